Source: an optimization exercise on an open RTL-to-GDS flow (aim: small area). Production flows keep margins and buffers that such runs may drop. The RTL was checked by simulation tests, not by an equivalence proof against the original design. Order is by start time. A run may have started before the one above it ended, and the first run may already hold edits. Not every run is shown, and edits may drop behaviour that the tests do not exercise. No activity file was given, so power comes from the tool's default toggle rates. The flow treats the clock pin as an ideal source, which a real chip does not have.

## design/flow/run.sh

```bash
#!/bin/bash
# synth_recipe.tcl (not shown) runs the flow's synth.tcl, then flattens the netlist and writes it again
# the make line also repeats each setting of config.mk as NAME=value (left out here)
make -C /OpenROAD-flow-scripts/flow DESIGN_CONFIG=/design/flow/config.mk WORK_HOME=/design/flow/orfs CLKGATE_MAP_FILE= SYNTH_SCRIPT=/design/flow/synth_recipe.tcl finish
```

## design/flow/constraint.sdc

```tcl
create_clock -name core_clock -period 12.0 [get_ports {clk}]
set_input_delay 2.4000 -clock core_clock [delete_from_list [all_inputs] [get_ports {clk}]]
set_output_delay 2.4000 -clock core_clock [all_outputs]
set_load 0.01 [all_outputs]
```

## design/flow/design.v

```verilog
`default_nettype none
package corePkg;
	typedef enum logic [7-1:0]
	{
		OP_ADD = 7'h00,
		OP_SUB = 7'h01,
		OP_MUL = 7'h02,
		OP_MOV = 7'h14,
		OP_MOVI = 7'h15,
		OP_NOP = 7'h7f
	} opcodeT;
	typedef logic [5-1:0] regIdxT;
	typedef logic [3-1:0] robIdxT;
	typedef logic [32-1:0] wordT;
endpackage
`default_nettype wire
`timescale 1ns/10ps
`default_nettype none
module issueQueue
(
	input logic clk,
	input logic rst,
	input logic instValid,
	input logic [32-1:0] inst,
	input logic headTake,
	output logic headValid,
	output logic [32-1:0] headInst,
	output logic instCredit
);
	localparam int PtrBits = $clog2(4);
	localparam int CountBits = $clog2(4 + 1);
	logic [32-1:0] mem [4];
	logic [PtrBits-1:0] rdPtr;
	logic [PtrBits-1:0] wrPtr;
	logic [CountBits-1:0] count;
	logic popFire;
	assign headValid = count != '0;
	assign headInst = mem[rdPtr];
	assign popFire = headTake && headValid;
	always_ff @(posedge clk)
	begin
		if (instValid)
			mem[wrPtr] <= inst;
	end
	always_ff @(posedge clk)
	begin
		if (rst)
		begin
			rdPtr <= '0;
			wrPtr <= '0;
			count <= '0;
			instCredit <= 1'b0;
		end
		else
		begin
			if (instValid)
				wrPtr <= wrPtr + 1'b1;
			if (popFire)
				rdPtr <= rdPtr + 1'b1;
			count <= count + CountBits'(instValid) - CountBits'(popFire);
			instCredit <= popFire;
		end
	end
endmodule
`default_nettype wire
`timescale 1ns/10ps
`default_nettype none
module registerFile
(
	input logic clk,
	input logic rst,
	input corePkg::regIdxT readIdx1,
	input corePkg::regIdxT readIdx2,
	input logic wbEnable,
	input corePkg::regIdxT wbIdx,
	input corePkg::wordT wbData,
	output corePkg::wordT readData1,
	output corePkg::wordT readData2
);
	corePkg::wordT regs [2**5];
	assign readData1 = regs[readIdx1];
	assign readData2 = regs[readIdx2];
	always_ff @(posedge clk)
	begin
		if (rst)
		begin
			for (int i = 0; i < 2**5; i++)
				regs[i] <= '0;
		end
		else if (wbEnable)
			regs[wbIdx] <= wbData;
	end
endmodule
`default_nettype wire
`timescale 1ns/10ps
`default_nettype none
module dispatchUnit
(
	input logic clk,
	input logic rst,
	input logic headValid,
	input logic [32-1:0] headInst,
	input corePkg::wordT readData1,
	input corePkg::wordT readData2,
	input logic robFull,
	input corePkg::robIdxT robTail,
	input logic wbEnable,
	input corePkg::regIdxT wbIdx,
	output logic headTake,
	output corePkg::regIdxT readIdx1,
	output corePkg::regIdxT readIdx2,
	output logic robAlloc,
	output corePkg::regIdxT allocDst,
	output corePkg::robIdxT allocIdx,
	output logic aluIssue,
	output logic [7-1:0] aluOp,
	output corePkg::wordT aluA,
	output corePkg::wordT aluB,
	output corePkg::robIdxT aluRob,
	output logic multIssue,
	output corePkg::wordT multA,
	output corePkg::wordT multB,
	output corePkg::robIdxT multRob
);
	logic [7-1:0] opcode;
	corePkg::regIdxT dst;
	corePkg::regIdxT src1;
	corePkg::regIdxT src2;
	corePkg::wordT imm;
	logic isAlu;
	logic isMul;
	logic useSrc1;
	logic useSrc2;
	logic stall;
	logic issueFire;
	logic [2**5-1:0] pending;
	assign opcode = headInst[31:25];
	assign dst = headInst[24:20];
	assign src1 = headInst[19:15];
	assign src2 = headInst[14:10];
	assign imm = {{(32 - 20){headInst[19]}}, headInst[19:0]};
	assign isMul = opcode == corePkg::OP_MUL;
	assign isAlu = (opcode == corePkg::OP_ADD) || (opcode == corePkg::OP_SUB) ||
		(opcode == corePkg::OP_MOV) || (opcode == corePkg::OP_MOVI);
	assign useSrc1 = (opcode == corePkg::OP_ADD) || (opcode == corePkg::OP_SUB) ||
		(opcode == corePkg::OP_MUL) || (opcode == corePkg::OP_MOV);
	assign useSrc2 = (opcode == corePkg::OP_ADD) || (opcode == corePkg::OP_SUB) ||
		(opcode == corePkg::OP_MUL);
	assign stall = robFull || (useSrc1 && pending[src1]) || (useSrc2 && pending[src2]) ||
		pending[dst];
	assign issueFire = headValid && (isAlu || isMul) && !stall;
	assign headTake = issueFire || (headValid && !isAlu && !isMul);
	assign readIdx1 = src1;
	assign readIdx2 = src2;
	assign robAlloc = issueFire;
	assign allocDst = dst;
	assign allocIdx = robTail;
	assign aluIssue = issueFire && isAlu;
	assign aluOp = opcode;
	assign aluA = (opcode == corePkg::OP_MOVI) ? imm : readData1;
	assign aluB = ((opcode == corePkg::OP_ADD) || (opcode == corePkg::OP_SUB)) ? readData2 : '0;
	assign aluRob = robTail;
	assign multIssue = issueFire && isMul;
	assign multA = readData1;
	assign multB = readData2;
	assign multRob = robTail;
	always_ff @(posedge clk)
	begin
		if (rst)
			pending <= '0;
		else
		begin
			if (wbEnable)
				pending[wbIdx] <= 1'b0;
			if (robAlloc)
				pending[allocDst] <= 1'b1;
		end
	end
endmodule
`default_nettype wire
`timescale 1ns/10ps
`default_nettype none
module executeUnit
(
	input logic clk,
	input logic rst,
	input logic aluIssue,
	input logic [7-1:0] aluOp,
	input corePkg::wordT aluA,
	input corePkg::wordT aluB,
	input corePkg::robIdxT aluRob,
	input logic multIssue,
	input corePkg::wordT multA,
	input corePkg::wordT multB,
	input corePkg::robIdxT multRob,
	output logic aluDone,
	output corePkg::robIdxT aluDoneRob,
	output corePkg::wordT aluResult,
	output logic multDone,
	output corePkg::robIdxT multDoneRob,
	output corePkg::wordT multResult
);
	logic [3-1:0] multValid;
	corePkg::robIdxT multRobPipe [3];
	corePkg::wordT multPipe [3];
	always_ff @(posedge clk)
	begin
		if (rst)
			aluDone <= 1'b0;
		else
			aluDone <= aluIssue;
	end
	always_ff @(posedge clk)
	begin
		aluDoneRob <= aluRob;
		aluResult <= (aluOp == corePkg::OP_SUB) ? aluA - aluB : aluA + aluB;
	end
	always_ff @(posedge clk)
	begin
		if (rst)
			multValid <= '0;
		else
			multValid <= {multValid[3-2:0], multIssue};
	end
	always_ff @(posedge clk)
	begin
		multRobPipe[0] <= multRob;
		multPipe[0] <= multA * multB;
		for (int i = 1; i < 3; i++)
		begin
			multRobPipe[i] <= multRobPipe[i-1];
			multPipe[i] <= multPipe[i-1];
		end
	end
	assign multDone = multValid[3-1];
	assign multDoneRob = multRobPipe[3-1];
	assign multResult = multPipe[3-1];
endmodule
`default_nettype wire
`timescale 1ns/10ps
`default_nettype none
module reorderBuffer
(
	input logic clk,
	input logic rst,
	input logic robAlloc,
	input corePkg::regIdxT allocDst,
	input corePkg::robIdxT allocIdx,
	input logic aluDone,
	input corePkg::robIdxT aluDoneRob,
	input corePkg::wordT aluResult,
	input logic multDone,
	input corePkg::robIdxT multDoneRob,
	input corePkg::wordT multResult,
	input logic commitCredit,
	output logic robFull,
	output corePkg::robIdxT robTail,
	output logic wbEnable,
	output corePkg::regIdxT wbIdx,
	output corePkg::wordT wbData,
	output logic commitValid,
	output corePkg::regIdxT commitDst,
	output corePkg::wordT commitData
);
	localparam int CountBits = 3 + 1;
	localparam int CreditBits = $clog2(4 + 1);
	corePkg::regIdxT dstMem [8];
	corePkg::wordT dataMem [8];
	logic [8-1:0] done;
	corePkg::robIdxT head;
	corePkg::robIdxT tail;
	logic [CountBits-1:0] count;
	logic [CreditBits-1:0] credits;
	logic commitFire;
	assign robFull = count == CountBits'(8);
	assign robTail = tail;
	assign commitFire = (count != '0) && done[head] && (credits != '0);
	assign wbEnable = commitFire;
	assign wbIdx = dstMem[head];
	assign wbData = dataMem[head];
	assign commitValid = commitFire;
	assign commitDst = wbIdx;
	assign commitData = wbData;
	always_ff @(posedge clk)
	begin
		if (robAlloc)
			dstMem[allocIdx] <= allocDst;
		if (aluDone)
			dataMem[aluDoneRob] <= aluResult;
		if (multDone)
			dataMem[multDoneRob] <= multResult;
	end
	always_ff @(posedge clk)
	begin
		if (rst)
		begin
			done <= '0;
			head <= '0;
			tail <= '0;
			count <= '0;
			credits <= CreditBits'(4);
		end
		else
		begin
			if (robAlloc)
			begin
				done[allocIdx] <= 1'b0;
				tail <= tail + 1'b1;
			end
			if (aluDone)
				done[aluDoneRob] <= 1'b1;
			if (multDone)
				done[multDoneRob] <= 1'b1;
			if (commitFire)
				head <= head + 1'b1;
			count <= count + CountBits'(robAlloc) - CountBits'(commitFire);
			credits <= credits + CreditBits'(commitCredit) - CreditBits'(commitFire);
		end
	end
endmodule
`default_nettype wire
`timescale 1ns/10ps
`default_nettype none
module execCore
(
	input logic clk,
	input logic rst,
	input logic instValid,
	input logic [32-1:0] inst,
	input logic commitCredit,
	output logic instCredit,
	output logic commitValid,
	output corePkg::regIdxT commitDst,
	output corePkg::wordT commitData
);
	logic headValid;
	logic [32-1:0] headInst;
	logic headTake;
	corePkg::regIdxT readIdx1;
	corePkg::regIdxT readIdx2;
	corePkg::wordT readData1;
	corePkg::wordT readData2;
	logic robFull;
	corePkg::robIdxT robTail;
	logic robAlloc;
	corePkg::regIdxT allocDst;
	corePkg::robIdxT allocIdx;
	logic aluIssue;
	logic [7-1:0] aluOp;
	corePkg::wordT aluA;
	corePkg::wordT aluB;
	corePkg::robIdxT aluRob;
	logic multIssue;
	corePkg::wordT multA;
	corePkg::wordT multB;
	corePkg::robIdxT multRob;
	logic aluDone;
	corePkg::robIdxT aluDoneRob;
	corePkg::wordT aluResult;
	logic multDone;
	corePkg::robIdxT multDoneRob;
	corePkg::wordT multResult;
	logic wbEnable;
	corePkg::regIdxT wbIdx;
	corePkg::wordT wbData;
	issueQueue issueQueue_inst (.*);
	dispatchUnit dispatchUnit_inst (.*);
	registerFile registerFile_inst (.*);
	executeUnit executeUnit_inst (.*);
	reorderBuffer reorderBuffer_inst (.*);
endmodule
`default_nettype wire
```

## design/flow/config.mk

```make
export PLATFORM = sky130hd
export DESIGN_NAME = execCore
export DESIGN_NICKNAME = execCore
export VERILOG_FILES = /design/flow/design.v
export SDC_FILE = /design/flow/constraint.sdc
export NUM_CORES = 4
export LEC_CHECK = 0
export CAP_MARGIN = 20
export CORE_MARGIN = 2
export CORE_UTILIZATION = 40
export SLEW_MARGIN = 20
```

==> impl_results.md, run 1 <==
- Worst hold stages: 0
- Syn_area_per_cell: between 10 and 15 um^2
- Type of the worst setup path: flop to flop
- Synth Flop Type: edfxtp_1
- Initial Util: 0.4022
- Most used cell, CP: xnor2_1
- Register area share after synthesis: 0.4927
- Initial antenna violation count: 8
- Width of the die: a little under 500 um
- Fin. max-slew vios: 0
- Cell area after synthesis: ~97000 um^2
- Layout area overhead: 11.56%
- CP Capture Type: flop
- Critical path arrival: about 12 ns
- Ys async rst share: 0
- Crit path max-delay family: adder cells
- # DRC: 0
- Congestion Overflow GR: 0
- Period utilisation layout: 0.9319
- Setup slack, reg-to-reg: 0.82 ns
- Number of enable flip-flop cells after synthesis: about 1.4k
- Setup bufs post-CTS: 0
- Relative slew slack: 0.2000
- FF-to-FF path depth: 28
- Vias in the first global route: 69.04k
- Synth warn: 7
- Hold_ws: roughly 0.32 ns
- Synth area leader: edfxtp_1
- I/O pins: 75
- DIE HEIGHT: slightly below 500 um
- DR iter-0 viols: 11.04k
- CTS tree: built
- First-pass GRT wire length: between 500000 and 600000 um
- Total wire length: 363000 um
- Crit path max fanout: 22
- Ratio of cells with drive above 1 in the final layout: 0.2180
- Post-cts resize count: 0
- Setup TNS: 0 ns
- Core area: around 240000 um^2
- Post-Route Skew: 0.06742 ns
- HP Start: executeUnit_inst.multPipe[0][11]
- Placer Congestion: 0.9327
- Req. time, crit path: between 10 and 15 ns
- RSZ-0062 raised after global routing: false
- Core Rows: between 150 and 200
- Via/cell ratio: 6.275
- Post-Place Worst Slack: 0.9999 ns
- Status: timing/DRC/antenna clean
- 1st-pass router iterations: 6
- Synth cell types: 80
- Most instantiated cells after synthesis: nor2_1 (1464), edfxtp_1 (1448), inv_1 (570)
- Die area: around 250000 um^2
- Worst Setup Slack, final: between 0.8 and 0.9 ns
- Fmax: a little under 90 MHz
- Synthesized Nets: just over 8k
- IO buf count: 74
- Routed Antenna Nets: 0
- Final hold violation count: 0
- R2R Path End: executeUnit_inst.multPipe[0][31]
- TritonCTS Sinks: 1655
- Clk root buf: clkbuf_16
- Hold endpoint: executeUnit_inst.multPipe[1][11]
- Via count: 68.62k
- Final setup viols: 0
- Synth area leaders: edfxtp_1 (45%), mux4_2 (13%), fa_1 (8.5%), nor2_1 (5.7%), dfxtp_1 (4.3%)
- Slowest Stage Delay on Critical Path: roughly 0.9 ns
- Top-area cell type share of the netlist area: 0.4499
- Syn Inst Count: 7628
- HP Class: flop to flop
- Slew @ Worst Pin: ~1.2 ns
- Num CTS Buffers: approximately 170
- Bufs on Longest Clock Path: 3
- Most common cell in the synthesized netlist: nor2_1
- Synth Register Bits: 1655
- Final min period: between 10 and 15 ns
- Crit start category: flop
- Final Net Count: roughly 8.2k
- Clock transition at the registers of the reported paths: ~0.060 ns
- Total Routing Usage GR: 0.2932
- Largest net degree at the start of global routing: 65
- Max-Cap Viols: 0
- Final Non-Filler Cells: 10.94k
- CP bufs+invs: 3
- Placed cell count: approximately 11k
- # hold bufs at CTS: 0
- Clock latency on the worst-skew pair: 0.88 ns
- CP max-delay cell: mux4_2
- Htree depth: 4
- Per-cell routed wire length: between 30 and 40 um
- Post-DP HPWL: approximately 230000 um
[per-stage QoR]
| stage | area, um^2 | utilization |
|---|---|---|
| 2_1_floorplan | 96660 | - |
| 3_3_place_gp | 102100 | 0.4250 |
| 3_5_place_dp | 102100 | 0.4250 |
| 4_1_cts | 107800 | 0.4487 |
| 5_1_grt | 107800 | 0.4487 |
| 6_report | 107800 | 0.4487 |
[worst register-to-register path: cells and delay by family, from the launching register on]
kind,cells,cell delay (ns)
muxes,1,0.91
buffers and inverters,3,0.62
xor gates and xnor gates,11,2.19
AOI/OAI and AO/OA,1,0.35
DFF,1,0.77
adders and majority gates,8,4.00
and+or+nand+nor,4,2.22
[metal layers]
layer,vias to the layer above,global-route usage,wire (um)
li1,27166,-,-
met1,35106,0.3868,133900
met2,5202,0.4381,158700
met3,1135,0.08301,46780
met4,8,0.1592,23440
met5,-,0.002124,121
[final cells by class]
class	count	area, um^2
antenna	4	10.01
clock buffer	225	4648
clock inverter	94	1040
fill	21518	132500
inverter	571	2143
multi-input combinational	4827	45210
sequential	1655	47640
tap	3185	3985
timing repair buffer	374	3151
[state kept, by name, summed over array words and instances, names as in the netlist, named ones only]
register,flops
executeUnit_inst.multValid,3
registerFile_inst.regs,1024
reorderBuffer_inst.tail,3
issueQueue_inst.instCredit,1
reorderBuffer_inst.dstMem,40
issueQueue_inst.wrPtr,2
executeUnit_inst.aluDone,1
executeUnit_inst.aluResult,32
issueQueue_inst.count,3
issueQueue_inst.mem,128
dispatchUnit_inst.pending,32
executeUnit_inst.multPipe,96
reorderBuffer_inst.dataMem,256
executeUnit_inst.multRobPipe,9
reorderBuffer_inst.count,4
reorderBuffer_inst.head,3
reorderBuffer_inst.done,8
issueQueue_inst.rdPtr,2
reorderBuffer_inst.credits,3
[how the worst max path moves through the flow]
stage	slack (ns)	to	depth (start not counted)
2_1_floorplan	1.84	executeUnit_inst.multPipe[0][31]	37
3_3_place_gp	1.02	executeUnit_inst.multPipe[0][31]	29
3_5_place_dp	1.0	executeUnit_inst.multPipe[0][31]	29
4_1_cts	0.92	executeUnit_inst.multPipe[0][31]	29
5_1_grt	0.43	executeUnit_inst.multPipe[0][31]	29
6_report	0.82	executeUnit_inst.multPipe[0][31]	28
[cells by family after synthesis]
logic type,share of synthesized area
fa+ha+maj,0.1097
xor+xnor,0.01329
compound gates,0.04413
simple gates,0.1061
buf+inv,0.04822
flops,0.4927
mux,0.1858
[cells in the final DEF, fill, tap and decap left out, drive strengths merged, types with 8 or more instances in the layout]
master / instances
mux4: 559
and4: 8
o21bai: 17
a21o: 30
nand4: 33
dfxtp: 207
xnor2: 106
nor2b: 53
inv: 578
clkdlybuf4s50: 73
and2: 30
a22o: 20
nand2: 383
mux2: 269
a211oi: 21
clkinv: 68
nor2: 1466
ha: 188
or2: 145
bufinv: 15
nand3: 87
clkbuf: 225
buf: 301
or3: 10
mux2i: 233
fa: 412
a21oi: 157
a32oi: 21
xor2: 33
a22oi: 127
nor3b: 8
o21ai: 108
o211ai: 21
nor3: 39
and3: 34
edfxtp: 1448
a31oi: 25
a221oi: 22
nand2b: 72
Power of run 1 is not shown: default switching activity piles up to over one toggle a cycle in this logic, so the estimate is an artifact.
==> inputs of run 2 (changes only) <==
==> design/flow/design.v (replaced) <==
`default_nettype none
package corePkg;
	typedef enum logic [7-1:0]
	{
		OP_ADD = 7'h00,
		OP_SUB = 7'h01,
		OP_MUL = 7'h02,
		OP_MOV = 7'h14,
		OP_MOVI = 7'h15,
		OP_NOP = 7'h7f
	} opcodeT;
	typedef logic [5-1:0] regIdxT;
	typedef logic [3-1:0] robIdxT;
	typedef logic [32-1:0] wordT;
endpackage
`default_nettype wire
`timescale 1ns/10ps
`default_nettype none
module issueQueue
(
	input logic clk,
	input logic rst,
	input logic instValid,
	input logic [32-1:0] inst,
	input logic pop,
	output logic headValid,
	output logic [2:0] headOp,
	output logic [24:0] headBits
);
	logic [2:0] op;
	logic [27:0] mem [4];
	logic [2:0] rdPtr;
	logic [2:0] wrPtr;
	always_comb
	begin
		case (inst[31:25])
			7'h00: op = 3'd4;
			7'h01: op = 3'd5;
			7'h02: op = 3'd6;
			7'h14: op = 3'd1;
			7'h15: op = 3'd3;
			default: op = 3'd0;
		endcase
	end
	always_ff @(posedge clk)
	begin
		if (instValid)
			mem[wrPtr[1:0]] <= {op, inst[24:0]};
	end
	always_ff @(posedge clk)
	begin
		if (rst)
		begin
			rdPtr <= '0;
			wrPtr <= '0;
		end
		else
		begin
			if (instValid)
				wrPtr <= wrPtr + 1'b1;
			if (pop)
				rdPtr <= rdPtr + 1'b1;
		end
	end
	assign headValid = rdPtr != wrPtr;
	assign {headOp, headBits} = mem[rdPtr[1:0]];
endmodule
`default_nettype wire
`timescale 1ns/10ps
`default_nettype none
module registerFile
(
	input logic clk,
	input logic clr,
	input logic [4:0] rs1,
	input logic [4:0] rs2,
	input logic we,
	input logic [4:0] rd,
	input logic wbit,
	output logic rs1bit,
	output logic rs2bit
);
	logic [31:0] col;
	for (genvar r = 0; r < 32; r++)
	begin : g_reg
		logic [31:0] ring;
		logic inBit;
		assign col[r] = ring[0];
		assign inBit = clr ? 1'b0 : ((we && rd == 5'(r)) ? wbit : ring[0]);
		always_ff @(posedge clk)
			ring <= {inBit, ring[31:1]};
	end
	assign rs1bit = col[rs1];
	assign rs2bit = col[rs2];
endmodule
`default_nettype wire
`timescale 1ns/10ps
`default_nettype none
module execCore
(
	input logic clk,
	input logic rst,
	input logic instValid,
	input logic [32-1:0] inst,
	input logic commitCredit,
	output logic instCredit,
	output logic commitValid,
	output corePkg::regIdxT commitDst,
	output corePkg::wordT commitData
);
	logic [4:0] t;
	logic clr;
	logic busy;
	logic done;
	logic [4:0] frame;
	logic [2:0] credits;
	logic headValid;
	logic [2:0] headOp;
	logic [24:0] headBits;
	logic pop;
	logic [4:0] rd;
	logic [4:0] rs1;
	logic [4:0] rs2;
	logic [31:0] immx;
	logic isOp;
	logic isMul;
	logic isSub;
	logic useB;
	logic isImm;
	logic rs1bit;
	logic rs2bit;
	logic we;
	logic newBit;
	logic aPrev;
	logic c1;
	logic c2;
	logic bHi;
	logic bLo;
	logic nbHi;
	logic nbLo;
	logic [33:0] acc;
	logic t0;
	logic t31;
	logic lastFrame;
	logic capture;
	logic capHi;
	logic capLo;
	logic x1;
	logic y1;
	logic ci1;
	logic s1;
	logic y2;
	logic ci2;
	issueQueue issueQueue_inst
	(
		.clk(clk),
		.rst(rst),
		.instValid(instValid),
		.inst(inst),
		.pop(pop),
		.headValid(headValid),
		.headOp(headOp),
		.headBits(headBits)
	);
	registerFile registerFile_inst
	(
		.clk(clk),
		.clr(clr),
		.rs1(rs1),
		.rs2(rs2),
		.we(we),
		.rd(rd),
		.wbit(newBit),
		.rs1bit(rs1bit),
		.rs2bit(rs2bit)
	);
	assign rd = headBits[24:20];
	assign rs1 = headBits[19:15];
	assign rs2 = headBits[14:10];
	assign immx = {{12{headBits[19]}}, headBits[19:0]};
	assign isOp = headOp != 3'd0;
	assign isMul = headOp == 3'd6;
	assign isSub = headOp == 3'd5;
	assign useB = headOp[2] && !headOp[1];
	assign isImm = headOp == 3'd3;
	assign t0 = t == 5'd0;
	assign t31 = t == 5'd31;
	assign lastFrame = !isMul || frame == 5'd16;
	assign capture = t[4:1] == ~frame[3:0];
	assign capHi = capture && t[0];
	assign capLo = capture && !t[0];
	assign x1 = isMul ? (acc[0] && (t[4:1] != 4'd0) && (frame != 5'd1)) :
		(isImm ? immx[t] : rs1bit);
	assign y1 = isMul ? (bLo && rs1bit) : (useB && (rs2bit ^ isSub));
	assign ci1 = t0 ? isSub : c1;
	assign s1 = x1 ^ y1 ^ ci1;
	assign y2 = isMul && bHi && aPrev && !t0;
	assign ci2 = !t0 && c2;
	assign newBit = s1 ^ y2 ^ ci2;
	assign we = busy && lastFrame;
	assign commitValid = done && t0 && (credits != 3'd0);
	assign commitDst = rd;
	assign commitData = acc[33:2];
	assign pop = commitValid || (headValid && !isOp && !busy && !done);
	assign instCredit = pop;
	always_ff @(posedge clk)
	begin
		c1 <= (x1 & y1) | (x1 & ci1) | (y1 & ci1);
		c2 <= (s1 & y2) | (s1 & ci2) | (y2 & ci2);
		aPrev <= rs1bit;
		acc <= {busy ? newBit : acc[2], acc[33:1]};
		if (capHi)
			nbHi <= rs2bit;
		if (capLo)
			nbLo <= rs2bit;
		if (t31)
		begin
			bHi <= capHi ? rs2bit : nbHi;
			bLo <= nbLo;
		end
	end
	always_ff @(posedge clk)
	begin
		if (rst)
		begin
			t <= '0;
			clr <= 1'b1;
			busy <= 1'b0;
			done <= 1'b0;
			frame <= '0;
			credits <= 3'(4);
		end
		else
		begin
			t <= t + 1'b1;
			if (t31)
				clr <= 1'b0;
			if (t31)
			begin
				if (busy)
				begin
					if (lastFrame)
					begin
						busy <= 1'b0;
						done <= 1'b1;
					end
					frame <= frame + 1'b1;
				end
				else if (!done && headValid && isOp)
				begin
					busy <= 1'b1;
					frame <= '0;
				end
			end
			if (commitValid)
				done <= 1'b0;
			credits <= credits + 3'(commitCredit) - 3'(commitValid);
		end
	end
endmodule
`default_nettype wire
==> run 2 against run 1 <==
Still clean. First-iteration DRC count shrank 95%. Register-to-register slack gained 6.3 ns. Sequential cell count shrank 454. Maximum frequency grew 91%. Sequential share of layout area grew 30 points.
==> impl_results.md, run 2 <==
- Status: timing/DRC/antenna clean
- Cell area after synthesis: 28610 um^2 (-70%)
- Final setup viols: 0 (unchanged)
- Logic gate share of total power: 0.030
- Sw Ratio: 0.2038
- Leak pwr: approximately 13 nW
- Period utilisation layout: 0.4882 (-0.4437)
- CTS tree: built
- Power Total: approximately 7.7 mW
- Flop pwr share: 0.533
- Worst hold stages: 0 (unchanged)
- Synth Register Bits: 1201 (-27%)
- Worst Setup Slack, final: 6.142 ns (+5.325 ns)
- Type of the worst setup path: flop to output port
- Placer Congestion: 0.7937 (-15%)
- # fillers: 6015 (-72%)
- Register area share after synthesis: 0.8805 (+0.3878)
- Clk root buf: clkbuf_16
- Die area: 73690 um^2 (-70%)
- Fmax: 170.7 MHz (+91%)
- Synth cell types: 46 (-43%)
- I/O pins: 75 (unchanged)
- R2R Path End: registerFile_inst.g_reg[0].ring[31]
- Most common cell in the synthesized netlist: dfxtp_1
- Largest register by flop count: registerFile_inst.g.ring
- Initial Util: 0.4023 (about the same)
- Relative slew slack: 0.4897 (+0.2897)
- # DRC: 0 (unchanged)
- Initial antenna violation count: 1 (-7)
- Clk pwr share: 0.437
- IO buf count: 74 (unchanged)
- Req. time, crit path: 9.60 ns (-3.11 ns)
- Synthesized Nets: 1703 (-79%)
- Compound-Gate Fraction of Synth Area: 0.01662 (-0.02751)
- Xor/xnor share of the synthesized area: 0.005510 (-0.007784)
- Final Net Count: 1826 (-78%)
- PwrDens: between 200 and 250 nW/um^2
- Adder-cell share of the synthesized area: 0.007784 (-0.1019)
- Vias in the first global route: 11.91k (-83%)
- Syn Inst Count: 1651 (-78%)
- FF-to-FF path depth: 11 (-61%)
- Synth area leader: dfxtp_1
- Final hold violation count: 0 (unchanged)
- HP Class: flop to flop
- Synth area leaders: dfxtp_1 (76%), edfxtp_1 (12%), mux4_2 (2.5%), mux2i_1 (1.7%), buf_4 (0.89%)
- DR iter-0 viols: 601 (-95%)
- Main combinational cell family by area after synthesis: multiplexers
- Ys async rst share: 0 (unchanged)
- Clock transition at the registers of the reported paths: 0.06 ns (about the same)
- Post-DP HPWL: 22770 um (-90%)
- Total Routing Usage GR: 0.1087 (-0.1845)
- Hold endpoint: registerFile_inst.g_reg[20].ring[18]
- Post-synthesis simple-gate area fraction: 0.03000 (-0.07612)
- Max-Cap Viols: 0 (unchanged)
- Slew @ Worst Pin: 0.7631 ns (-0.4341 ns)
- Post-cts resize count: 0 (unchanged)
- Most frequent cells in the layout: dfxtp_1 (1084), edfxtp_1 (115), clkbuf_16 (109)
- Maximum vdd ir drop: between 0.15 and 0.2 mV
- Bufs on Longest Clock Path: 3 (unchanged)
- Setup slack, reg-to-reg: 7.16 ns (+6.34 ns)
- Num CTS Buffers: 105 (-39%)
- Largest net degree at the start of global routing: 34 (-48%)
- Post-Place Worst Slack: 6.401 ns (+5.401 ns)
- CP max-delay cell: dfxtp_4
- Crit path cell chain: mux4_2, or3_1, nor3b_1, nor2_1, inv_2, clkdlybuf4s50_1
- Final min period: 5.858 ns (-5.325 ns)
- Core Rows: 98 (-46%)
- Internal Power: around 6 mW
- Per-cell routed wire length: 14.00 um (-58%)
- Hold_ws: 0.2832 ns (-0.03764 ns)
- First-pass GRT wire length: 63330 um (-88%)
- Total wire length: 39340 um (-89%)
- Setup TNS: 0 ns (unchanged)
- Max reg flops: 1024 (unchanged)
- Ratio of cells with drive above 1 in the final layout: 0.1189 (-0.09910)
- Synth Flop Type: dfxtp_1
- DIE HEIGHT: 271.5 um (-45%)
- Layout area overhead: 18.06%
- # hold bufs at CTS: 0 (unchanged)
- Number of enable flip-flop cells after synthesis: 115 (-92%)
- Setup bufs post-CTS: 0 (unchanged)
- Fin. max-slew vios: 0 (unchanged)
- RSZ-0062 raised after global routing: false
- Syn_area_per_cell: 17.33 um^2 (+37%)
- 1st-pass router iterations: 7 (+1)
- Most common cell after layout, fill and taps aside: dfxtp_1
- Core area: 71120 um^2 (-70%)
- Width of the die: 271.5 um (-45%)
- Crit path max fanout: 28 (+27%)
- HP Start: registerFile_inst.g_reg[20].ring[19]
- Crit start category: flop
- Mux contribution to synthesized area: 0.04386 (-0.1420)
- Via/cell ratio: 4.158 (-34%)
- Most instantiated cells after synthesis: dfxtp_1 (1086), edfxtp_1 (115), nor2_1 (61)
- Clock latency on the worst-skew pair: 0.66 ns (-0.22 ns)
- Via count: 11.68k (-83%)
- Synth warn: 3 (-4)
- TritonCTS Sinks: 1201 (-27%)
- Critical path arrival: 3.46 ns (-8.44 ns)
- CP Capture Type: output port
- NetSw: 1.563 mW
- Htree depth: 3 (-1)
- Slowest Stage Delay on Critical Path: 0.73 ns (-0.17 ns)
- Post-Route Skew: 0.04644 ns (-0.02098 ns)
- Top-area cell type share of the netlist area: 0.7598 (+0.3100)
- Routed Antenna Nets: 0 (unchanged)
- Congestion Overflow GR: 0 (unchanged)
run 2: how the worst max path moves through the flow:
| stage | start | to | depth (start not counted) |
|---|---|---|---|
| final | flop | instCredit | 6 |
| after floorplan | flop | instCredit | 6 |
| after CTS | flop | instCredit | 6 |
| after global placement | flop | instCredit | 6 |
| after detailed placement | flop | instCredit | 6 |
| after global routing | flop | instCredit | 6 |
run 2: area by class of cell:
type | count | area [um^2] | share of cell area
antenna | 1 | 2.502 | 0.00007408
clock buffer | 151 | 3085 | 0.09134
clock inverter | 40 | 505.5 | 0.01496
inverter | 11 | 41.29 | 0.001222
multi-input combinational | 375 | 2973 | 0.08800
sequential | 1201 | 25200 | 0.7460
tap | 950 | 1189 | 0.03519
timing repair buffer | 80 | 785.8 | 0.02326
run 2: routing by layer:
metal | vias up | global-route usage | share of wire
met3 | 100 | 0.03087 | 0.048
li1 | 5669 | - | -
met2 | 233 | 0.1589 | 0.42
met1 | 5678 | 0.1529 | 0.50
met4 | 0 | 0.04208 | 0.028
met5 | - | 0 | 0
run 2: power by group through the flow:
stage	clock network, mW	logic, mW	registers (mW)
floorplan	0	0.168	4.17
global placement	0	0.224	4.18
detailed placement	0	0.226	4.18
CTS	3.45	0.227	4.09
global route	3.60	0.246	4.09
finish	3.35	0.228	4.09
run 2: kinds of logic after synthesis:
group	count (synthesis)
flops	1201
simple gates	178
mux	85
compound gates	78
buf+inv	75
xor+xnor	18
fa+ha+maj	16
run 2: critical path: cells and delay by family, from the launching register on:
| family | cells | cell delay (ns) |
|---|---|---|
| simple gates | 3 | 0.73 |
| flops | 1 | 0.73 |
| mux | 1 | 0.68 |
| buf+inv | 2 | 0.65 |
run 2: per-stage QoR:
step / cells / instance area (um^2) / utilization
after floorplan: 1651 / 28610 / -
after global placement: 2617 / 30180 / 0.4244
after detailed placement: 2617 / 30180 / 0.4244
after CTS: 2808 / 33770 / 0.4749
after global routing: 2808 / 33780 / 0.4750
final: 2809 / 33780 / 0.4750
==> inputs of run 3 (changes only) <==
--- a/design/flow/config.mk
+++ b/design/flow/config.mk
@@ -7,5 +7,8 @@
 export LEC_CHECK = 0
+export ABC_AREA = 1
 export CAP_MARGIN = 20
 export CORE_MARGIN = 2
-export CORE_UTILIZATION = 40
+export CORE_UTILIZATION = 60
+export CTS_BUF_LIST = sky130_fd_sc_hd__clkbuf_4
+export CTS_CLUSTER_SIZE = 30
 export SLEW_MARGIN = 20
==> run 3 against run 2 <==
Hold slack worse by 0.035 ns. Maximum frequency is 9.6% lower. Still clean. Final cell count is 6.2% higher. Final area is 1.3% lower. Routed wire length is 11% higher.
==> impl_results.md, run 3 <==
- Crit start category: flop
- Period utilisation layout: 0.5399 (+0.05178)
- Post-DP HPWL: 24810 um (+9.0%)
- Crit path max-delay family: buffers and inverters
- Maximum vdd ir drop: 0.1356 mV (-17%)
- Crit path max fanout: 57 (+100%)
- Synth area leader: dfxtp_1
- Syn_area_per_cell: 15.14 um^2 (-13%)
- Largest net degree at the start of global routing: 58 (+71%)
- Final Non-Filler Cells: 2984 (+6.2%)
- Post-Route Skew: 0.08337 ns (+0.03693 ns)
- IO buf count: 74 (unchanged)
- Most frequent cells in the layout: dfxtp_1 (1086), clkbuf_4 (416), nand2_1 (174)
- Final instance area: 33330 um^2 (-1.3%)
- Clock latency on the worst-skew pair: 1.02 ns (+0.36 ns)
- Status: timing/DRC/antenna clean
- Final hold violation count: 0 (unchanged)
- Core area: 47650 um^2 (-33%)
- CP Capture Type: output port
- Num CTS Buffers: 285 (+170%)
- Setup TNS: 0 ns (unchanged)
- Via/cell ratio: 4.664 (+12%)
- Ys async rst share: 0 (unchanged)
- CP max-delay cell: inv_2
- Placed cell count: 2536 (-3.1%)
- Core Rows: 80 (-18%)
- Clk root buf: clkbuf_4
- CTS tree: built
- Die area: 49980 um^2 (-32%)
- Vias in the first global route: 14.45k (+21%)
- Largest register by flop count: registerFile_inst.g.ring
- PwrDens: 220.2 nW/um^2 (-3.1%)
- Final Net Count: 2260 (+24%)
- Relative slew slack: 0.3699 (-0.1198)
- Ratio of cells with drive above 1 in the final layout: 0.2045 (+0.08553)
- Htree depth: 5 (+2)
- Crit path cell chain: buf_4, inv_2, nand2_1, a32oi_4, clkdlybuf4s50_1
- Number of enable flip-flop cells after synthesis: 115 (unchanged)
- Type of the worst setup path: flop to output port
- Critical path arrival: 4.08 ns (+0.62 ns)
- Width of the die: 223.6 um (-18%)
- TritonCTS Sinks: 1201 (unchanged)
- I/O pins: 75 (unchanged)
- Most common cell in the synthesized netlist: dfxtp_1
- Top-area cell type share of the netlist area: 0.7516 (-0.008249)
- Routed Antenna Nets: 0 (unchanged)
- Logic gate share of total power: 0.040 (+0.010)
- Clk pwr share: 0.404 (-0.033)
- Fin. max-slew vios: 0 (unchanged)
- Initial antenna violation count: 2 (+1)
- Cell area after synthesis: 28930 um^2 (+1.1%)
- Per-cell routed wire length: 14.58 um (+4.1%)
- Clock transition at the registers of the reported paths: 0.07 ns (about the same)
- First-pass GRT wire length: 70370 um (+11%)
- NetSw: 1.575 mW (+0.72%)
- DR iter-0 viols: 585 (-2.7%)
- Power Total: 7.338 mW (-4.3%)
- Max reg flops: 1024 (unchanged)
- Post-Place Worst Slack: 6.463 ns (+0.06243 ns)
- FF-to-FF path depth: 19 (+8)
- RSZ-0062 raised after global routing: false
- CP bufs+invs: 3 (+1)
- # hold bufs at CTS: 0 (unchanged)
- Worst hold stages: 0 (unchanged)
- Hold_ws: 0.2484 ns (-0.03482 ns)
- Total wire length: 43520 um (+11%)
- Final min period: 6.479 ns (+0.6213 ns)
- HP Class: flop to flop
- Synthesized Nets: 1962 (+15%)
- Most common cell after layout, fill and taps aside: dfxtp_1
- # DRC: 0 (unchanged)
- Fmax: 154.3 MHz (-9.6%)
- Leak pwr: 13.46 nW (+4.2%)
- 1st-pass router iterations: 5 (-2)
- Slew @ Worst Pin: 0.9438 ns (+0.1807 ns)
- Via count: 13.92k (+19%)
- Placed instance area: 30040 um^2 (-0.48%)
- Synth Flop Type: dfxtp_1
- Flop pwr share: 0.556 (+0.023)
- Bufs on Longest Clock Path: 4 (+1)
- Most instantiated cells after synthesis: dfxtp_1 (1086), nand2_1 (174), nand3_1 (143)
- HP Start: registerFile_inst.g_reg[27].ring[3]
- Synth warn: 3 (unchanged)
- Synth cell types: 41 (-11%)
- DIE HEIGHT: 223.6 um (-18%)
- Setup bufs post-CTS: 0 (unchanged)
- Congestion Overflow GR: 0 (unchanged)
- Req. time, crit path: 9.60 ns (about the same)
- Max-Cap Viols: 0 (unchanged)
- Synth Register Bits: 1201 (unchanged)
- Layout Utilization: 0.6996 (+0.2246)
- Initial Util: 0.6071 (+0.2048)
- Post-cts resize count: 0 (unchanged)
- Placer Congestion: 0.7757 (-2.3%)
- Layout area overhead: 15.23%
- Synth area leaders: dfxtp_1 (75%), edfxtp_1 (12%), nand3_1 (2.5%), nand2_1 (2.3%), o21ai_0 (0.99%)
- Sw Ratio: 0.2146 (+0.01079)
- Slowest Stage Delay on Critical Path: 0.77 ns (+0.04 ns)
- Syn Inst Count: 1910 (+16%)
- Final setup viols: 0 (unchanged)
- Internal Power: 5.764 mW (-5.6%)
- R2R Path End: registerFile_inst.g_reg[27].ring[31]
- Register area share after synthesis: 0.8710 (-0.009560)
- Setup slack, reg-to-reg: 6.71 ns (-0.45 ns)
- Hold endpoint: registerFile_inst.g_reg[27].ring[2]
- Worst Setup Slack, final: 5.521 ns (-0.6213 ns)
- Total Routing Usage GR: 0.1826 (+0.07387)
[run 3: cell types whose count changed after synthesis, sizes merged, moves of 26 or more]
cell / before / now
inv: 10 / 52
nand3: 9 / 144
mux4: 32 / 0
a21oi: 28 / 54
nand2: 49 / 179
mux2i: 50 / 0
o21ai: 18 / 68
[run 3: cell type report]
| type | instances | area (um^2) |
|---|---|---|
| inverters | 54 | 202.7 |
| repair buffers | 80 | 785.8 |
| well taps | 615 | 769.5 |
| diodes | 2 | 5.005 |
| multi-input cells | 586 | 3084 |
| clock inverters | 30 | 166.4 |
| flip-flops and latches | 1201 | 25190 |
| fillers | 3368 | 14320 |
| clock buffers | 416 | 3123 |
[run 3: worst max-delay path by stage]
stage,startpoint,endpoint,slack (ns),depth (start not counted)
finish,flop,commitDst[4],5.52,5
global route,flop,commitDst[4],5.18,5
CTS,flop,commitDst[4],5.32,5
detailed placement,flop,commitDst[4],6.46,5
global placement,flop,commitDst[4],6.51,5
floorplan,t[0],instCredit,7.74,6
[run 3: kinds of logic after synthesis]
group,count (synthesis),synth area share
flip-flops,1201,0.8710
AND/OR/NAND/NOR,416,0.06717
AO/OA/AOI/OAI,145,0.02894
buffers and inverters,123,0.02241
adder cells (fa/ha/maj),16,0.007700
XOR/XNOR,8,0.002422
multiplexers,1,0.0003893
[run 3: power by group through the flow]
stage	combinational, mW	sequential, mW	clock (mW)
floorplan	0.204	4.17	0
detailed placement	0.293	4.17	0
global route	0.323	4.08	3.29
CTS	0.294	4.08	3.09
finish	0.291	4.08	2.97
global placement	0.290	4.17	0
[run 3: routing by layer]
layer  vias up  share of wire  global-route usage
met1      6587           0.48              0.2377
li1       6943              -                   -
met5         -              0                   0
met3       106          0.040             0.05850
met2       280           0.45              0.2636
met4         0          0.036              0.1213
==> inputs of run 4 (changes only) <==
--- a/design/flow/design.v
+++ b/design/flow/design.v
@@ -26,7 +26,7 @@
 	output logic headValid,
-	output logic [2:0] headOp,
-	output logic [24:0] headBits
+	output logic [25:0] head
 );
+	logic isMovi;
 	logic [2:0] op;
-	logic [27:0] mem [4];
+	logic [25:0] mem [4];
 	logic [2:0] rdPtr;
@@ -36,7 +36,6 @@
 		case (inst[31:25])
-			7'h00: op = 3'd4;
-			7'h01: op = 3'd5;
-			7'h02: op = 3'd6;
-			7'h14: op = 3'd1;
-			7'h15: op = 3'd3;
+			7'h00: op = 3'd1;
+			7'h01: op = 3'd3;
+			7'h02: op = 3'd4;
+			7'h14: op = 3'd6;
 			default: op = 3'd0;
@@ -44,2 +43,3 @@
 	end
+	assign isMovi = inst[31:25] == 7'h15;
 	always_ff @(posedge clk)
@@ -47,3 +47,3 @@
 		if (instValid)
-			mem[wrPtr[1:0]] <= {op, inst[24:0]};
+			mem[wrPtr[1:0]] <= {isMovi, inst[24:3], isMovi ? inst[2:0] : op};
 	end
@@ -65,3 +65,3 @@
 	assign headValid = rdPtr != wrPtr;
-	assign {headOp, headBits} = mem[rdPtr[1:0]];
+	assign head = mem[rdPtr[1:0]];
 endmodule
@@ -117,4 +117,4 @@
 	logic headValid;
-	logic [2:0] headOp;
-	logic [24:0] headBits;
+	logic [25:0] head;
+	logic [2:0] op;
 	logic pop;
@@ -161,4 +161,3 @@
 		.headValid(headValid),
-		.headOp(headOp),
-		.headBits(headBits)
+		.head(head)
 	);
@@ -176,11 +175,12 @@
 	);
-	assign rd = headBits[24:20];
-	assign rs1 = headBits[19:15];
-	assign rs2 = headBits[14:10];
-	assign immx = {{12{headBits[19]}}, headBits[19:0]};
-	assign isOp = headOp != 3'd0;
-	assign isMul = headOp == 3'd6;
-	assign isSub = headOp == 3'd5;
-	assign useB = headOp[2] && !headOp[1];
-	assign isImm = headOp == 3'd3;
+	assign isImm = head[25];
+	assign rd = head[24:20];
+	assign rs1 = head[19:15];
+	assign rs2 = head[14:10];
+	assign immx = {{12{head[19]}}, head[19:0]};
+	assign op = isImm ? 3'd0 : head[2:0];
+	assign isOp = isImm || (op != 3'd0);
+	assign isMul = op == 3'd4;
+	assign isSub = op == 3'd3;
+	assign useB = op[0];
 	assign t0 = t == 5'd0;
--- a/design/flow/config.mk
+++ b/design/flow/config.mk
@@ -7,3 +7,2 @@
 export LEC_CHECK = 0
-export ABC_AREA = 1
 export CAP_MARGIN = 20
@@ -11,3 +10,4 @@
 export CORE_UTILIZATION = 60
-export CTS_BUF_LIST = sky130_fd_sc_hd__clkbuf_4
+export CTS_BUF_LIST = sky130_fd_sc_hd__clkbuf_16
+export CTS_CLUSTER_DIAMETER = 60
 export CTS_CLUSTER_SIZE = 30
==> run 4 against run 3 <==
Still clean on timing, DRC and antenna. Synthesized cell count decreased by 14%. Via count decreased by 21%. Clock power decreased by 32%. Register-to-register slack improved by 0.38 ns. Routed wire length decreased by 18%. Critical path type unchanged. Highest routed layer unchanged.
==> impl_results.md, run 4 <==
- Maximum vdd ir drop: 0.1618 mV (+19%)
- Type of the worst setup path: flop to output port
- Syn_area_per_cell: 17.24 um^2 (+14%)
- Htree depth: 2 (-3)
- Via count: 11.06k (-21%)
- Register area share after synthesis: 0.8783 (+0.007309)
- Synth area leader: dfxtp_1
- Most common cell after layout, fill and taps aside: dfxtp_1
- Relative slew slack: 0.3937 (+0.02382)
- Layout area overhead: 9.688%
- Setup TNS: 0 ns (unchanged)
- Total Routing Usage GR: 0.1484 (-0.03420)
- # DRC: 0 (unchanged)
- Final min period: 5.948 ns (-0.5311 ns)
- Core area: 46650 um^2 (-2.1%)
- DIE HEIGHT: 221.6 um (-0.88%)
- Number of enable flip-flop cells after synthesis: 107 (-7.0%)
- Bufs on Longest Clock Path: 3 (-1)
- Routed Antenna Nets: 0 (unchanged)
- Ys async rst share: 0 (unchanged)
- Hold_ws: 0.3157 ns (+0.06729 ns)
- Final Net Count: 1771 (-22%)
- Most frequent cells in the layout: dfxtp_1 (1085), edfxtp_1 (107), clkdlybuf4s50_1 (74)
- Clock latency on the worst-skew pair: 0.62 ns (-0.40 ns)
- Req. time, crit path: 9.60 ns (about the same)
- CP Capture Type: output port
- DR iter-0 viols: 587 (+0.34%)
- Post-DP HPWL: 21810 um (-12%)
- CTS tree: built
- Crit path max fanout: 26 (-54%)
- Critical path arrival: 3.55 ns (-0.53 ns)
- Synth cell types: 54 (+32%)
- Placer Congestion: 0.8228 (+6.1%)
- Most instantiated cells after synthesis: dfxtp_1 (1086), edfxtp_1 (107), nor2_1 (59)
- # hold bufs at CTS: 0 (unchanged)
- Crit start category: flop
- Clk root buf: clkbuf_16
- RSZ-0062 raised after global routing: false
- TritonCTS Sinks: 1193 (-0.67%)
- Power Total: 6.247 mW (-15%)
- Largest net degree at the start of global routing: 34 (-41%)
- Antenna cells: 0 (-2)
- Post-Route Skew: 0.02569 ns (-0.05768 ns)
- Total wire length: 35500 um (-18%)
- Width of the die: 221.6 um (-0.88%)
- Ratio of cells with drive above 1 in the final layout: 0.06548 (-0.1390)
- Clock transition at the registers of the reported paths: 0.10 ns (+0.03 ns)
- Via/cell ratio: 4.709 (+0.98%)
- Synth warn: 3 (unchanged)
- Setup bufs post-CTS: 0 (unchanged)
- I/O pins: 75 (unchanged)
- PwrDens: 200.4 nW/um^2 (-9.0%)
- Core Rows: 79 (-1.3%)
- Num CTS Buffers: 51 (-82%)
- Period utilisation layout: 0.4957 (-0.04426)
- Synth Flop Type: dfxtp_1
- HP Class: flop to flop
- Fmax: 168.1 MHz (+8.9%)
- Max-Cap Viols: 0 (unchanged)
- IO buf count: 74 (unchanged)
- Most common cell in the synthesized netlist: dfxtp_1
- Final instance area: 31160 um^2 (-6.5%)
- Worst Setup Slack, final: 6.052 ns (+0.5311 ns)
- Final setup viols: 0 (unchanged)
- 1st-pass router iterations: 5 (unchanged)
- Cell area after synthesis: 28410 um^2 (-1.8%)
- Max reg flops: 1024 (unchanged)
- Post-cts resize count: 0 (unchanged)
- Congestion Overflow GR: 0 (unchanged)
- Synth area leaders: dfxtp_1 (77%), edfxtp_1 (11%), mux2i_1 (1.8%), mux4_2 (1.6%), buf_4 (0.92%)
- Vias in the first global route: 10.91k (-25%)
- Status: timing/DRC/antenna clean
- Synthesized Nets: 1700 (-13%)
- Die area: 49110 um^2 (-1.7%)
- Final hold violation count: 0 (unchanged)
- Synth Register Bits: 1193 (-0.67%)
- Initial antenna violation count: 0 (-2)
- Syn Inst Count: 1648 (-14%)
- Placed instance area: 29550 um^2 (-1.6%)
- Leak pwr: 11.81 nW (-12%)
- Top-area cell type share of the netlist area: 0.7652 (+0.01360)
- Initial Util: 0.6090 (+0.001873)
- First-pass GRT wire length: 57450 um (-18%)
- Post-Place Worst Slack: 6.644 ns (+0.1806 ns)
- Fin. max-slew vios: 0 (unchanged)
- Slew @ Worst Pin: 0.9094 ns (-0.03435 ns)
- Per-cell routed wire length: 15.12 um (+3.7%)
- Largest register by flop count: registerFile_inst.g.ring
## run 4: cell types whose count changed in the layout (fill, tap and decap cells not counted), sizes merged, moves of 26 or more
cell and delta:
nand3 -122, inv -34, clkbuf -364, a21oi -26, mux4 +29, nand2 -126
mux2i +50, o21ai -67
## run 4: per-layer routing
metal,vias to the layer above,GRT usage,wire [um]
li1,5500,-,-
met1,5310,0.2200,17940
met2,172,0.2177,14880
met3,75,0.02836,1660
met4,0,0.05863,1014
met5,-,0,0
## run 4: power by group
| group | internal [mW] | leakage, nW | switching [mW] |
|---|---|---|---|
| Clock | 0.879 | 0.776 | 1.14 |
| Combinational | 0.0751 | 1.29 | 0.105 |
| Sequential | 4.04 | 9.74 | 0.00978 |
## run 4: layout make-up
type	instances	area, um^2
clock buffers	52	1301
clock inverters	23	299.0
fillers	3297	15490
inverters	13	48.80
multi-input cells	380	3015
flip-flops and latches	1193	24960
well taps	607	759.5
repair buffers	80	785.8
## run 4: final timing paths
path,end,cells after the start,slack (ns),start
setup / recovery,instCredit,6,6.05,flop
hold / removal,registerFile_inst.g_reg[24].ring[27],0,0.32,registerFile_inst.g_reg[24].ring[28]
setup reg to reg,registerFile_inst.g_reg[2].ring[31],12,7.09,flop
hold reg to reg,registerFile_inst.g_reg[24].ring[27],0,0.32,registerFile_inst.g_reg[24].ring[28]
## run 4: cells by family after synthesis
group | count (synthesis) | synth area share
DFF | 1193 | 0.8783
and+or+nand+nor | 200 | 0.03439
muxes | 82 | 0.04298
buffers and inverters | 75 | 0.01590
AOI/OAI and AO/OA | 63 | 0.01475
xor gates and xnor gates | 19 | 0.005857
adders and majority gates | 16 | 0.007839
## run 4: per-stage QoR
step / instances / utilization
detailed placement: 2273 / 0.6335
floorplan: 1648 / -
global placement: 2273 / 0.6335
CTS: 2348 / 0.6678
global route: 2348 / 0.6680
finish: 2348 / 0.6680
## run 4: worst max-delay path, cell delays in order (launching register included)
cell and delay [ns]:
dfxtp_1 0.31, buf_4 0.42, mux4_1 0.69, or4_1 0.54, nor3b_1 0.19, or2_1 0.21, clkdlybuf4s50_1 0.56
==> inputs of run 5 (changes only) <==
--- a/design/flow/config.mk
+++ b/design/flow/config.mk
@@ -10,5 +10,5 @@
 export CORE_UTILIZATION = 60
-export CTS_BUF_LIST = sky130_fd_sc_hd__clkbuf_16
-export CTS_CLUSTER_DIAMETER = 60
-export CTS_CLUSTER_SIZE = 30
+export CTS_BUF_LIST = sky130_fd_sc_hd__clkbuf_8
+export CTS_CLUSTER_DIAMETER = 50
+export CTS_CLUSTER_SIZE = 20
 export SLEW_MARGIN = 20
==> run 5 against run 4 <==
Power shrank 1.8%. Setup slack got worse by 0.059 ns. Final cell count up 1.4%. Clock skew rose by 0.0078 ns. Maximum frequency fell by 0.98%. Largest power group unchanged. Highest routed layer unchanged.
==> impl_results.md, run 5 <==
- Syn Inst Count: 1648 (unchanged)
- Bufs on Longest Clock Path: 3 (unchanged)
- Initial Util: 0.6090 (unchanged)
- Maximum vdd ir drop: 0.1424 mV (-12%)
- Max-Cap Viols: 0 (unchanged)
- Synthesized Nets: 1700 (unchanged)
- Synth Flop Type: dfxtp_1
- Largest net degree at the start of global routing: 34 (unchanged)
- Vias in the first global route: 11.19k (+2.6%)
- Most common cell in the synthesized netlist: dfxtp_1
- Via count: 11.23k (+1.6%)
- DR iter-0 viols: 568 (-3.2%)
- Final min period: 6.007 ns (+0.05893 ns)
- Number of enable flip-flop cells after synthesis: 107 (unchanged)
- TritonCTS Sinks: 1193 (unchanged)
- Congestion Overflow GR: 0 (unchanged)
- Relative slew slack: 0.3981 (+0.004403)
- Synth cell types: 54 (unchanged)
- IO buf count: 74 (unchanged)
- Syn_area_per_cell: 17.24 um^2 (unchanged)
- Setup bufs post-CTS: 0 (unchanged)
- Status: timing/DRC/antenna clean
- Register area share after synthesis: 0.8783 (unchanged)
- DIE HEIGHT: 221.6 um (unchanged)
- Post-cts resize count: 0 (unchanged)
- Width of the die: 221.6 um (unchanged)
- Post-DP HPWL: 21810 um (unchanged)
- Period utilisation layout: 0.5006 (+0.004911)
- Fin. max-slew vios: 0 (unchanged)
- PwrDens: 197.7 nW/um^2 (-1.4%)
- Total wire length: 36120 um (+1.8%)
- CTS tree: built
- Die area: 49110 um^2 (unchanged)
- Core area: 46650 um^2 (unchanged)
- Power Total: 6.137 mW (-1.8%)
- Total Routing Usage GR: 0.1521 (+0.003733)
- Most frequent cells in the layout: dfxtp_1 (1085), edfxtp_1 (107), clkbuf_8 (79)
- Antenna cells: 0 (unchanged)
- Critical path arrival: 3.61 ns (+0.06 ns)
- Htree depth: 3 (+1)
- Most common cell after layout, fill and taps aside: dfxtp_1
- I/O pins: 75 (unchanged)
- Synth area leaders: dfxtp_1 (77%), edfxtp_1 (11%), mux2i_1 (1.8%), mux4_2 (1.6%), buf_4 (0.92%)
- Synth warn: 3 (unchanged)
- Ratio of cells with drive above 1 in the final layout: 0.08117 (+0.01569)
- Top-area cell type share of the netlist area: 0.7652 (unchanged)
- Via/cell ratio: 4.716 (+0.15%)
- Crit start category: flop
- Req. time, crit path: 9.60 ns (about the same)
- Ys async rst share: 0 (unchanged)
- Clk root buf: clkbuf_8
- Clock transition at the registers of the reported paths: 0.10 ns (about the same)
- Layout area overhead: 9.239%
- Max reg flops: 1024 (unchanged)
- Synth Register Bits: 1193 (unchanged)
- Hold_ws: 0.3149 ns (-0.0007870 ns)
- HP Class: flop to flop
- First-pass GRT wire length: 58420 um (+1.7%)
- CP Capture Type: output port
- # hold bufs at CTS: 0 (unchanged)
- Final Net Count: 1797 (+1.5%)
- Per-cell routed wire length: 15.17 um (+0.36%)
- Type of the worst setup path: flop to output port
- Fmax: 166.5 MHz (-0.98%)
- Initial antenna violation count: 0 (unchanged)
- 1st-pass router iterations: 4 (-1)
- RSZ-0062 raised after global routing: false
- Post-Route Skew: 0.03346 ns (+0.007767 ns)
- Most instantiated cells after synthesis: dfxtp_1 (1086), edfxtp_1 (107), nor2_1 (59)
- Clock latency on the worst-skew pair: 0.67 ns (+0.05 ns)
- Slew @ Worst Pin: 0.9028 ns (-0.006605 ns)
- Final setup viols: 0 (unchanged)
- Setup TNS: 0 ns (unchanged)
- Routed Antenna Nets: 0 (unchanged)
- # DRC: 0 (unchanged)
- Core Rows: 79 (unchanged)
- Crit path max fanout: 26 (unchanged)
- Cell area after synthesis: 28410 um^2 (unchanged)
- # fillers: 3328 (+0.94%)
- Leak pwr: 11.80 nW (about the same)
- Placer Congestion: 0.8228 (unchanged)
- Num CTS Buffers: 77 (+51%)
- Final hold violation count: 0 (unchanged)
- Synth area leader: dfxtp_1
- Largest register by flop count: registerFile_inst.g.ring
[run 5: cell types whose count changed in the layout (fill, tap and decap cells not counted), moves of 2 or more]
cell,before,now
inv_1,14,20
clkinv_1,4,1
clkbuf_16,52,0
clkinv_16,2,0
clkbuf_8,0,79
clkinv_8,2,4
bufinv_16,3,6
[run 5: metrics by stage]
stage	setup slack, ns	util	std cells	area [um^2]
floorplan	7.628	-	1648	28410
global placement	6.642	0.6335	2273	29550
detailed placement	6.644	0.6335	2273	29550
CTS	5.888	0.6650	2381	31030
global route	5.771	0.6653	2381	31040
finish	5.993	0.6653	2381	31040
[run 5: final timing paths]
check | start | slack (ns) | to | cells past startpoint
min | registerFile_inst.g_reg[25].ring[22] | 0.31 | registerFile_inst.g_reg[25].ring[21] | 0
max | flop | 5.99 | instCredit | 6
min reg2reg | registerFile_inst.g_reg[25].ring[22] | 0.31 | registerFile_inst.g_reg[25].ring[21] | 0
max reg2reg | flop | 7.11 | registerFile_inst.g_reg[4].ring[31] | 12
[run 5: layout make-up]
cell class                      instances  area (um^2)  share of cell area
Timing Repair Buffer                   80        785.8             0.02532
Clock buffer                           79         1087             0.03503
Tap cell                              607        759.5             0.02447
Sequential cell                      1193        24960              0.8040
Inverter                               13        48.80            0.001572
Multi-Input combinational cell        380         3015             0.09715
Clock inverter                         29        385.4             0.01242
[run 5: cells by family (layout without fill, tap and decap cells)]
logic type	Yosys count	count (layout)	synth area share
AO/OA/AOI/OAI	63	63	0.01475
XOR/XNOR	19	19	0.005857
adder cells (fa/ha/maj)	16	16	0.007839
buffers and inverters	75	201	0.01590
flip-flops	1193	1193	0.8783
multiplexers	82	82	0.04298
AND/OR/NAND/NOR	200	200	0.03439
[run 5: worst max-delay path: stages (launching register included)]
cell             delay (ns)
dfxtp_1                0.32
buf_4                  0.42
mux4_1                 0.69
or4_1                  0.54
nor3b_1                0.19
or2_1                  0.21
clkdlybuf4s50_1        0.56
[run 5: where the power goes]
group | internal [mW] | switching (mW) | leakage (nW)
Combinational | 0.0752 | 0.106 | 1.29
Clock | 0.764 | 1.15 | 0.770
Sequential | 4.04 | 0.00983 | 9.74
Total | 4.88 | 1.26 | 11.8
[run 5: routing by layer]
layer | track usage | vias to the layer above | wire length (um)
met2 | 0.2197 | 194 | 15140
met3 | 0.03962 | 84 | 1771
li1 | - | 5549 | -
met5 | 0 | - | 0
met1 | 0.2213 | 5402 | 18110
met4 | 0.06037 | 0 | 1093
==> inputs of run 6 (changes only) <==
==> design/flow/flow/run.sh (new file) <==
#!/bin/bash
# The standard layout (standard.sh), with two changes: ports get the smallest buffer
# (buf_1), and clock tree synthesis uses clkbuf_16 leaf clusters without dummy loads.
set -euo pipefail
CTS="-sink_clustering_enable -repair_clock_nets -dont_use_dummy_load"
CTS="$CTS -buf_list sky130_fd_sc_hd__clkbuf_16 -sink_clustering_size 30 -sink_clustering_max_diameter 60"
bash standard.sh \
	"BUFFER_PORTS_ARGS=-buffer_cell sky130_fd_sc_hd__buf_1" \
	"CTS_ARGS=$CTS" \
	finish > standard_make.log 2>&1
==> design/flow/standard.sh (new file) <==
#!/bin/bash
# synth_recipe.tcl (not shown) runs the flow's synth.tcl, then flattens the netlist and writes it again
# the make line also repeats each setting of config.mk as NAME=value (left out here)
make -C /OpenROAD-flow-scripts/flow DESIGN_CONFIG=/design/flow/config.mk WORK_HOME=/design/flow/orfs CLKGATE_MAP_FILE= SYNTH_SCRIPT=/design/flow/synth_recipe.tcl "${@:-finish}"
--- a/design/flow/config.mk
+++ b/design/flow/config.mk
@@ -10,5 +10,2 @@
 export CORE_UTILIZATION = 60
-export CTS_BUF_LIST = sky130_fd_sc_hd__clkbuf_8
-export CTS_CLUSTER_DIAMETER = 50
-export CTS_CLUSTER_SIZE = 20
 export SLEW_MARGIN = 20
removed: design/flow/run.sh
==> run 6 against run 5 <==
Critical path depth stayed put. Via count is 2.0% lower. Still clean. Synthesized cell count stayed put. Synthesized area stayed put.
==> impl_results.md, run 6 <==
- Area of the multi-input gates: 3009 um^2 (-0.21%)
- Relative slew slack: 0.3295 (-0.06862)
- CTS tree: built
- Register area share after synthesis: 0.8783 (unchanged)
- 1st-pass router iterations: 5 (+1)
- FF-to-FF path depth: 12 (unchanged)
- Setup bufs post-CTS: 0 (unchanged)
- Final min period: 5.508 ns (-0.4996 ns)
- Final Net Count: 1772 (-1.4%)
- IO buf count: 74 (unchanged)
- Syn Inst Count: 1648 (unchanged)
- Via count: 11.01k (-2.0%)
- Setup TNS: 0 ns (unchanged)
- Clock latency on the worst-skew pair: 0.62 ns (-0.05 ns)
- Internal Power: 4.874 mW (about the same)
- Synth warn: 3 (unchanged)
- Via/cell ratio: 4.733 (+0.37%)
- Synth cell types: 54 (unchanged)
- NetSw: 1.166 mW (-7.6%)
- Final hold violation count: 0 (unchanged)
- Register area: 24960 um^2 (unchanged)
- Crit path max fanout: 26 (unchanged)
- Number of enable flip-flop cells after synthesis: 107 (unchanged)
- Type of the worst setup path: flop to output port
- Status: timing/DRC/antenna clean
- Htree depth: 2 (-1)
- Clk pwr share: 0.303 (-0.008)
- Bufs on Longest Clock Path: 3 (unchanged)
- Synth Register Bits: 1193 (unchanged)
- Syn_area_per_cell: 17.24 um^2 (unchanged)
- Logic gate share of total power: 0.027 (-0.002)
- Initial antenna violation count: 0 (unchanged)
- HP Class: flop to flop
- Synth area leader: dfxtp_1
- Width of the die: 221.6 um (unchanged)
- Most frequent cells in the layout: dfxtp_1 (1085), edfxtp_1 (107), buf_1 (74)
- Most common cell in the synthesized netlist: dfxtp_1
- Maximum vdd ir drop: 0.1412 mV (-0.86%)
- # hold bufs at CTS: 0 (unchanged)
- Post-cts resize count: 0 (unchanged)
- Largest register by flop count: registerFile_inst.g.ring
- Clk root buf: clkbuf_16
- Congestion Overflow GR: 0 (unchanged)
- Req. time, crit path: 9.60 ns (about the same)
- Synthesized Nets: 1700 (unchanged)
- Placer Congestion: 0.8530 (+3.7%)
- Total wire length: 35400 um (-2.0%)
- Core Rows: 79 (unchanged)
- Most instantiated cells after synthesis: dfxtp_1 (1086), edfxtp_1 (107), nor2_1 (59)
- Critical path arrival: 3.11 ns (-0.50 ns)
- Sw Ratio: 0.1930 (-0.01257)
- Final setup viols: 0 (unchanged)
- Post-DP HPWL: 21820 um (about the same)
- Final Non-Filler Cells: 2325 (-2.4%)
- Cell area after synthesis: 28410 um^2 (unchanged)
- TritonCTS Sinks: 1193 (unchanged)
- Total Routing Usage GR: 0.1476 (-0.004493)
- First-pass GRT wire length: 57210 um (-2.1%)
- Slew @ Worst Pin: 0.9918 ns (+0.08895 ns)
- Post-Route Skew: 0.1147 ns (+0.08124 ns)
- Leak pwr: 11.48 nW (-2.7%)
- # fillers: 3304 (-0.72%)
- Setup slack, reg-to-reg: 7.11 ns (about the same)
- Fin. max-slew vios: 0 (unchanged)
- Antenna cells: 0 (unchanged)
- RSZ-0062 raised after global routing: false
- Period utilisation layout: 0.4590 (-0.04164)
- Initial Util: 0.6090 (unchanged)
- DR iter-0 viols: 490 (-14%)
- DIE HEIGHT: 221.6 um (unchanged)
- Largest net degree at the start of global routing: 34 (unchanged)
- Crit start category: flop
- CP Capture Type: output port
- Worst hold stages: 0 (unchanged)
- Ratio of cells with drive above 1 in the final layout: 0.05530 (-0.02588)
- Layout area overhead: 6.984%
- Core area: 46650 um^2 (unchanged)
- Max-Cap Viols: 0 (unchanged)
- Flop pwr share: 0.670 (+0.011)
- # DRC: 0 (unchanged)
- Synth Flop Type: dfxtp_1
- Die area: 49110 um^2 (unchanged)
- Synth area leaders: dfxtp_1 (77%), edfxtp_1 (11%), mux2i_1 (1.8%), mux4_2 (1.6%), buf_4 (0.92%)
- Clock transition at the registers of the reported paths: 0.10 ns (about the same)
- Most common cell after layout, fill and taps aside: dfxtp_1
- Max reg flops: 1024 (unchanged)
- Per-cell routed wire length: 15.23 um (+0.37%)
- Placed cell count: 2273 (unchanged)
- Fmax: 181.6 MHz (+9.1%)
- I/O pins: 75 (unchanged)
- Vias in the first global route: 11.00k (-1.7%)
- Num CTS Buffers: 52 (-32%)
- PwrDens: 198.7 nW/um^2 (+0.49%)
- Top-area cell type share of the netlist area: 0.7652 (unchanged)
- Routed Antenna Nets: 0 (unchanged)
- Ys async rst share: 0 (unchanged)
[run 6: cell count changes in the layout (fill, tap and decap cells not counted), moves of 4 or more]
cell,delta
clkbuf_16,+52
clkbuf_8,-79
clkdlybuf4s50_1,-74
bufinv_16,-6
inv_1,-7
clkinv_8,-4
buf_1,+74
[run 6: metrics by stage]
| stage | hold slack, ns | area (um^2) | power, mW | utilization | worst slack [ns] |
|---|---|---|---|---|---|
| after floorplan | 0.3096 | 28410 | 4.263 | - | 7.628 |
| after global placement | 0.3097 | 29090 | 4.297 | 0.6236 | 6.832 |
| after detailed placement | 0.3121 | 29090 | 4.304 | 0.6236 | 6.653 |
| after CTS | 0.2281 | 30390 | 6.111 | 0.6514 | 6.394 |
| after global routing | 0.2259 | 30400 | 6.267 | 0.6515 | 6.238 |
| final | 0.2418 | 30400 | 6.040 | 0.6515 | 6.492 |
[run 6: power groups by stage]
stage	Sequential, mW	Clock, mW	Combinational, mW
CTS	4.05	1.90	0.165
detailed placement	4.14	0	0.165
finish	4.05	1.83	0.164
global route	4.05	2.04	0.181
floorplan	4.13	0	0.129
global placement	4.14	0	0.160
[run 6: worst paths after layout]
kind	to	start
worst max-delay path	instCredit	flop
worst min-delay path	registerFile_inst.g_reg[10].ring[30]	registerFile_inst.g_reg[10].ring[31]
worst min register to register	registerFile_inst.g_reg[10].ring[30]	registerFile_inst.g_reg[10].ring[31]
worst max register to register	registerFile_inst.g_reg[10].ring[31]	flop
[run 6: area by class of cell]
cell class	instances	share of cell area
Clock buffer	52	0.04281
Sequential cell	1193	0.8210
Tap cell	607	0.02499
Timing Repair Buffer	80	0.01062
Multi-Input combinational cell	380	0.09900
Inverter	13	0.001605
[run 6: per-layer routing]
| metal | routed length [um] | global-route usage | part of all wire | up-vias |
|---|---|---|---|---|
| met5 | 0 | 0 | 0 | - |
| met4 | 1374 | 0.06670 | 0.039 | 0 |
| met1 | 17860 | 0.2136 | 0.50 | 5320 |
| li1 | - | - | - | 5465 |
| met3 | 1522 | 0.02915 | 0.043 | 78 |
| met2 | 14640 | 0.2177 | 0.41 | 142 |
[run 6: worst max-delay path, cell delays in order (launching register included)]
cell and delay (ns):
dfxtp_1 0.30, buf_4 0.41, mux4_2 0.64, or4_1 0.61, nor3b_1 0.19, or2_1 0.22
buf_1 0.18
[run 6: logic make-up (layout without fill, tap and decap cells)]
group                      count (synthesis)  in the layout  share of synthesized area
muxes                                     82             82                    0.04298
AOI/OAI and AO/OA                         63             63                    0.01475
and+or+nand+nor                          200            200                    0.03439
buffers and inverters                     75            145                    0.01590
adders and majority gates                 16             16                   0.007839
xor gates and xnor gates                  19             19                   0.005857
DFF                                     1193           1193                     0.8783
==> inputs of run 7 (changes only) <==
--- a/design/flow/flow/run.sh
+++ b/design/flow/flow/run.sh
@@ -5,3 +5,3 @@
 CTS="-sink_clustering_enable -repair_clock_nets -dont_use_dummy_load"
-CTS="$CTS -buf_list sky130_fd_sc_hd__clkbuf_16 -sink_clustering_size 30 -sink_clustering_max_diameter 60"
+CTS="$CTS -buf_list sky130_fd_sc_hd__clkbuf_16 -sink_clustering_size 36 -sink_clustering_max_diameter 80"
 bash standard.sh \
==> run 7 against run 6 <==
Largest cell class unchanged. Count of clock-buffer cells in the layout decreased by 11. Highest routed layer unchanged. Critical path type unchanged. Routed wire length about the same. Still clean on timing, DRC and antenna. Critical endpoint unchanged. Final cell count decreased by 0.47%. Register-to-register slack improved by 0.03 ns. Hold slack improved by 0.0035 ns. Synthesized area unchanged.
==> impl_results.md, run 7 <==
- Width of the die: 221.6 um (unchanged)
- Post-Route Skew: 0.09634 ns (-0.01836 ns)
- First-pass GRT wire length: 56940 um (-0.47%)
- HP Start: registerFile_inst.g_reg[25].ring[13]
- Placed instance area: 29090 um^2 (unchanged)
- WL met1: 18090 um (+1.3%)
- Register area share after synthesis: 0.8783 (unchanged)
- Met2 wire len: 14690 um (+0.35%)
- Via/cell ratio: 4.726 (-0.15%)
- 1st-pass router iterations: 4 (-1)
- R2R Path End: registerFile_inst.g_reg[1].ring[31]
- Final instance area: 30120 um^2 (-0.91%)
- Syn Inst Count: 1648 (unchanged)
- Routed wl met3: 1375 um (-9.7%)
- Num CTS Buffers: 41 (-21%)
- Crit path max fanout: 26 (unchanged)
- Routed Antenna Nets: 0 (unchanged)
- Bufs on Longest Clock Path: 3 (unchanged)
- HP Class: flop to flop
- Setup slack, reg-to-reg: 7.14 ns (+0.03 ns)
- Antenna cells: 0 (unchanged)
- Die area: 49110 um^2 (unchanged)
- Most instantiated cells after synthesis: dfxtp_1 (1086), edfxtp_1 (107), nor2_1 (59)
- # DRC: 0 (unchanged)
- Per-cell routed wire length: 15.29 um (+0.44%)
- Post-cts resize count: 0 (unchanged)
- Final setup viols: 0 (unchanged)
- Setup TNS: 0 ns (unchanged)
- I/O pins: 75 (unchanged)
- Most common cell after layout, fill and taps aside: dfxtp_1
- Synth Flop Type: dfxtp_1
- Number of enable flip-flop cells after synthesis: 107 (unchanged)
- Period utilisation layout: 0.4573 (-0.001613)
- Synth Register Bits: 1193 (unchanged)
- Final min period: 5.488 ns (-0.01935 ns)
- Syn_area_per_cell: 17.24 um^2 (unchanged)
- Final hold violation count: 0 (unchanged)
- Synth area leaders: dfxtp_1 (77%), edfxtp_1 (11%), mux2i_1 (1.8%), mux4_2 (1.6%), buf_4 (0.92%)
- DR iter-0 viols: 531 (+8.4%)
- Clock latency on the worst-skew pair: 0.61 ns (about the same)
- Leak pwr: 11.35 nW (-1.2%)
- Synth area leader: dfxtp_1
- Clock transition at the registers of the reported paths: 0.11 ns (about the same)
- Cell area after synthesis: 28410 um^2 (unchanged)
- Core area: 46650 um^2 (unchanged)
- Top-area cell type share of the netlist area: 0.7652 (unchanged)
- CP Capture Type: output port
- DIE HEIGHT: 221.6 um (unchanged)
- Total wire length: 35390 um (about the same)
- Largest net degree at the start of global routing: 37 (+8.8%)
- RSZ-0062 raised after global routing: false
- Clk root buf: clkbuf_16
- Fmax: 182.2 MHz (+0.35%)
- FF-to-FF path depth: 12 (unchanged)
- Ratio of cells with drive above 1 in the final layout: 0.04921 (-0.006088)
- CTS tree: built
- # fillers: 3340 (+1.1%)
- Hold endpoint: registerFile_inst.g_reg[25].ring[12]
- Htree depth: 2 (unchanged)
- Synth cell types: 54 (unchanged)
- Final Net Count: 1761 (-0.62%)
- Critical path arrival: 3.09 ns (-0.02 ns)
- Vias in the first global route: 10.75k (-2.2%)
- Most common cell in the synthesized netlist: dfxtp_1
- Initial antenna violation count: 0 (unchanged)
- Setup bufs post-CTS: 0 (unchanged)
- Fin. max-slew vios: 0 (unchanged)
- Via count: 10.94k (-0.63%)
- Total Routing Usage GR: 0.1474 (-0.0001601)
- Slew @ Worst Pin: 0.9940 ns (+0.002228 ns)
- Post-DP HPWL: 21820 um (unchanged)
- Largest register by flop count: registerFile_inst.g.ring
- Type of the worst setup path: flop to output port
- Congestion Overflow GR: 0 (unchanged)
- Req. time, crit path: 9.60 ns (about the same)
- Relative slew slack: 0.3280 (-0.001507)
- TritonCTS Sinks: 1193 (unchanged)
- Most frequent cells in the layout: dfxtp_1 (1085), edfxtp_1 (107), buf_1 (74)
- Synthesized Nets: 1700 (unchanged)
- Ys async rst share: 0 (unchanged)
- Synth warn: 3 (unchanged)
- Initial Util: 0.6090 (unchanged)
- Status: timing/DRC/antenna clean
- # hold bufs at CTS: 0 (unchanged)
- Placer Congestion: 0.8530 (unchanged)
- Worst hold stages: 0 (unchanged)
- PwrDens: 194.7 nW/um^2 (-2.0%)
- Max Used Layer: met4
- Core Rows: 79 (unchanged)
- IO buf count: 74 (unchanged)
- Max reg flops: 1024 (unchanged)
- Layout area overhead: 6.016%
- Max-Cap Viols: 0 (unchanged)
- Maximum vdd ir drop: 0.1575 mV (+12%)
- Crit start category: flop
-- run 7: cell count changes in the layout (fill, tap and decap cells not counted) --
cell       delta
clkbuf_16    -11
-- run 7: metrics by stage --
stage	setup WS (ns)	hold WS, ns	std cells	power (mW)	utilization
finish	6.512	0.2453	2314	5.865	0.6456
floorplan	7.628	0.3096	1648	4.263	-
global placement	6.832	0.3097	2273	4.297	0.6236
CTS	6.412	0.2377	2314	5.934	0.6455
global route	6.255	0.2391	2314	6.083	0.6456
detailed placement	6.653	0.3121	2273	4.304	0.6236
-- run 7: final cells by class --
class,count,area (um^2),area share
flip-flops and latches,1193,24960,0.8285
multi-input cells,380,3009,0.09990
clock buffers,41,1026,0.03406
well taps,607,759.5,0.02521
repair buffers,80,322.8,0.01072
inverters,13,48.80,0.001620
-- run 7: worst max-delay path by stage --
stage                     start                                   end  slack (ns)  cells after the start
after floorplan            flop                            instCredit        7.63                      6
after global placement     flop  registerFile_inst.g_reg[15].ring[31]        6.83                     12
after detailed placement   flop  registerFile_inst.g_reg[14].ring[31]        6.65                     12
after CTS                  t[0]                            instCredit        6.41                      6
after global routing       flop                            instCredit        6.25                      6
final                      flop                            instCredit        6.51                      6
-- run 7: where the power goes --
group,internal [mW],total [mW],switching (mW)
sequential,4.04,4.05,0.00974
clock,0.622,1.65,1.03
combinational,0.0629,0.164,0.101
-- run 7: logic make-up (layout without fill, tap and decap cells) --
group                    after synthesis  count (layout)  share of synthesized area
AO/OA/AOI/OAI                         63              63                    0.01475
multiplexers                          82              82                    0.04298
buffers and inverters                 75             134                    0.01590
AND/OR/NAND/NOR                      200             200                    0.03439
adder cells (fa/ha/maj)               16              16                   0.007839
XOR/XNOR                              19              19                   0.005857
flip-flops                          1193            1193                     0.8783
-- run 7: layer usage --
layer	up-vias	track usage
li1	5440	-
met3	67	0.02942
met4	0	0.06343
met2	142	0.2163
met5	-	0
met1	5287	0.2156
-- run 7: worst max-delay path: stages, from the launching register on --
cell	delay (ns)
dfxtp_1	0.30
buf_4	0.42
mux4_2	0.64
or4_1	0.61
nor3b_1	0.19
or2_1	0.22
buf_1	0.18
==> inputs of run 8 (changes only) <==
--- a/design/flow/flow/run.sh
+++ b/design/flow/flow/run.sh
@@ -5,3 +5,3 @@
 CTS="-sink_clustering_enable -repair_clock_nets -dont_use_dummy_load"
-CTS="$CTS -buf_list sky130_fd_sc_hd__clkbuf_16 -sink_clustering_size 36 -sink_clustering_max_diameter 80"
+CTS="$CTS -buf_list sky130_fd_sc_hd__clkbuf_16 -sink_clustering_size 36 -sink_clustering_max_diameter 100"
 bash standard.sh \
==> run 8 against run 7 <==
Largest cell class unchanged. Routed wire length shrank 0.19%. Clock skew shrank 0.023 ns. Highest routed layer unchanged. Sequential cell count is the same. Via count shrank 0.19%. Non-clock buffer count is the same. Still clean on timing, DRC and antenna. Largest power group unchanged. Die area is the same. Hold slack gained 0.025 ns. Final cell count is essentially flat.
==> impl_results.md, run 8 <==
- DR iter-0 viols: 510 (-4.0%)
- Period utilisation layout: 0.4588 (+0.001454)
- 1st-pass router iterations: 4 (unchanged)
- Vias in the first global route: 10.76k (+0.019%)
- R2R Path End: registerFile_inst.g_reg[14].ring[31]
- Main combinational cell family by area after synthesis: multiplexers
- Final Net Count: 1760 (-0.057%)
- Final min period: 5.506 ns (+0.01745 ns)
- CP max-delay cell: mux4_2
- Final setup viols: 0 (unchanged)
- Core area: 46650 um^2 (unchanged)
- IO buf count: 74 (unchanged)
- Num CTS Buffers: 40 (-2.4%)
- Final instance area: 30100 um^2 (about the same)
- Largest net degree at the start of global routing: 37 (unchanged)
- Most frequent cells in the layout: dfxtp_1 (1085), edfxtp_1 (107), buf_1 (74)
- Max-Cap Viols: 0 (unchanged)
- Most common cell in the synthesized netlist: dfxtp_1
- Total wire length: 35320 um (-0.19%)
- Number of enable flip-flop cells after synthesis: 107 (unchanged)
- Clock transition at the registers of the reported paths: 0.12 ns (about the same)
- Flop pwr share: 0.692 (+0.002)
- Clock latency on the worst-skew pair: 0.60 ns (about the same)
- Bufs on Longest Clock Path: 3 (unchanged)
- Layout area overhead: 5.928% (about the same)
- PwrDens: 194.3 nW/um^2 (-0.21%)
- Synth Flop Type: dfxtp_1
- Via count: 10.92k (-0.19%)
- Ratio of cells with drive above 1 in the final layout: 0.04865 (-0.0005573)
- Synth area leader: dfxtp_1
- Core Rows: 79 (unchanged)
- Mux contribution to synthesized area: 0.04298 (unchanged)
- Placed cell count: 2273 (unchanged)
- Syn Inst Count: 1648 (unchanged)
- Crit path max fanout: 26 (unchanged)
- Logic gate share of total power: 0.028 (about the same)
- FF-to-FF path depth: 12 (unchanged)
- Crit path max-delay family: simple AND/OR/NAND/NOR gates
- Slowest Stage Delay on Critical Path: 0.64 ns (about the same)
- Crit path cell chain: buf_4, mux4_2, or4_1, nor3b_1, or2_1, buf_1
- Syn_area_per_cell: 17.24 um^2 (unchanged)
- Post-Route Skew: 0.07376 ns (-0.02258 ns)
- Antenna cells: 0 (unchanged)
- Width of the die: 221.6 um (unchanged)
- CP Capture Type: output port
- Xor/xnor share of the synthesized area: 0.005857 (unchanged)
- Top-area cell type share of the netlist area: 0.7652 (unchanged)
- Fmax: 181.6 MHz (-0.32%)
- Synthesized Nets: 1700 (unchanged)
- Critical path arrival: 3.11 ns (+0.02 ns)
- Synth warn: 3 (unchanged)
- Relative slew slack: 0.3188 (-0.009210)
- Register area share after synthesis: 0.8783 (unchanged)
- DIE HEIGHT: 221.6 um (unchanged)
- Ys async rst share: 0 (unchanged)
- Routed Antenna Nets: 0 (unchanged)
- Via/cell ratio: 4.719 (-0.15%)
- Post-DP HPWL: 21820 um (unchanged)
- Largest register by flop count: registerFile_inst.g.ring
- Crit start category: flop
- Most instantiated cells after synthesis: dfxtp_1 (1086), edfxtp_1 (107), nor2_1 (59)
- First-pass GRT wire length: 56610 um (-0.57%)
- Congestion Overflow GR: 0 (unchanged)
- Placer Congestion: 0.8530 (unchanged)
- Hold endpoint: registerFile_inst.g_reg[10].ring[30]
- Status: timing/DRC/antenna clean
- Worst hold stages: 0 (unchanged)
- Placed instance area: 29090 um^2 (unchanged)
- I/O pins: 75 (unchanged)
- Fin. max-slew vios: 0 (unchanged)
- Initial antenna violation count: 0 (unchanged)
- Setup TNS: 0 ns (unchanged)
- Die area: 49110 um^2 (unchanged)
- Internal Power: 4.709 mW (-0.29%)
- TritonCTS Sinks: 1193 (unchanged)
- Slew @ Worst Pin: 1.008 ns (+0.01362 ns)
- Type of the worst setup path: flop to output port
- Synth Register Bits: 1193 (unchanged)
- Post-cts resize count: 0 (unchanged)
- Final Non-Filler Cells: 2313 (-0.043%)
- Adder-cell share of the synthesized area: 0.007839 (unchanged)
- Initial Util: 0.6090 (unchanged)
- CTS tree: built
- # hold bufs at CTS: 0 (unchanged)
- Post-synthesis simple-gate area fraction: 0.03439 (unchanged)
- RSZ-0062 raised after global routing: false
- CP bufs+invs: 2 (unchanged)
- Per-cell routed wire length: 15.27 um (-0.15%)
- Total Routing Usage GR: 0.1463 (-0.001131)
- Clk pwr share: 0.280 (-0.002)
- HP Class: flop to flop
- Req. time, crit path: 9.60 ns (about the same)
- Cell area after synthesis: 28410 um^2 (unchanged)
- HP Start: registerFile_inst.g_reg[10].ring[31]
- Setup slack, reg-to-reg: 7.07 ns (-0.07 ns)
- Max reg flops: 1024 (unchanged)
- # DRC: 0 (unchanged)
- Setup bufs post-CTS: 0 (unchanged)
- Final hold violation count: 0 (unchanged)
- Most common cell after layout, fill and taps aside: dfxtp_1
- Clk root buf: clkbuf_16
- Hold_ws: 0.2700 ns (+0.02467 ns)
- NetSw: 1.139 mW (-0.29%)
- Compound-Gate Fraction of Synth Area: 0.01475 (unchanged)
- Synth cell types: 54 (unchanged)
- Sw Ratio: 0.1947 (about the same)
- Maximum vdd ir drop: 0.1360 mV (-14%)
- Htree depth: 2 (unchanged)
- Leak pwr: 11.34 nW (-0.11%)
- Synth area leaders: dfxtp_1 (77%), edfxtp_1 (11%), mux2i_1 (1.8%), mux4_2 (1.6%), buf_4 (0.92%)
## run 8: layout make-up
cell class,instances,area (um^2)
Fill cell,3340,16560
Multi-Input combinational cell,380,3009
Tap cell,607,759.5
Inverter,13,48.80
Timing Repair Buffer,80,322.8
Clock buffer,40,1001
Sequential cell,1193,24960
## run 8: stage by stage
stage               utilization  total power [mW]  worst slack, ns
floorplan                     -             4.263            7.628
global placement         0.6236             4.297            6.832
detailed placement       0.6236             4.304            6.653
CTS                      0.6450             5.905            6.404
global route             0.6451             6.056            6.240
finish                   0.6451             5.848            6.494
## run 8: power by group through the flow
stage / clock network, mW / registers, mW / logic (mW)
after floorplan: 0 / 4.13 / 0.129
after global placement: 0 / 4.14 / 0.160
after detailed placement: 0 / 4.14 / 0.165
after CTS: 1.69 / 4.05 / 0.165
after global routing: 1.82 / 4.05 / 0.181
final: 1.64 / 4.05 / 0.165
## run 8: worst max path at each step
stage	from	end	slack, ns	cells after the start
floorplan	flop	instCredit	7.63	6
global placement	flop	registerFile_inst.g_reg[15].ring[31]	6.83	12
detailed placement	flop	registerFile_inst.g_reg[14].ring[31]	6.65	12
CTS	flop	instCredit	6.40	6
global route	flop	instCredit	6.24	6
finish	flop	instCredit	6.49	6
## run 8: kinds of logic (layout without fill, tap and decap cells)
kind of cell	Yosys count	count (layout)
DFF	1193	1193
and+or+nand+nor	200	200
muxes	82	82
buffers and inverters	75	133
AOI/OAI and AO/OA	63	63
xor gates and xnor gates	19	19
adders and majority gates	16	16
## run 8: layer usage
layer | GRT usage | vias up | routed length (um) | part of all wire
met4 | 0.05667 | 0 | 1088 | 0.031
met5 | 0 | - | 0 | 0
li1 | - | 5439 | - | -
met2 | 0.2183 | 143 | 14720 | 0.42
met1 | 0.2139 | 5265 | 18210 | 0.52
met3 | 0.02823 | 68 | 1302 | 0.037

==> what the ideal ports hide <==
In the flow no input, the clock included, has a driving cell. The finished layouts below were timed again as built, in two steps.
Step 1 sets driving cells, clkbuf_16 on the clock port and buf_2 on the other inputs (assumed; they add their load-dependent delay and slew).
Step 2, shift: input delay + t, output delay - t, t = (earliest + latest rising clock arrival at the registers) / 2. This alone moves slack from input paths to output paths.
Three values: ideal, step 1, step 2; two values: the first two.
| run | t (ns) | slack for setup (ns) | hold WS [ns] | clock arrival spread, ns |
|---|---|---|---|---|
| run 1 | 0.945 | 0.817 / 0.817 / 0.817 | 0.321 / 0.321 / 0.321 | 0.068 / 0.068 |
| run 2 | 0.694 | 6.142 / 6.087 / 6.781 | 0.283 / 0.283 / 0.283 | 0.051 / 0.051 |
| run 3 | 1.032 | 5.521 / 5.469 / 6.501 | 0.248 / 0.248 / 0.248 | 0.086 / 0.086 |
| run 4 | 0.664 | 6.052 / 5.995 / 6.659 | 0.316 / 0.316 / 0.316 | 0.028 / 0.028 |
| run 5 | 0.710 | 5.993 / 5.940 / 6.650 | 0.315 / 0.315 / 0.315 | 0.034 / 0.033 |
| run 6 | 0.621 | 6.492 / 6.434 / 7.056 | 0.242 / 0.242 / 0.242 | 0.115 / 0.115 |
| run 7 | 0.623 | 6.512 / 6.454 / 7.077 | 0.245 / 0.245 / 0.245 | 0.096 / 0.097 |
| run 8 | 0.624 | 6.494 / 6.436 / 7.060 | 0.270 / 0.270 / 0.270 | 0.077 / 0.078 |
After both steps setup and hold are still met in every run listed.
